This design comes from an exercise in tuning for small area on the open sky130 flow, not from production work. Function was checked by simulation only, so behaviour that the tests miss may differ from the original. The runs stand in the order in which they began. Some may have run side by side, so a run need not build on the results above it, and the first need not be the original design. Some runs may be left out. An edit can pass the tests and still lose a function that they never use. Power is estimated from default activity; no workload was simulated.

## flow/run.sh

```bash
#!/bin/bash
# synth_recipe.tcl (not shown) runs the flow's synth.tcl, then flattens the netlist and writes it again
# the make line also repeats each setting of config.mk as NAME=value (left out here)
make -C /OpenROAD-flow-scripts/flow DESIGN_CONFIG=/design/flow/config.mk WORK_HOME=/design/flow/orfs CLKGATE_MAP_FILE= SYNTH_SCRIPT=/design/flow/synth_recipe.tcl finish
```

## flow/config.mk

```make
export PLATFORM = sky130hd
export DESIGN_NAME = alu_operand_stage
export DESIGN_NICKNAME = alu_operand_stage
export VERILOG_FILES = /design/flow/design.v
export SDC_FILE = /design/flow/constraint.sdc
export NUM_CORES = 4
export LEC_CHECK = 0
export CAP_MARGIN = 20
export CORE_MARGIN = 2
export CORE_UTILIZATION = 25
export PLACE_DENSITY = 0.35
export SLEW_MARGIN = 20
```

## flow/constraint.sdc

```tcl
create_clock -name core_clock -period 5.0 [get_ports {clk}]
set_input_delay 1.0000 -clock core_clock [delete_from_list [all_inputs] [get_ports {clk}]]
set_output_delay 1.0000 -clock core_clock [all_outputs]
set_load 0.01 [all_outputs]
```

## flow/design.v

```verilog
package alu_operand_stage_pkg;
  localparam int NUM_REGS = 32;
  localparam int ADDR_W   = 5;
  localparam int DATA_W   = 32;
  localparam int FLAG_W   = 4;
  localparam int FLAG_ZERO     = 0;
  localparam int FLAG_OVERFLOW = 1;
  localparam int FLAG_CARRY    = 2;
  localparam int FLAG_NEGATIVE = 3;
  typedef enum logic [2:0] {
    OP_NOP   = 3'd0,
    OP_ADD   = 3'd1,
    OP_SUB   = 3'd2,
    OP_AND   = 3'd3,
    OP_OR    = 3'd4,
    OP_XOR   = 3'd5,
    OP_CMP   = 3'd6,
    OP_SHIFT = 3'd7
  } opcode_t;
endpackage
module reg32
(
  input  logic              clk,
  input  logic              rst,
  input  logic              load,
  input  logic [alu_operand_stage_pkg::DATA_W-1:0] d,
  output logic [alu_operand_stage_pkg::DATA_W-1:0] q
);
  always_ff @(posedge clk) begin
    if (rst)       q <= '0;
    else if (load) q <= d;
  end
endmodule
module alu_operand_stage
(
  input  logic                 clk,
  input  logic                 rst,
  input  logic [alu_operand_stage_pkg::ADDR_W-1:0]    readAddrA,
  input  logic [alu_operand_stage_pkg::ADDR_W-1:0]    readAddrB,
  input  logic [2:0]           controlIn,
  input  logic                 validIn,
  input  logic [alu_operand_stage_pkg::ADDR_W-1:0]    writeAddr,
  input  logic [alu_operand_stage_pkg::DATA_W-1:0]    writeData,
  input  logic                 writeEnable,
  input  logic [alu_operand_stage_pkg::FLAG_W-1:0]    flagsIn,
  input  logic                 flagsEnable,
  output logic [alu_operand_stage_pkg::DATA_W-1:0]    busA,
  output logic [alu_operand_stage_pkg::DATA_W-1:0]    busB,
  output logic [2:0]           control,
  output logic                 validOut,
  output logic [alu_operand_stage_pkg::FLAG_W-1:0]    flags
);
  localparam int NUM_REGS = alu_operand_stage_pkg::NUM_REGS;
  localparam int ADDR_W   = alu_operand_stage_pkg::ADDR_W;
  localparam int DATA_W   = alu_operand_stage_pkg::DATA_W;
  logic [DATA_W-1:0] entry_q [NUM_REGS];
  logic [DATA_W-1:0] opnd_a;
  logic [DATA_W-1:0] opnd_b;
  logic              wr_live;
  assign entry_q[0] = '0;
  genvar i;
  generate
    for (i = 1; i < NUM_REGS; i++) begin : g_entry
      reg32 u_entry (
        .clk  (clk),
        .rst  (rst),
        .load (writeEnable && (writeAddr == ADDR_W'(i))),
        .d    (writeData),
        .q    (entry_q[i])
      );
    end
  endgenerate
  assign wr_live = writeEnable && (writeAddr != '0);
  always_comb begin
    opnd_a = entry_q[readAddrA];
    opnd_b = entry_q[readAddrB];
    if (wr_live && (writeAddr == readAddrA)) opnd_a = writeData;
    if (wr_live && (writeAddr == readAddrB)) opnd_b = writeData;
  end
  reg32 u_bus_a (
    .clk  (clk),
    .rst  (rst),
    .load (validIn),
    .d    (opnd_a),
    .q    (busA)
  );
  reg32 u_bus_b (
    .clk  (clk),
    .rst  (rst),
    .load (validIn),
    .d    (opnd_b),
    .q    (busB)
  );
  always_ff @(posedge clk) begin
    if (rst) begin
      control  <= '0;
      validOut <= 1'b0;
      flags    <= '0;
    end else begin
      validOut <= validIn;
      if (validIn)     control <= controlIn;
      if (flagsEnable) flags   <= flagsIn;
    end
  end
endmodule
```

==> flow_summary.toml, run 1 <==
[power_and_ir_drop]
cellPowerDensity_mw_per_mm2 = 334.2
power.static_leakage_nw = 21.79
vdd_ir_drop_max_v = 0.0003548
power.total_w = 0.02093

[clock_network]
cts.repair_timing.setup_buffer_count = 0
post_cts.resized_instances = 0
numClockSinks = 1064
tritoncts = "done"
clk-insertion-delay-late_ns = 0.83
cts_max_level = 4
post_cts_hold_buffer_count = 0
clkTransAtPathRegs_ns = 0.06
cts-root-to-sink-buffers = 3
cts_root_buf = "sky130_fd_sc_hd__clkbuf_16"
cts_buffers = 137

[finish]
nets = 6972
layout.cells.non_filler = 9737
post_route_cells_drive_above_1_share_pct = 11.27
register_area_mm2 = 0.02130
final_core_utilization_pct = 30.56
areaGrowthSynthToFinish_pct = 21.40
layout.filler_cells = 21930
multiInputGateArea_mm2 = 0.02810

[floorplan]
fp.dieW_um = 458.3
initial_core_util_pct = 25.17
floorplan.die.height_um = 458.3
die_area_mm2 = 0.2101
ios = 131
fp-row-count = 166
coreArea_mm2 = 0.2050

[critical_path]
cp.required_ns = 5.65
start_kind = "primary input"
critical_path_arrival_ns = 4.34
worstSetupEndpointType = "register"
critical_path_peak_fanout = 13
setup.worst_path.class = "primary input to register"

[logic_synthesis]
synth_seq_area_share_pct = 41.28
synth_top_cell_by_area = "sky130_fd_sc_hd__dfxtp_1"
synth_nets = 7048
top_count_cell_post_synth = "sky130_fd_sc_hd__nand2_1"
synth_edf_count = 0
main_synth_ff_type = "sky130_fd_sc_hd__dfxtp_1"
synthCells = 6989
synth_top_cells_by_area = "sky130_fd_sc_hd__dfxtp_1 (41%), sky130_fd_sc_hd__nand2_1 (15%), sky130_fd_sc_hd__a21oi_1 (10%)"
synth_seq_cells = 1064
netlist_area_mm2 = 0.05160
synth_top_cell_area_share_pct = 41.28
postSynthAreaPerCell_um2 = 7.383
netlist_top_cells_count = "sky130_fd_sc_hd__nand2_1 (2106), sky130_fd_sc_hd__dfxtp_1 (1064), sky130_fd_sc_hd__a21oi_1 (1063), sky130_fd_sc_hd__a22oi_1 (580), sky130_fd_sc_hd__clkbuf_1 (549)"
synth.yosys.warnings = 4
synthArstFlopShare_pct = 0
netlist-cell-type-count = 72

[global_route]
grt_first_pass_wirelength_um = 517500
overall_global_routing_usage_pct = 36.14
number_of_antenna_violations_at_the_first_check_in_global_routing = 33
grt_pass1_vias = 55310
grt_overflow_total = 0
largest_net_degree_at_the_start_of_global_routing = 186

[placement]
gpl.final_weighted_congestion = 0.9632
portBuffers = 130
dp_cells = 9460
dp_hpwl_um = 245200

[timing]
maxSlewViolCount = 0
timing_hold_violations_final = 0
worst-slew-pin-transition_ns = 1.294
max_slew_margin_pct = 13.50
setup_total_negative_slack_ns = 0
timing.final.crit_period_ns = 3.700
clock.fmax_mhz = 270.3
final-setup-viol-count = 0
grt_setup_unrepaired = "false"
worst_clock_skew_ns = 0.03899
min_period_over_period_pct = 74.00

[route]
route.detailed.vias_per_inst = 6.187
drc = 0
dr_total_vias = 60250
ant_nets = 0
drtPass1Iterations = 6
wire_per_inst_um = 40.54
drt_first_iter_violations = 9958
final_wirelength_um = 394700

[min_path]
hp-class = "register to register"

[status]
status = "timing/DRC/antenna clean"

[run]
maxCapViolCount = 0
flip-flops by register name, indices dropped and copies added, names as in the netlist:
| signal | cells |
|---|---|
| control | 3 |
| u_bus_a.q | 32 |
| g_entry.u_entry.q | 992 |
| validOut | 1 |
| u_bus_b.q | 32 |
| flags | 4 |
metrics by stage:
| step | hold slack, ns | worst slack [ns] | instance area [um2] |
|---|---|---|---|
| floorplan | 0.4363 | 2.379 | 51600 |
| global placement | 0.4454 | 0.6778 | 57770 |
| detailed placement | 0.4538 | 0.6673 | 57840 |
| CTS | 0.4619 | 1.493 | 62520 |
| global route | 0.4818 | 1.336 | 62570 |
| finish | 0.4640 | 1.300 | 62640 |
cell type report:
cell class                      instances  area share, %
Tap cell                             2688          5.369
Antenna cell                           28         0.1119
Multi-Input combinational cell       5209          44.85
Sequential cell                      1064          34.00
Timing Repair Buffer                  496          8.167
Clock buffer                          203          6.505
Clock inverter                         44         0.9607
Inverter                                5        0.03395
worst paths after layout:
kind / cells after the start / end / slack (ns) / from
max: 7 / g_entry[31].u_entry.q[31] / 1.30 / writeAddr[3]
min reg2reg: 2 / g_entry[25].u_entry.q[18] / 0.46 / g_entry[25].u_entry.q[18]
min: 2 / g_entry[25].u_entry.q[18] / 0.46 / g_entry[25].u_entry.q[18]
max reg2reg: 7 / u_bus_b.q[29] / 2.72 / g_entry[19].u_entry.q[29]
where the power goes:
part	switching [W]	internal, W
clock network	0.00441	0.00632
registers	0.0000747	0.00854
logic	0.00127	0.000312
total	0.00576	0.0152
critical path, cell delays in order:
cell                              delay (ns)
sky130_fd_sc_hd__clkdlybuf4s50_1        1.04
sky130_fd_sc_hd__nand2_1                0.54
sky130_fd_sc_hd__nor2_1                 0.58
sky130_fd_sc_hd__nand3_4                0.50
sky130_fd_sc_hd__buf_4                  0.44
sky130_fd_sc_hd__nand2_1                0.13
sky130_fd_sc_hd__a21oi_1                0.06
cell families (layout without fill, tap and decap cells):
logic type | count (synthesis) | in the layout | synth area share [%]
AND/OR/NAND/NOR | 3174 | 3174 | 27.67
AO/OA/AOI/OAI | 2001 | 2001 | 24.53
flip-flops | 1064 | 1064 | 41.28
buffers and inverters | 716 | 748 | 5.870
multiplexers | 24 | 24 | 0.4825
XOR/XNOR | 10 | 10 | 0.1697
other | 0 | 28 | 0
routing by layer:
metal	GRT usage, %	vias to the layer above	share of wire [%]
met5	0.3904	-	0.036
met4	19.78	8	6.3
met3	7.631	1142	9.9
met2	55.14	4341	43
met1	47.37	30130	40
li1	-	24630	-
layout by cell type, fill, tap and decap left out, drive strengths merged, types with 115 or more instances in the layout:
cell type and instances:
nand3 156, a21oi 1063, nor2 115, clkbuf 203, dfxtp 1064, buf 377
nand2 2108, and3 500, a22oi 580, clkdlybuf4s50 119, a2111oi 146
==> run 2: changes to the inputs <==
--- a/flow/design.v
+++ b/flow/design.v
@@ -18,17 +18,94 @@
     OP_SHIFT = 3'd7
   } opcode_t;
 endpackage
-module reg32
+module rf_hold_mux
 (
-  input  logic              clk,
-  input  logic              rst,
-  input  logic              load,
-  input  logic [alu_operand_stage_pkg::DATA_W-1:0] d,
-  output logic [alu_operand_stage_pkg::DATA_W-1:0] q
+  input  logic q,
+  input  logic ld,
+  input  logic d,
+  input  logic ld_n,
+  output logic x
 );
-  always_ff @(posedge clk) begin
-    if (rst)       q <= '0;
-    else if (load) q <= d;
+  assign x = (q | ld) & (d | ld_n);
+endmodule
+module rf_sel3_n
+(
+  input  logic s0, d0,
+  input  logic s1, d1,
+  input  logic s2, d2,
+  output logic y
+);
+  assign y = ~((s0 & d0) | (s1 & d1) | (s2 & d2));
+endmodule
+module rf_nand4
+(
+  input  logic a, b, c, d,
+  output logic y
+);
+  assign y = ~(a & b & c & d);
+endmodule
+module rf_nand3
+(
+  input  logic a, b, c,
+  output logic y
+);
+  assign y = ~(a & b & c);
+endmodule
+module rf_or3
+(
+  input  logic a, b, c,
+  output logic y
+);
+  assign y = a | b | c;
+endmodule
+module rf_read_bit
+(
+  input  logic [31:0] s,    
+  input  logic [31:0] d,    
+  input  logic        sh,   
+  input  logic        dh,   
+  output logic        y
+);
+  logic [10:0] t;
+  genvar j;
+  generate
+    for (j = 0; j < 10; j++) begin : g_s
+      rf_sel3_n u_s (.s0(s[3*j]), .d0(d[3*j]), .s1(s[3*j+1]), .d1(d[3*j+1]),
+                     .s2(s[3*j+2]), .d2(d[3*j+2]), .y(t[j]));
+    end
+  endgenerate
+  rf_sel3_n u_s10 (.s0(s[30]), .d0(d[30]), .s1(s[31]), .d1(d[31]), .s2(sh), .d2(dh), .y(t[10]));
+  logic p0, p1, p2;
+  rf_nand4 u_n0 (.a(t[0]), .b(t[1]), .c(t[2]), .d(t[3]), .y(p0));
+  rf_nand4 u_n1 (.a(t[4]), .b(t[5]), .c(t[6]), .d(t[7]), .y(p1));
+  rf_nand3 u_n2 (.a(t[8]), .b(t[9]), .c(t[10]), .y(p2));
+  rf_or3   u_o  (.a(p0), .b(p1), .c(p2), .y(y));
+endmodule
+module rf_read_dec
+(
+  input  logic [4:0] addr,
+  input  logic       take,    
+  input  logic       byp,     
+  output logic [31:0] s
+);
+  always_comb begin
+    s[0] = take & byp;
+    for (int k = 1; k < 32; k++) s[k] = take & !byp & (addr == 5'(k));
+  end
+endmodule
+module rf_write_dec
+(
+  input  logic [4:0] addr,
+  input  logic       we,
+  input  logic       rst,
+  output logic [31:1] ld,
+  output logic [31:1] ld_n
+);
+  always_comb begin
+    for (int k = 1; k < 32; k++) begin
+      ld[k]   = rst | (we & (addr == 5'(k)));
+      ld_n[k] = !ld[k];
+    end
   end
 endmodule
 module alu_operand_stage
@@ -53,44 +130,47 @@
   localparam int NUM_REGS = alu_operand_stage_pkg::NUM_REGS;
   localparam int ADDR_W   = alu_operand_stage_pkg::ADDR_W;
   localparam int DATA_W   = alu_operand_stage_pkg::DATA_W;
-  logic [DATA_W-1:0] entry_q [NUM_REGS];
-  logic [DATA_W-1:0] opnd_a;
-  logic [DATA_W-1:0] opnd_b;
-  logic              wr_live;
-  assign entry_q[0] = '0;
-  genvar i;
+  logic [DATA_W-1:0]   entry_q [1:NUM_REGS-1];
+  logic [DATA_W-1:0]   entry_d [1:NUM_REGS-1];
+  logic [NUM_REGS-1:1] ld, ld_n;
+  logic [DATA_W-1:0]   wr_data;
+  logic                wr_live, byp_a, byp_b, take, hold;
+  logic [NUM_REGS-1:0] sel_a, sel_b;
+  logic [DATA_W-1:0]   nxt_a, nxt_b;
+  assign wr_data = rst ? '0 : writeData;
+  rf_write_dec u_wdec (.addr(writeAddr), .we(writeEnable), .rst(rst), .ld(ld), .ld_n(ld_n));
+  genvar i, b;
   generate
     for (i = 1; i < NUM_REGS; i++) begin : g_entry
-      reg32 u_entry (
-        .clk  (clk),
-        .rst  (rst),
-        .load (writeEnable && (writeAddr == ADDR_W'(i))),
-        .d    (writeData),
-        .q    (entry_q[i])
-      );
+      for (b = 0; b < DATA_W; b++) begin : g_bit
+        rf_hold_mux u_m (.q(entry_q[i][b]), .ld(ld[i]), .d(wr_data[b]), .ld_n(ld_n[i]),
+                         .x(entry_d[i][b]));
+      end
+      always_ff @(posedge clk) entry_q[i] <= entry_d[i];
     end
   endgenerate
   assign wr_live = writeEnable && (writeAddr != '0);
-  always_comb begin
-    opnd_a = entry_q[readAddrA];
-    opnd_b = entry_q[readAddrB];
-    if (wr_live && (writeAddr == readAddrA)) opnd_a = writeData;
-    if (wr_live && (writeAddr == readAddrB)) opnd_b = writeData;
+  assign byp_a   = wr_live && (writeAddr == readAddrA);
+  assign byp_b   = wr_live && (writeAddr == readAddrB);
+  assign take    = validIn && !rst;
+  assign hold    = !validIn && !rst;
+  rf_read_dec u_rdec_a (.addr(readAddrA), .take(take), .byp(byp_a), .s(sel_a));
+  rf_read_dec u_rdec_b (.addr(readAddrB), .take(take), .byp(byp_b), .s(sel_b));
+  generate
+    for (b = 0; b < DATA_W; b++) begin : g_rd
+      logic [DATA_W-1:0] col;
+      assign col[0] = writeData[b];
+      for (i = 1; i < NUM_REGS; i++) begin : g_col
+        assign col[i] = entry_q[i][b];
+      end
+      rf_read_bit u_a (.s(sel_a), .d(col), .sh(hold), .dh(busA[b]), .y(nxt_a[b]));
+      rf_read_bit u_b (.s(sel_b), .d(col), .sh(hold), .dh(busB[b]), .y(nxt_b[b]));
+    end
+  endgenerate
+  always_ff @(posedge clk) begin
+    busA <= nxt_a;
+    busB <= nxt_b;
   end
-  reg32 u_bus_a (
-    .clk  (clk),
-    .rst  (rst),
-    .load (validIn),
-    .d    (opnd_a),
-    .q    (busA)
-  );
-  reg32 u_bus_b (
-    .clk  (clk),
-    .rst  (rst),
-    .load (validIn),
-    .d    (opnd_b),
-    .q    (busB)
-  );
   always_ff @(posedge clk) begin
     if (rst) begin
       control  <= '0;
--- a/flow/config.mk
+++ b/flow/config.mk
@@ -10,3 +10,5 @@
 export CORE_UTILIZATION = 25
 export PLACE_DENSITY = 0.35
 export SLEW_MARGIN = 20
+export SYNTH_HIERARCHICAL = 1
+export SYNTH_MINIMUM_KEEP_SIZE = 0
==> run 2 against run 1 <==
Still clean. Sequential share of layout area up 6.2 points. First-iteration DRC count down 18%. Cell area down 15%. Critical endpoint is now busB[13]. Largest power group is now registers.
==> flow_summary.toml, run 2 <==
[logic_synthesis]
synth_nets = 3346
synth.yosys.warnings = 12
synth_top_cells_by_area = "sky130_fd_sc_hd__dfxtp_1 (53%), sky130_fd_sc_hd__o22a_1 (22%), sky130_fd_sc_hd__a222oi_1 (17%)"
synth_top_cell_area_share_pct = 52.83
top_count_cell_post_synth = "sky130_fd_sc_hd__dfxtp_1"
synth_top_cell_by_area = "sky130_fd_sc_hd__dfxtp_1"
synthCells = 3287
synth_edf_count = 0
synth_seq_area_share_pct = 52.83
netlist_area_mm2 = 0.04032
synthArstFlopShare_pct = 0
netlist_top_cells_count = "sky130_fd_sc_hd__dfxtp_1 (1064), sky130_fd_sc_hd__o22a_1 (992), sky130_fd_sc_hd__a222oi_1 (704), sky130_fd_sc_hd__nand4_1 (130)"
synth_seq_cells = 1064
postSynthAreaPerCell_um2 = 12.27
netlist-cell-type-count = 36
main_synth_ff_type = "sky130_fd_sc_hd__dfxtp_1"

[critical_path]
timing.reg2reg.worst_path_depth = 3
cp_num_buf_inv = 5
start_kind = "primary input"
timing.critical_path.depth = 11
worstSetupEndpointType = "register"
path_delay_family = "simple AND/OR/NAND/NOR gates"
critical_path.cell_chain = "clkdlybuf4s50_1 > buf_12 > nor2b_1 > or3b_1 > buf_12 > buf_4 > nor3_4 > buf_4 > a222oi_1 > nand4_1 > or3_1"
worst_path_max_delay_cell = "sky130_fd_sc_hd__nor3_4"
critical_path_peak_fanout = 17
cp.required_ns = 5.72
setup.worst_path.class = "primary input to register"
reg2reg_setup_slack_ns = 2.97
cpPeakStageDelay_ns = 0.98
critical_path.reg2reg.endpoint = "busB[28]"
critical_path_arrival_ns = 5.31
crit-reg2reg-launch = "entry_q[15][28]"

[finish]
largest_register_ff_count = 992
largest_registers = "entry_q x992, busA x32, busB x32"
post_route_cells_drive_above_1_share_pct = 18.54
mostFrequentLayoutCell = "sky130_fd_sc_hd__dfxtp_1"
layout.filler_cells = 16090
nets = 3944
registers.top_by_ff_count = "entry_q"
areaGrowthSynthToFinish_pct = 31.43
mostFrequentLayoutCells = "sky130_fd_sc_hd__dfxtp_1 (1064), sky130_fd_sc_hd__o22a_1 (992), sky130_fd_sc_hd__a222oi_1 (704)"

[floorplan]
floorplan.die.height_um = 405.6
coreArea_mm2 = 0.1604
fp-row-count = 147
die_area_mm2 = 0.1645
fp.dieW_um = 405.6
ios = 131
initial_core_util_pct = 25.14

[global_route]
largest_net_degree_at_the_start_of_global_routing = 65
grt_pass1_vias = 39640
grt_first_pass_wirelength_um = 316900
grt_overflow_total = 0
overall_global_routing_usage_pct = 26.99
number_of_antenna_violations_at_the_first_check_in_global_routing = 6

[power_and_ir_drop]
cellPowerDensity_mw_per_mm2 = 416.9
power.static_leakage_nw = 20.29
power.total_w = 0.02209
vdd_ir_drop_max_v = 0.0003157

[min_path]
whs_path_depth = 1
hp-class = "register to register"
hold-path-endpoint = "entry_q[7][5]"
hold_path_startpoint = "entry_q[7][5]"

[timing]
maxSlewViolCount = 0
grt_setup_unrepaired = "false"
worst_clock_skew_ns = 0.02353
timing.final.crit_period_ns = 4.595
clock.fmax_mhz = 217.6
worst-slew-pin-transition_ns = 1.227
setup_total_negative_slack_ns = 0
setup_slack_ns = 0.4050
holdWs_ns = 0.4950
timing_hold_violations_final = 0
max_slew_margin_pct = 17.95
final-setup-viol-count = 0
min_period_over_period_pct = 91.90

[route]
ant_nets = 0
dr_total_vias = 41140
detail_route.wirelength.met1_um = 93640
route.met2.wl_um = 104300
dr_wl_met3_um = 19510
drt_first_iter_violations = 8127
drtPass1Iterations = 11
final_wirelength_um = 230100
top_signal_layer_used = "met5"
wire_per_inst_um = 37.43
route.detailed.vias_per_inst = 6.690
drc = 0

[placement]
dp_hpwl_um = 151200
place_worst_setup_slack_ns = -0.2895
portBuffers = 130
gpl.final_weighted_congestion = 0.8761

[clock_network]
cts-root-to-sink-buffers = 3
cts_buffers = 130
cts_max_level = 4
cts.repair_timing.setup_buffer_count = 0
clk-insertion-delay-late_ns = 0.77
cts_root_buf = "sky130_fd_sc_hd__clkbuf_16"
numClockSinks = 1064
post_cts_hold_buffer_count = 0
clkTransAtPathRegs_ns = 0.06
tritoncts = "done"
post_cts.resized_instances = 0

[run]
maxCapViolCount = 0

[status]
status = "timing/DRC/antenna clean"
## run 2: cell count changes after synthesis, sizes merged, moves of 59 or more
cell / delta
nand3: -92
a222oi: +699
nand2: -2104
a21oi: -1040
or3: +59
o22a: +992
a2111oi: -146
clkbuf: -526
and3: -500
nor2: -104
o22ai: -63
a22oi: -580
buf: -137
o21ai: -71
## run 2: how the worst max path moves through the flow
stage / startpoint / end
after global placement: validIn / busA[25]
final: validIn / busB[13]
after global routing: validIn / busB[29]
after detailed placement: validIn / busB[13]
after CTS: validIn / busB[29]
after floorplan: writeAddr[1] / busA[0]
## run 2: metal layers
| metal | GRT usage [%] | vias up |
|---|---|---|
| met3 | 4.612 | 463 |
| met1 | 35.07 | 21390 |
| met4 | 14.14 | 2 |
| li1 | - | 16680 |
| met2 | 42.74 | 2606 |
| met5 | 0 | - |
## run 2: cells by family after synthesis
group / synth area share (%)
AOI/OAI and AO/OA: 40.04
xor gates and xnor gates: 0.2172
buffers and inverters: 0.5834
DFF: 52.83
muxes: 0.1738
and+or+nand+nor: 6.154
## run 2: through the flow
stage          instance area (um2)  std cells  util, %
2_1_floorplan                40360       3287        -
3_3_place_gp                 48570       5909    30.29
3_5_place_dp                 48630       5912    30.32
4_1_cts                      52960       6144    33.02
5_1_grt                      52990       6149    33.04
6_report                     52990       6149    33.04
## run 2: final cells by class
cell class / count / area (um2) / share of cell area, %
well taps: 2160 / 2703 / 5.100
flip-flops and latches: 1064 / 21300 / 40.20
multi-input cells: 2175 / 19710 / 37.19
repair buffers: 514 / 4940 / 9.322
diodes: 4 / 10.01 / 0.01889
clock inverters: 34 / 361.6 / 0.6824
clock buffers: 198 / 3965 / 7.483
## run 2: worst register-to-register path, cell delays in order (launching register included)
cell                       delay, ns
sky130_fd_sc_hd__dfxtp_1        0.33
sky130_fd_sc_hd__a222oi_1       0.54
sky130_fd_sc_hd__nand4_1        0.53
sky130_fd_sc_hd__or3_1          0.50
## run 2: modules after synthesis, one instance, submodules excluded, a selection
module	cells	copies in the design	cell area (um2)	flip-flops and latches
alu_operand_stage	1135	1	21760	1064
rf_write_dec	98	1	653.1	0
rf_read_dec	51	2	324.1	0
rf_sel3_n	1	704	10.01	0
rf_hold_mux	1	992	8.758	0
rf_nand4	1	128	6.256	0
rf_or3	1	64	6.256	0
rf_nand3	1	64	5.005	0
## run 2: report_power, final
part           internal, W  total (W)  switching [W]
registers          0.00938     0.0102       0.000801
clock network      0.00568    0.00960        0.00392
logic              0.00101    0.00230        0.00129
==> run 3: changes to the inputs <==
==> flow/design.v (replaced) <==
package alu_operand_stage_pkg;
  localparam int NUM_REGS = 32;
  localparam int ADDR_W   = 5;
  localparam int DATA_W   = 32;
  localparam int FLAG_W   = 4;
  localparam int FLAG_ZERO     = 0;
  localparam int FLAG_OVERFLOW = 1;
  localparam int FLAG_CARRY    = 2;
  localparam int FLAG_NEGATIVE = 3;
  typedef enum logic [2:0] {
    OP_NOP   = 3'd0,
    OP_ADD   = 3'd1,
    OP_SUB   = 3'd2,
    OP_AND   = 3'd3,
    OP_OR    = 3'd4,
    OP_XOR   = 3'd5,
    OP_CMP   = 3'd6,
    OP_SHIFT = 3'd7
  } opcode_t;
endpackage
module rf_hold_mux
(
  input  logic q,
  input  logic hold,
  input  logic d,
  input  logic load,
  output logic x
);
  assign x = (q & hold) | (d & load);
endmodule
module rf_sel3_n
(
  input  logic s0, d0,
  input  logic s1, d1,
  input  logic s2, d2,
  output logic y
);
  assign y = ~((s0 & d0) | (s1 & d1) | (s2 & d2));
endmodule
module rf_nand2
(
  input  logic a, b,
  output logic y
);
  assign y = ~(a & b);
endmodule
module rf_nand4
(
  input  logic a, b, c, d,
  output logic y
);
  assign y = ~(a & b & c & d);
endmodule
module rf_nand3
(
  input  logic a, b, c,
  output logic y
);
  assign y = ~(a & b & c);
endmodule
module rf_and3
(
  input  logic a, b, c,
  output logic y
);
  assign y = a & b & c;
endmodule
module rf_and2
(
  input  logic a, b,
  output logic y
);
  assign y = a & b;
endmodule
module rf_nor2
(
  input  logic a, b,
  output logic y
);
  assign y = ~(a | b);
endmodule
module rf_inv
(
  input  logic a,
  output logic y
);
  assign y = ~a;
endmodule
module rf_or3
(
  input  logic a, b, c,
  output logic y
);
  assign y = a | b | c;
endmodule
module rf_read_bit
(
  input  logic [31:1] s,    
  input  logic [31:1] d,    
  input  logic        sh,   
  input  logic        dh,   
  output logic        y
);
  logic [11:0] t;
  genvar j;
  generate
    for (j = 0; j < 10; j++) begin : g_s
      rf_sel3_n u_s (.s0(s[3*j+1]), .d0(d[3*j+1]), .s1(s[3*j+2]), .d1(d[3*j+2]),
                     .s2(s[3*j+3]), .d2(d[3*j+3]), .y(t[j]));
    end
  endgenerate
  rf_nand2 u_s10 (.a(s[31]), .b(d[31]), .y(t[10]));
  rf_nand2 u_s11 (.a(sh), .b(dh), .y(t[11]));
  logic p0, p1, p2;
  rf_nand4 u_n0 (.a(t[0]), .b(t[1]), .c(t[2]), .d(t[3]), .y(p0));
  rf_nand4 u_n1 (.a(t[4]), .b(t[5]), .c(t[6]), .d(t[7]), .y(p1));
  rf_nand4 u_n2 (.a(t[8]), .b(t[9]), .c(t[10]), .d(t[11]), .y(p2));
  rf_or3   u_o  (.a(p0), .b(p1), .c(p2), .y(y));
endmodule
module rf_predec
(
  input  logic [4:0] addr,
  input  logic       en,
  output logic [3:0] lo,      
  output logic [7:0] hi       
);
  logic [4:0] addr_n;
  genvar j;
  generate
    for (j = 0; j < 5; j++) begin : g_inv
      rf_inv u_i (.a(addr[j]), .y(addr_n[j]));
    end
    for (j = 0; j < 4; j++) begin : g_lo
      rf_and3 u_n (.a(en), .b(j[1] ? addr[1] : addr_n[1]), .c(j[0] ? addr[0] : addr_n[0]),
                   .y(lo[j]));
    end
    for (j = 0; j < 8; j++) begin : g_hi
      rf_and3 u_n (.a(j[2] ? addr[4] : addr_n[4]), .b(j[1] ? addr[3] : addr_n[3]),
                   .c(j[0] ? addr[2] : addr_n[2]), .y(hi[j]));
    end
  endgenerate
endmodule
module rf_read_dec
(
  input  logic [4:0]  addr,
  input  logic        en,      
  output logic [31:1] s
);
  logic [3:0] lo;
  logic [7:0] hi;
  rf_predec u_p (.addr(addr), .en(en), .lo(lo), .hi(hi));
  genvar k;
  generate
    for (k = 1; k < 32; k++) begin : g_s
      rf_and2 u_s (.a(lo[k % 4]), .b(hi[k / 4]), .y(s[k]));
    end
  endgenerate
endmodule
module rf_write_dec
(
  input  logic [4:0]  addr,
  input  logic        en,      
  input  logic        rst,
  output logic [31:1] load,
  output logic [31:1] hold
);
  logic [3:0] lo;
  logic [7:0] hi;
  rf_predec u_p (.addr(addr), .en(en), .lo(lo), .hi(hi));
  genvar k;
  generate
    for (k = 1; k < 32; k++) begin : g_s
      rf_and2  u_l (.a(lo[k % 4]), .b(hi[k / 4]), .y(load[k]));
      rf_nor2  u_h (.a(load[k]), .b(rst), .y(hold[k]));
    end
  endgenerate
endmodule
module alu_operand_stage
(
  input  logic                 clk,
  input  logic                 rst,
  input  logic [alu_operand_stage_pkg::ADDR_W-1:0]    readAddrA,
  input  logic [alu_operand_stage_pkg::ADDR_W-1:0]    readAddrB,
  input  logic [2:0]           controlIn,
  input  logic                 validIn,
  input  logic [alu_operand_stage_pkg::ADDR_W-1:0]    writeAddr,
  input  logic [alu_operand_stage_pkg::DATA_W-1:0]    writeData,
  input  logic                 writeEnable,
  input  logic [alu_operand_stage_pkg::FLAG_W-1:0]    flagsIn,
  input  logic                 flagsEnable,
  output logic [alu_operand_stage_pkg::DATA_W-1:0]    busA,
  output logic [alu_operand_stage_pkg::DATA_W-1:0]    busB,
  output logic [2:0]           control,
  output logic                 validOut,
  output logic [alu_operand_stage_pkg::FLAG_W-1:0]    flags
);
  localparam int NUM_REGS = alu_operand_stage_pkg::NUM_REGS;
  localparam int DATA_W   = alu_operand_stage_pkg::DATA_W;
  logic [DATA_W-1:0]   entry_q [1:NUM_REGS-1];
  logic [DATA_W-1:0]   entry_d [1:NUM_REGS-1];
  logic [NUM_REGS-1:1] ld, hd;
  logic [NUM_REGS-1:1] sel_a, sel_b;
  logic                take, hold;
  logic [DATA_W-1:0]   nxt_a, nxt_b;
  rf_write_dec u_wdec (.addr(writeAddr), .en(writeEnable && !rst), .rst(rst),
                       .load(ld), .hold(hd));
  genvar i, b;
  generate
    for (i = 1; i < NUM_REGS; i++) begin : g_entry
      for (b = 0; b < DATA_W; b++) begin : g_bit
        rf_hold_mux u_m (.q(entry_q[i][b]), .hold(hd[i]), .d(writeData[b]), .load(ld[i]),
                         .x(entry_d[i][b]));
      end
      always_ff @(posedge clk) entry_q[i] <= entry_d[i];
    end
  endgenerate
  assign take   = validIn && !rst;
  assign hold   = !validIn && !rst;
  rf_read_dec u_rdec_a (.addr(readAddrA), .en(take), .s(sel_a));
  rf_read_dec u_rdec_b (.addr(readAddrB), .en(take), .s(sel_b));
  generate
    for (b = 0; b < DATA_W; b++) begin : g_rd
      logic [NUM_REGS-1:1] col;
      for (i = 1; i < NUM_REGS; i++) begin : g_col
        assign col[i] = entry_d[i][b];
      end
      rf_read_bit u_a (.s(sel_a), .d(col), .sh(hold), .dh(busA[b]), .y(nxt_a[b]));
      rf_read_bit u_b (.s(sel_b), .d(col), .sh(hold), .dh(busB[b]), .y(nxt_b[b]));
    end
  endgenerate
  always_ff @(posedge clk) begin
    busA <= nxt_a;
    busB <= nxt_b;
  end
  always_ff @(posedge clk) begin
    if (rst) begin
      control  <= '0;
      validOut <= 1'b0;
      flags    <= '0;
    end else begin
      validOut <= validIn;
      if (validIn)     control <= controlIn;
      if (flagsEnable) flags   <= flagsIn;
    end
  end
endmodule
--- a/flow/config.mk
+++ b/flow/config.mk
@@ -7,8 +7,11 @@
 export LEC_CHECK = 0
 export CAP_MARGIN = 20
 export CORE_MARGIN = 2
-export CORE_UTILIZATION = 25
-export PLACE_DENSITY = 0.35
+export CORE_UTILIZATION = 35
+export CTS_BUF_LIST = sky130_fd_sc_hd__clkbuf_16
+export CTS_CLUSTER_DIAMETER = 60
+export CTS_CLUSTER_SIZE = 30
+export PLACE_DENSITY = 0.45
 export SLEW_MARGIN = 20
 export SYNTH_HIERARCHICAL = 1
 export SYNTH_MINIMUM_KEEP_SIZE = 0
==> run 3 against run 2 <==
Utilization up 10 points. Register-to-register slack lost 0.17 ns. Clock skew down 0.0013 ns. Global-route usage increased by 7.2 points. Count of clock-buffer cells in the layout decreased by 93. Die area is 30% lower. Sequential power decreased by 16%. Cell count shrank 14%. Fmax grew 10%. Cell area decreased by 8.0%. Routed wire length decreased by 9.5%. First-iteration DRC count decreased by 0.70%. Highest routed layer unchanged.
==> flow_summary.toml, run 3 <==
[global_route]
grt_first_pass_wirelength_um = 288400
overall_global_routing_usage_pct = 34.16
number_of_antenna_violations_at_the_first_check_in_global_routing = 8
largest_net_degree_at_the_start_of_global_routing = 65
globalRouteMet3Util_pct = 7.496
grt_overflow_total = 0
global_route.usage.met1_pct = 44.96
grt_pass1_vias = 38310
global_route.usage.met2_pct = 50.26
peak_usage_layer_in_the_global_routing_report = "met2"

[min_path]
hold_path_startpoint = "entry_q[5][19]"
hold-path-endpoint = "entry_q[5][19]"
whs_path_depth = 1
hp-class = "register to register"

[power_and_ir_drop]
power.static_leakage_nw = 17.92
vdd_ir_drop_max_v = 0.0002791
power.total_w = 0.01797
cellPowerDensity_mw_per_mm2 = 368.6

[logic_synthesis]
main_synth_ff_type = "sky130_fd_sc_hd__dfxtp_1"
synth_top_cell_by_area = "sky130_fd_sc_hd__dfxtp_1"
synthArstFlopShare_pct = 0
synth_nets = 3335
netlist_area_mm2 = 0.03960
synth.yosys.warnings = 10
synth_seq_cells = 1064
synth_edf_count = 0
synthCells = 3276
netlist_top_cells_count = "sky130_fd_sc_hd__dfxtp_1 (1064), sky130_fd_sc_hd__a22o_1 (992), sky130_fd_sc_hd__a222oi_1 (640), sky130_fd_sc_hd__nand4_1 (192), sky130_fd_sc_hd__nand2_1 (128)"
synth_seq_area_share_pct = 53.78
synth_top_cells_by_area = "sky130_fd_sc_hd__dfxtp_1 (54%), sky130_fd_sc_hd__a22o_1 (22%), sky130_fd_sc_hd__a222oi_1 (16%)"
netlist-cell-type-count = 14
postSynthAreaPerCell_um2 = 12.09
top_count_cell_post_synth = "sky130_fd_sc_hd__dfxtp_1"
synth_top_cell_area_share_pct = 53.78

[timing]
timing.final.crit_period_ns = 4.167
worst_clock_skew_ns = 0.02218
final-setup-viol-count = 0
max_slew_margin_pct = 23.21
timing_hold_violations_final = 0
setup_total_negative_slack_ns = 0
maxSlewViolCount = 0
worst-slew-pin-transition_ns = 1.148
setup_slack_ns = 0.8331
clock.fmax_mhz = 240.0
grt_setup_unrepaired = "false"
min_period_over_period_pct = 83.34

[critical_path]
cp.required_ns = 5.59
worstSetupEndpointType = "register"
start_kind = "primary input"
timing.reg2reg.worst_path_depth = 4
setup.worst_path.class = "primary input to register"
crit-reg2reg-launch = "entry_q[13][2]"
critical_path_arrival_ns = 4.76
critical_path.reg2reg.endpoint = "busA[2]"
reg2reg_setup_slack_ns = 2.80
critical_path_peak_fanout = 20

[clock_network]
numClockSinks = 1064
cts_max_level = 3
clk-insertion-delay-late_ns = 0.72
cts_root_buf = "sky130_fd_sc_hd__clkbuf_16"
post_cts.resized_instances = 0
cts-root-to-sink-buffers = 3
tritoncts = "done"
cts.repair_timing.setup_buffer_count = 0
cts_buffers = 104
clkTransAtPathRegs_ns = 0.07
post_cts_hold_buffer_count = 0

[floorplan]
coreArea_mm2 = 0.1123
floorplan.die.height_um = 340.4
die_area_mm2 = 0.1159
fp.dieW_um = 340.4
ios = 131
fp-row-count = 123
initial_core_util_pct = 35.25

[placement]
portBuffers = 130
dp_cells = 5108
dp_hpwl_um = 126900
gpl.final_weighted_congestion = 0.9269
place_worst_setup_slack_ns = 0.2250
post_dp_cell_area_mm2 = 0.04502

[finish]
largest_registers = "entry_q x992, busA x32, busB x32"
mostFrequentLayoutCell = "sky130_fd_sc_hd__dfxtp_1"
final_area_mm2 = 0.04876
layout.cells.non_filler = 5309
post_route_cells_drive_above_1_share_pct = 13.64
nets = 3775
areaGrowthSynthToFinish_pct = 23.12
mostFrequentLayoutCells = "sky130_fd_sc_hd__dfxtp_1 (1064), sky130_fd_sc_hd__a22o_1 (992), sky130_fd_sc_hd__a222oi_1 (640)"
registers.top_by_ff_count = "entry_q"
largest_register_ff_count = 992

[route]
final_wirelength_um = 208300
drc = 0
route.detailed.vias_per_inst = 7.509
dr_total_vias = 39870
drt_first_iter_violations = 8070
drtPass1Iterations = 13
ant_nets = 0
wire_per_inst_um = 39.23

[status]
status = "timing/DRC/antenna clean"

[run]
maxCapViolCount = 0
## run 3: critical path, stage by stage
cell                              delay, ns
sky130_fd_sc_hd__clkdlybuf4s50_1       0.46
sky130_fd_sc_hd__nor2b_1               0.33
sky130_fd_sc_hd__buf_4                 0.19
sky130_fd_sc_hd__and3_1                0.41
sky130_fd_sc_hd__and2_2                0.26
sky130_fd_sc_hd__nor2_4                0.17
sky130_fd_sc_hd__buf_4                 0.31
sky130_fd_sc_hd__a22o_1                0.27
sky130_fd_sc_hd__a222oi_1              0.37
sky130_fd_sc_hd__nand4_1               0.46
sky130_fd_sc_hd__or3_1                 0.50
## run 3: power breakdown
group          leakage (nW)  switching (W)  internal (W)
sequential             8.58      0.0000224       0.00853
combinational          7.52       0.000622      0.000193
clock                  1.82        0.00414       0.00446
## run 3: area by class of cell
type	count	area [um2]
Fill cell	10460	63580
Sequential cell	1064	21300
Multi-Input combinational cell	2194	18570
Timing Repair Buffer	337	3258
Clock buffer	105	2628
Tap cell	1500	1877
Clock inverter	89	1061
Inverter	15	56.30
Antenna cell	5	12.51
## run 3: how the worst max path moves through the flow
| stage | start | end | slack [ns] | depth (start not counted) |
|---|---|---|---|---|
| floorplan | rst | busA[0] | 1.04 | 9 |
| global placement | writeEnable | busB[8] | 0.25 | 11 |
| detailed placement | writeEnable | busB[31] | 0.23 | 11 |
| CTS | writeEnable | busB[31] | 0.99 | 11 |
| global route | writeEnable | busB[25] | 0.80 | 11 |
| finish | writeEnable | busA[31] | 0.83 | 11 |
## run 3: modules after synthesis, one instance, submodules excluded, excerpt
module,times used,cell area [um2],flops+latches
rf_and2,93,6.256,0
rf_sel3_n,640,10.01,0
alu_operand_stage,1,21450,1064
rf_inv,15,3.754,0
rf_or3,64,6.256,0
rf_nand2,128,3.754,0
rf_and3,36,6.256,0
rf_hold_mux,992,8.758,0
## run 3: metal layers
| layer | vias to the layer above | wire length, um | part of all wire (%) |
|---|---|---|---|
| met4 | 4 | 15210 | 7.3 |
| met3 | 565 | 23310 | 11 |
| met1 | 20100 | 81820 | 39 |
| met2 | 3197 | 87930 | 42 |
| met5 | - | 23 | 0.011 |
| li1 | 16000 | - | - |
## run 3: logic make-up (layout without fill, tap and decap cells)
| logic type | Yosys count | count (layout) | synth area share [%] |
|---|---|---|---|
| other | 0 | 5 | 0 |
| AO/OA/AOI/OAI | 1632 | 1632 | 38.11 |
| AND/OR/NAND/NOR | 555 | 555 | 7.712 |
| flip-flops | 1064 | 1064 | 53.78 |
| multiplexers | 7 | 7 | 0.1769 |
| buffers and inverters | 18 | 546 | 0.2117 |
## run 3: stage by stage
| stage | utilization [%] | hold slack (ns) |
|---|---|---|
| after floorplan | - | 0.4737 |
| after global placement | 40.07 | 0.4801 |
| after detailed placement | 40.07 | 0.4914 |
| after CTS | 43.35 | 0.5108 |
| after global routing | 43.40 | 0.5216 |
| final | 43.40 | 0.5117 |
==> run 4: changes to the inputs <==
==> flow/flow/run.sh (new file) <==
#!/bin/bash
# Own layout flow: the standard ORFS flow (standard.sh, unchanged synthesis) with
# three changes to how the layout is made:
#  - ports are buffered with the smallest buffer (buf_1) instead of clkdlybuf4s50_1,
#  - the resizer's buffering uses only buf_1/buf_2 (larger and delay buffers are
#    added to the don't-use list; clkbuf_16 stays available for the clock tree),
#  - clock tree: clkbuf_16 sink clusters of up to 20 sinks within 100 um, no dummy loads.
# The full output goes to standard_synth.log and standard_flow.log in the work folder (ORFS keeps
# its per-step logs under orfs/logs/).
set -euo pipefail
# synthesis exactly as the standard flow runs it
bash standard.sh synth > standard_synth.log 2>&1
export BUFFER_PORTS_ARGS="-buffer_cell sky130_fd_sc_hd__buf_1"
export DONT_USE_CELLS="sky130_fd_sc_hd__buf_4 sky130_fd_sc_hd__buf_6 sky130_fd_sc_hd__buf_8 sky130_fd_sc_hd__buf_12 sky130_fd_sc_hd__buf_16 sky130_fd_sc_hd__bufbuf_* sky130_fd_sc_hd__clkdlybuf* sky130_fd_sc_hd__dlygate* sky130_fd_sc_hd__dlymetal* sky130_fd_sc_hd__clkbuf_8"
export CTS_ARGS="-sink_clustering_enable -repair_clock_nets -dont_use_dummy_load -sink_clustering_size 20 -sink_clustering_max_diameter 100 -buf_list sky130_fd_sc_hd__clkbuf_16"
bash standard.sh > standard_flow.log 2>&1
==> flow/standard.sh (new file) <==
#!/bin/bash
# synth_recipe.tcl (not shown) runs the flow's synth.tcl, then flattens the netlist and writes it again
# the make line also repeats each setting of config.mk as NAME=value (left out here)
make -C /OpenROAD-flow-scripts/flow DESIGN_CONFIG=/design/flow/config.mk WORK_HOME=/design/flow/orfs CLKGATE_MAP_FILE= SYNTH_SCRIPT=/design/flow/synth_recipe.tcl "${@:-finish}"
--- a/flow/config.mk
+++ b/flow/config.mk
@@ -8,9 +8,6 @@
 export CAP_MARGIN = 20
 export CORE_MARGIN = 2
 export CORE_UTILIZATION = 35
-export CTS_BUF_LIST = sky130_fd_sc_hd__clkbuf_16
-export CTS_CLUSTER_DIAMETER = 60
-export CTS_CLUSTER_SIZE = 30
 export PLACE_DENSITY = 0.45
 export SLEW_MARGIN = 20
 export SYNTH_HIERARCHICAL = 1
removed: flow/run.sh
==> run 4 against run 3 <==
Cell count decreased by 2.4%. Utilization is 2.8 points lower. Worst hold slack about the same. Synthesized cell count stayed put. Area after synthesis unchanged. Critical endpoint is now busA[23]. Largest cell class unchanged.
==> flow_summary.toml, run 4 <==
[critical_path]
cp.required_ns = 5.60
worstSetupEndpointType = "register"
critical_path_peak_fanout = 17
critical_path_arrival_ns = 4.57
reg2reg_setup_slack_ns = 2.80
setup.worst_path.class = "primary input to register"
start_kind = "primary input"

[floorplan]
fp.dieW_um = 340.4
die_area_mm2 = 0.1159
initial_core_util_pct = 35.25
floorplan.die.height_um = 340.4
fp-row-count = 123
ios = 131
coreArea_mm2 = 0.1123

[clock_network]
tritoncts = "done"
clkTransAtPathRegs_ns = 0.09
cts.repair_timing.setup_buffer_count = 0
cts-root-to-sink-buffers = 3
clk-insertion-delay-late_ns = 0.71
cts_root_buf = "sky130_fd_sc_hd__clkbuf_16"
cts_buffers = 59
post_cts_hold_buffer_count = 0
numClockSinks = 1064
cts_max_level = 2
post_cts.resized_instances = 0

[timing]
final-setup-viol-count = 0
timing_hold_violations_final = 0
worst-slew-pin-transition_ns = 1.254
grt_setup_unrepaired = "false"
worst_clock_skew_ns = 0.03193
timing.final.crit_period_ns = 3.967
min_period_over_period_pct = 79.35
max_slew_margin_pct = 16.42
setup_total_negative_slack_ns = 0
clock.fmax_mhz = 252.1
maxSlewViolCount = 0
setup_slack_ns = 1.033

[finish]
final_area_mm2 = 0.04560
areaGrowthSynthToFinish_pct = 15.15
registers.top_by_ff_count = "entry_q"
mostFrequentLayoutCells = "sky130_fd_sc_hd__dfxtp_1 (1064), sky130_fd_sc_hd__a22o_1 (992), sky130_fd_sc_hd__a222oi_1 (640)"
nets = 3736
largest_register_ff_count = 992
post_route_cells_drive_above_1_share_pct = 10.75
mostFrequentLayoutCell = "sky130_fd_sc_hd__dfxtp_1"
largest_registers = "entry_q x992, busA x32, busB x32"
final_core_utilization_pct = 40.59

[placement]
portBuffers = 130
place_worst_setup_slack_ns = 0.4157
dp_hpwl_um = 131800
gpl.final_weighted_congestion = 0.9135
post_dp_cell_area_mm2 = 0.04408

[logic_synthesis]
synthArstFlopShare_pct = 0
synth_top_cell_by_area = "sky130_fd_sc_hd__dfxtp_1"
synth.yosys.warnings = 10
netlist_area_mm2 = 0.03960
synth_edf_count = 0
top_count_cell_post_synth = "sky130_fd_sc_hd__dfxtp_1"
synth_seq_cells = 1064
netlist_top_cells_count = "sky130_fd_sc_hd__dfxtp_1 (1064), sky130_fd_sc_hd__a22o_1 (992), sky130_fd_sc_hd__a222oi_1 (640), sky130_fd_sc_hd__nand4_1 (192), sky130_fd_sc_hd__nand2_1 (128)"
synthCells = 3276
synth_top_cells_by_area = "sky130_fd_sc_hd__dfxtp_1 (54%), sky130_fd_sc_hd__a22o_1 (22%), sky130_fd_sc_hd__a222oi_1 (16%)"
synth_nets = 3335
synth_top_cell_area_share_pct = 53.78
synth_seq_area_share_pct = 53.78
postSynthAreaPerCell_um2 = 12.09
netlist-cell-type-count = 14
main_synth_ff_type = "sky130_fd_sc_hd__dfxtp_1"

[route]
wire_per_inst_um = 41.81
drt_first_iter_violations = 8703
ant_nets = 0
route.detailed.vias_per_inst = 7.743
drc = 0
drtPass1Iterations = 13
final_wirelength_um = 216700
dr_total_vias = 40130

[min_path]
hp-class = "register to register"

[power_and_ir_drop]
power.static_leakage_nw = 16.51
share_of_power_burned_in_the_clock_network_pct = 35.1
vdd_ir_drop_max_v = 0.0002643
power.share.switching_pct = 25.15
cell_internal_pwr_w = 0.01077
power.sequential.fraction_pct = 59.5
cellPowerDensity_mw_per_mm2 = 315.4
share_comb_of_total_power_pct = 5.4
power.switching_w = 0.003617

[global_route]
largest_net_degree_at_the_start_of_global_routing = 65
grt_overflow_total = 0
grt_pass1_vias = 38740
number_of_antenna_violations_at_the_first_check_in_global_routing = 11
grt_first_pass_wirelength_um = 297700
overall_global_routing_usage_pct = 35.46

[status]
status = "timing/DRC/antenna clean"

[run]
maxCapViolCount = 0
## run 4: cell count changes in the layout (fill, tap and decap cells not counted), moves of 9 or more
cell / delta
sky130_fd_sc_hd__clkdlybuf4s50_1: -126
sky130_fd_sc_hd__inv_8: -20
sky130_fd_sc_hd__clkinv_8: -9
sky130_fd_sc_hd__buf_12: -17
sky130_fd_sc_hd__buf_4: +22
sky130_fd_sc_hd__buf_1: +125
sky130_fd_sc_hd__clkbuf_16: -46
sky130_fd_sc_hd__clkinv_4: -12
sky130_fd_sc_hd__inv_6: -25
## run 4: power by group through the flow
stage	Clock (W)	Sequential, W	Combinational (W)
6_report	0.00505	0.00855	0.000781
5_1_grt	0.00539	0.00856	0.000784
4_1_cts	0.00510	0.00855	0.000746
3_5_place_dp	0	0.00875	0.000746
3_3_place_gp	0	0.00875	0.000732
2_1_floorplan	0	0.00875	0.000233
## run 4: logic make-up (layout without fill, tap and decap cells)
logic type      count (synthesis)  count (layout)  synth area share [%]
flops                        1064            1064                 53.78
other cells                     0               8                     0
compound gates               1632            1632                 38.11
simple gates                  555             555                 7.712
buf+inv                        18             417                0.2117
mux                             7               7                0.1769
## run 4: metal layers
layer  track usage [%]  vias up  share of wire [%]
li1                  -    15780                  -
met4             22.97       14                7.2
met5                 0        -              0.042
met3             9.590      732                 12
met1             45.67    20200                 39
met2             52.20     3407                 42
## run 4: path summary, 6_finish.rpt
kind | from | end | cells past startpoint
min reg2reg | entry_q[14][2] | entry_q[14][2] | 1
max | rst | busA[23] | 10
max reg2reg | entry_q[13][15] | busA[15] | 4
min | entry_q[14][2] | entry_q[14][2] | 1
## run 4: through the flow
step	total power (W)	instances	hold WS, ns
6_report	0.01438	5183	0.5118
5_1_grt	0.01474	5175	0.5264
3_3_place_gp	0.009481	5115	0.4827
2_1_floorplan	0.008978	3276	0.4737
4_1_cts	0.01439	5174	0.5117
3_5_place_dp	0.009496	5115	0.4895
## run 4: critical path, stage by stage
cell	delay, ns
sky130_fd_sc_hd__clkbuf_4	0.19
sky130_fd_sc_hd__nor2b_1	0.36
sky130_fd_sc_hd__and3_1	0.40
sky130_fd_sc_hd__and2_2	0.44
sky130_fd_sc_hd__nor2_4	0.25
sky130_fd_sc_hd__buf_4	0.39
sky130_fd_sc_hd__a22o_1	0.29
sky130_fd_sc_hd__a222oi_1	0.33
sky130_fd_sc_hd__nand4_1	0.42
sky130_fd_sc_hd__or3_1	0.45
## run 4: area by class of cell
class	instances	area, um2
multi-input cells	2194	18570
well taps	1500	1877
fillers	10690	66740
flip-flops and latches	1064	21300
diodes	8	20.02
clock buffers	59	1476
inverters	15	56.30
repair buffers	343	2303
## run 4: per-module statistics from Yosys, one instance, submodules excluded, excerpt
module,times used,cells,flip-flops and latches
rf_and3,36,1,0
rf_inv,15,1,0
rf_nand4,192,1,0
rf_sel3_n,640,1,0
rf_hold_mux,992,1,0
rf_nor2,31,1,0
rf_and2,93,1,0
rf_nand2,128,1,0
alu_operand_stage,1,1085,1064
rf_or3,64,1,0
==> run 5: changes to the inputs <==
==> flow/flow/run.sh (replaced) <==
#!/bin/bash
# Own layout flow: the standard ORFS flow (standard.sh) with the standard synthesis
# unchanged, and three changes to how the layout is made:
#  - ports are buffered with the smallest buffer (buf_1) instead of clkdlybuf4s50_1,
#  - the resizer's buffering uses only buf_1/buf_2: larger and delay buffers are added to
#    the platform's don't-use list (passed on make's command line, so the list is
#    repeated here in full; clkbuf_16 stays available for the clock tree),
#  - clock tree: clkbuf_16 sink clusters of up to 20 sinks within 100 um, no dummy loads.
# The full output goes to standard_synth.log and standard_flow.log in the work folder
# (ORFS keeps its per-step logs under orfs/logs/).
set -euo pipefail
# synthesis exactly as the standard flow runs it
bash standard.sh synth > standard_synth.log 2>&1
PLATFORM_DONT_USE="sky130_fd_sc_hd__probe_p_8 sky130_fd_sc_hd__probec_p_8 sky130_fd_sc_hd__lpflow_bleeder_1 sky130_fd_sc_hd__lpflow_clkbufkapwr_1 sky130_fd_sc_hd__lpflow_clkbufkapwr_16 sky130_fd_sc_hd__lpflow_clkbufkapwr_2 sky130_fd_sc_hd__lpflow_clkbufkapwr_4 sky130_fd_sc_hd__lpflow_clkbufkapwr_8 sky130_fd_sc_hd__lpflow_clkinvkapwr_1 sky130_fd_sc_hd__lpflow_clkinvkapwr_16 sky130_fd_sc_hd__lpflow_clkinvkapwr_2 sky130_fd_sc_hd__lpflow_clkinvkapwr_4 sky130_fd_sc_hd__lpflow_clkinvkapwr_8 sky130_fd_sc_hd__lpflow_decapkapwr_12 sky130_fd_sc_hd__lpflow_decapkapwr_3 sky130_fd_sc_hd__lpflow_decapkapwr_4 sky130_fd_sc_hd__lpflow_decapkapwr_6 sky130_fd_sc_hd__lpflow_decapkapwr_8 sky130_fd_sc_hd__lpflow_inputiso0n_1 sky130_fd_sc_hd__lpflow_inputiso0p_1 sky130_fd_sc_hd__lpflow_inputiso1n_1 sky130_fd_sc_hd__lpflow_inputiso1p_1 sky130_fd_sc_hd__lpflow_inputisolatch_1 sky130_fd_sc_hd__lpflow_isobufsrc_1 sky130_fd_sc_hd__lpflow_isobufsrc_16 sky130_fd_sc_hd__lpflow_isobufsrc_2 sky130_fd_sc_hd__lpflow_isobufsrc_4 sky130_fd_sc_hd__lpflow_isobufsrc_8 sky130_fd_sc_hd__lpflow_isobufsrckapwr_16 sky130_fd_sc_hd__lpflow_lsbuf_lh_hl_isowell_tap_1 sky130_fd_sc_hd__lpflow_lsbuf_lh_hl_isowell_tap_2 sky130_fd_sc_hd__lpflow_lsbuf_lh_hl_isowell_tap_4 sky130_fd_sc_hd__lpflow_lsbuf_lh_isowell_4 sky130_fd_sc_hd__lpflow_lsbuf_lh_isowell_tap_1 sky130_fd_sc_hd__lpflow_lsbuf_lh_isowell_tap_2 sky130_fd_sc_hd__lpflow_lsbuf_lh_isowell_tap_4"
MORE_DONT_USE="sky130_fd_sc_hd__buf_4 sky130_fd_sc_hd__buf_6 sky130_fd_sc_hd__buf_8 sky130_fd_sc_hd__buf_12 sky130_fd_sc_hd__buf_16 sky130_fd_sc_hd__bufbuf_* sky130_fd_sc_hd__clkdlybuf* sky130_fd_sc_hd__dlygate* sky130_fd_sc_hd__dlymetal* sky130_fd_sc_hd__clkbuf_8"
export BUFFER_PORTS_ARGS="-buffer_cell sky130_fd_sc_hd__buf_1"
export CTS_ARGS="-sink_clustering_enable -repair_clock_nets -dont_use_dummy_load -sink_clustering_size 20 -sink_clustering_max_diameter 100 -buf_list sky130_fd_sc_hd__clkbuf_16"
bash standard.sh "DONT_USE_CELLS=$PLATFORM_DONT_USE $MORE_DONT_USE" finish > standard_flow.log 2>&1
==> run 5 against run 4 <==
Still clean. Cell count up 2.5%. Worst hold slack gained 0.00069 ns. Die area is the same. Sequential power hardly changed. Power is 0.51% lower. Count of clock-buffer cells in the layout unchanged. Flip-flop and latch count is the same. Routed wire length shrank 6.5%. Sequential share of layout area up 0.34 points. Register-to-register slack got worse by 0.17 ns. Critical path type unchanged. Largest cell class unchanged.
==> flow_summary.toml, run 5 <==
[floorplan]
fp-row-count = 123
fp.dieW_um = 340.4
floorplan.die.height_um = 340.4
ios = 131
die_area_mm2 = 0.1159
coreArea_mm2 = 0.1123
initial_core_util_pct = 35.25

[power_and_ir_drop]
power.share.switching_pct = 24.89
power.sequential.fraction_pct = 59.8
power.static_leakage_nw = 16.39
vdd_ir_drop_max_v = 0.0002743
cell_internal_pwr_w = 0.01075
share_of_power_burned_in_the_clock_network_pct = 35.2
power.switching_w = 0.003561
cellPowerDensity_mw_per_mm2 = 316.1
power.total_w = 0.01431
share_comb_of_total_power_pct = 5.1

[timing]
grt_setup_unrepaired = "false"
maxSlewViolCount = 0
final-setup-viol-count = 0
setup_slack_ns = 0.9900
worst_clock_skew_ns = 0.03116
timing_hold_violations_final = 0
worst-slew-pin-transition_ns = 1.184
min_period_over_period_pct = 80.20
max_slew_margin_pct = 21.04
setup_total_negative_slack_ns = 0
holdWs_ns = 0.5125
timing.final.crit_period_ns = 4.010
clock.fmax_mhz = 249.4

[clock_network]
numClockSinks = 1064
tritoncts = "done"
clkTransAtPathRegs_ns = 0.09
cts_buffers = 59
cts-root-to-sink-buffers = 3
clk-insertion-delay-late_ns = 0.70
cts_root_buf = "sky130_fd_sc_hd__clkbuf_16"
post_cts.resized_instances = 0
post_cts_hold_buffer_count = 0
cts.repair_timing.setup_buffer_count = 0
cts_max_level = 2

[placement]
dp_hpwl_um = 141900
gpl.final_weighted_congestion = 1.021
post_dp_cell_area_mm2 = 0.04377
place_worst_setup_slack_ns = 0.3700
portBuffers = 130

[finish]
register_area_mm2 = 0.02130
post_route_cells_drive_above_1_share_pct = 9.184
areaGrowthSynthToFinish_pct = 14.32
multiInputGateArea_mm2 = 0.01857
nets = 3861
layout.filler_cells = 10820
mostFrequentLayoutCell = "sky130_fd_sc_hd__dfxtp_1"
largest_register_ff_count = 992
registers.top_by_ff_count = "entry_q"
largest_registers = "entry_q x992, busA x32, busB x32"
final_area_mm2 = 0.04528
mostFrequentLayoutCells = "sky130_fd_sc_hd__dfxtp_1 (1064), sky130_fd_sc_hd__a22o_1 (992), sky130_fd_sc_hd__a222oi_1 (640)"

[logic_synthesis]
netlist_top_cells_count = "sky130_fd_sc_hd__dfxtp_1 (1064), sky130_fd_sc_hd__a22o_1 (992), sky130_fd_sc_hd__a222oi_1 (640), sky130_fd_sc_hd__nand4_1 (192), sky130_fd_sc_hd__nand2_1 (128)"
netlist-cell-type-count = 14
netlist_area_mm2 = 0.03960
synth_top_cells_by_area = "sky130_fd_sc_hd__dfxtp_1 (54%), sky130_fd_sc_hd__a22o_1 (22%), sky130_fd_sc_hd__a222oi_1 (16%)"
synth_top_cell_area_share_pct = 53.78
top_count_cell_post_synth = "sky130_fd_sc_hd__dfxtp_1"
synthCells = 3276
synthArstFlopShare_pct = 0
synth.yosys.warnings = 10
main_synth_ff_type = "sky130_fd_sc_hd__dfxtp_1"
synth_nets = 3335
synth_seq_area_share_pct = 53.78
postSynthAreaPerCell_um2 = 12.09
synth_seq_cells = 1064
synth_edf_count = 0
synth_top_cell_by_area = "sky130_fd_sc_hd__dfxtp_1"

[route]
drt_first_iter_violations = 8631
dr_total_vias = 39530
ant_nets = 0
final_wirelength_um = 202500
route.detailed.vias_per_inst = 7.444
drc = 0
drtPass1Iterations = 14
wire_per_inst_um = 38.14

[global_route]
grt_overflow_total = 0
overall_global_routing_usage_pct = 33.29
largest_net_degree_at_the_start_of_global_routing = 33
grt_pass1_vias = 38170
number_of_antenna_violations_at_the_first_check_in_global_routing = 7
grt_first_pass_wirelength_um = 284900

[critical_path]
critical_path_arrival_ns = 4.66
critical_path_peak_fanout = 13
cp.required_ns = 5.65
start_kind = "primary input"
setup.worst_path.class = "primary input to register"
worstSetupEndpointType = "register"

[min_path]
hp-class = "register to register"

[run]
maxCapViolCount = 0

[status]
status = "timing/DRC/antenna clean"
-- run 5: cell counts after synthesis --
Identical to the previous run, type by type.
-- run 5: cell families (layout without fill, tap and decap cells) --
kind of cell           Yosys count  after routing  share of synthesized area, %
buffers and inverters           18            542                        0.2117
and+or+nand+nor                555            555                         7.712
DFF                           1064           1064                         53.78
AOI/OAI and AO/OA             1632           1632                         38.11
muxes                            7              7                        0.1769
other                            0             10                             0
-- run 5: worst max-delay path, stage by stage --
cell and delay (ns):
sky130_fd_sc_hd__clkbuf_4 0.15, sky130_fd_sc_hd__nor2b_1 0.29, sky130_fd_sc_hd__and3_1 0.44, sky130_fd_sc_hd__and2_2 0.45, sky130_fd_sc_hd__buf_1 0.60, sky130_fd_sc_hd__buf_1 0.86, sky130_fd_sc_hd__a22o_1 0.29, sky130_fd_sc_hd__a222oi_1 0.08
sky130_fd_sc_hd__nand4_1 0.30, sky130_fd_sc_hd__or3_1 0.16
-- run 5: routing by layer --
layer  global-route usage (%)  share of wire, %  up-vias
met5                  0.08170             0.014        -
met3                    5.837                10      498
met4                    18.54               6.5        4
li1                         -                 -    16060
met2                    51.08                44     3044
met1                    44.28                39    19920
-- run 5: layout make-up --
class	instances	share of cell area [%]
Sequential cell	1064	47.05
Antenna cell	10	0.05527
Inverter	15	0.1244
Clock buffer	59	3.261
Timing Repair Buffer	468	4.364
Tap cell	1500	4.145
Multi-Input combinational cell	2194	41.00
-- run 5: per-module statistics from Yosys, one instance, submodules excluded, excerpt --
| module | copies in the design | cell area [um2] | flip-flops and latches |
|---|---|---|---|
| rf_and3 | 36 | 6.256 | 0 |
| rf_or3 | 64 | 6.256 | 0 |
| rf_inv | 15 | 3.754 | 0 |
| rf_and2 | 93 | 6.256 | 0 |
| rf_hold_mux | 992 | 8.758 | 0 |
| rf_sel3_n | 640 | 10.01 | 0 |
| rf_nor2 | 31 | 3.754 | 0 |
| rf_nand4 | 192 | 6.256 | 0 |
-- run 5: worst paths after layout --
check,start,endpoint,slack (ns),depth (start not counted)
max reg2reg,entry_q[16][5],busB[5],2.63,4
max,rst,busA[4],0.99,10
min,entry_q[11][28],entry_q[11][28],0.51,1
min reg2reg,entry_q[11][28],entry_q[11][28],0.51,1
-- run 5: per-stage QoR --
step                      util [%]  cells
after global routing         40.28   5302
after global placement       38.96   5241
after floorplan                  -   3276
after detailed placement     38.96   5241
after CTS                    40.28   5300
final                        40.30   5310
-- run 5: power by group through the flow --
stage	clock network, W	logic (W)	registers [W]
2_1_floorplan	0	0.000233	0.00875
3_3_place_gp	0	0.000689	0.00875
3_5_place_dp	0	0.000700	0.00875
4_1_cts	0.00513	0.000699	0.00855
5_1_grt	0.00539	0.000741	0.00856
6_report	0.00503	0.000723	0.00855
==> run 6: changes to the inputs <==
==> flow/flow/run.sh (replaced) <==
#!/bin/bash
# Own layout flow: the standard ORFS flow (standard.sh) with the standard synthesis
# unchanged, and three changes to how the layout is made:
#  - ports are buffered with the smallest buffer (buf_1) instead of clkdlybuf4s50_1,
#  - the resizer's buffering uses only buf_1/buf_2: larger and delay buffers are added to
#    the platform's don't-use list (passed on make's command line, so the list is
#    repeated here in full; clkbuf_16 stays available for the clock tree),
#  - clock tree: clkbuf_16 sink clusters of up to 24 sinks within 100 um, no dummy loads.
# The full output goes to standard_synth.log and standard_flow.log in the work folder
# (ORFS keeps its per-step logs under orfs/logs/).
set -euo pipefail
# synthesis exactly as the standard flow runs it
bash standard.sh synth > standard_synth.log 2>&1
PLATFORM_DONT_USE="sky130_fd_sc_hd__probe_p_8 sky130_fd_sc_hd__probec_p_8 sky130_fd_sc_hd__lpflow_bleeder_1 sky130_fd_sc_hd__lpflow_clkbufkapwr_1 sky130_fd_sc_hd__lpflow_clkbufkapwr_16 sky130_fd_sc_hd__lpflow_clkbufkapwr_2 sky130_fd_sc_hd__lpflow_clkbufkapwr_4 sky130_fd_sc_hd__lpflow_clkbufkapwr_8 sky130_fd_sc_hd__lpflow_clkinvkapwr_1 sky130_fd_sc_hd__lpflow_clkinvkapwr_16 sky130_fd_sc_hd__lpflow_clkinvkapwr_2 sky130_fd_sc_hd__lpflow_clkinvkapwr_4 sky130_fd_sc_hd__lpflow_clkinvkapwr_8 sky130_fd_sc_hd__lpflow_decapkapwr_12 sky130_fd_sc_hd__lpflow_decapkapwr_3 sky130_fd_sc_hd__lpflow_decapkapwr_4 sky130_fd_sc_hd__lpflow_decapkapwr_6 sky130_fd_sc_hd__lpflow_decapkapwr_8 sky130_fd_sc_hd__lpflow_inputiso0n_1 sky130_fd_sc_hd__lpflow_inputiso0p_1 sky130_fd_sc_hd__lpflow_inputiso1n_1 sky130_fd_sc_hd__lpflow_inputiso1p_1 sky130_fd_sc_hd__lpflow_inputisolatch_1 sky130_fd_sc_hd__lpflow_isobufsrc_1 sky130_fd_sc_hd__lpflow_isobufsrc_16 sky130_fd_sc_hd__lpflow_isobufsrc_2 sky130_fd_sc_hd__lpflow_isobufsrc_4 sky130_fd_sc_hd__lpflow_isobufsrc_8 sky130_fd_sc_hd__lpflow_isobufsrckapwr_16 sky130_fd_sc_hd__lpflow_lsbuf_lh_hl_isowell_tap_1 sky130_fd_sc_hd__lpflow_lsbuf_lh_hl_isowell_tap_2 sky130_fd_sc_hd__lpflow_lsbuf_lh_hl_isowell_tap_4 sky130_fd_sc_hd__lpflow_lsbuf_lh_isowell_4 sky130_fd_sc_hd__lpflow_lsbuf_lh_isowell_tap_1 sky130_fd_sc_hd__lpflow_lsbuf_lh_isowell_tap_2 sky130_fd_sc_hd__lpflow_lsbuf_lh_isowell_tap_4"
MORE_DONT_USE="sky130_fd_sc_hd__buf_4 sky130_fd_sc_hd__buf_6 sky130_fd_sc_hd__buf_8 sky130_fd_sc_hd__buf_12 sky130_fd_sc_hd__buf_16 sky130_fd_sc_hd__bufbuf_* sky130_fd_sc_hd__clkdlybuf* sky130_fd_sc_hd__dlygate* sky130_fd_sc_hd__dlymetal* sky130_fd_sc_hd__clkbuf_8"
export BUFFER_PORTS_ARGS="-buffer_cell sky130_fd_sc_hd__buf_1"
export CTS_ARGS="-sink_clustering_enable -repair_clock_nets -dont_use_dummy_load -sink_clustering_size 24 -sink_clustering_max_diameter 100 -buf_list sky130_fd_sc_hd__clkbuf_16"
bash standard.sh "DONT_USE_CELLS=$PLATFORM_DONT_USE $MORE_DONT_USE" finish > standard_flow.log 2>&1
==> run 6 against run 5 <==
Still clean on timing, DRC and antenna. Die area unchanged. Area after synthesis unchanged. Routed wire length decreased by 0.11%. Critical endpoint unchanged.
==> flow_summary.toml, run 6 <==
[clock_network]
post_cts.resized_instances = 0
clkTransAtPathRegs_ns = 0.10
post_cts_hold_buffer_count = 0
cts_buffers = 51
cts_max_level = 2
cts.repair_timing.setup_buffer_count = 0
numClockSinks = 1064
cts_root_buf = "sky130_fd_sc_hd__clkbuf_16"
tritoncts = "done"
clk-insertion-delay-late_ns = 0.69
cts-root-to-sink-buffers = 3

[route]
route.detailed.vias_per_inst = 7.435
final_wirelength_um = 202300
drt_first_iter_violations = 8587
drc = 0
ant_nets = 0
dr_total_vias = 39420
drtPass1Iterations = 15
wire_per_inst_um = 38.16

[min_path]
hp-class = "register to register"
whs_path_depth = 2
hold_path_startpoint = "control[2]"
hold-path-endpoint = "control[2]"

[finish]
registers.top_by_ff_count = "entry_q"
largest_register_ff_count = 992
mostFrequentLayoutCells = "sky130_fd_sc_hd__dfxtp_1 (1064), sky130_fd_sc_hd__a22o_1 (992), sky130_fd_sc_hd__a222oi_1 (640)"
nets = 3853
mostFrequentLayoutCell = "sky130_fd_sc_hd__dfxtp_1"
areaGrowthSynthToFinish_pct = 13.81
post_route_cells_drive_above_1_share_pct = 8.993
largest_registers = "entry_q x992, busA x32, busB x32"

[timing]
clock.fmax_mhz = 248.2
min_period_over_period_pct = 80.59
grt_setup_unrepaired = "false"
maxSlewViolCount = 0
final-setup-viol-count = 0
worst_clock_skew_ns = 0.03104
timing_hold_violations_final = 0
holdWs_ns = 0.5127
timing.final.crit_period_ns = 4.029
max_slew_margin_pct = 20.95
worst-slew-pin-transition_ns = 1.183
setup_total_negative_slack_ns = 0

[logic_synthesis]
main_synth_ff_type = "sky130_fd_sc_hd__dfxtp_1"
synth_top_cells_by_area = "sky130_fd_sc_hd__dfxtp_1 (54%), sky130_fd_sc_hd__a22o_1 (22%), sky130_fd_sc_hd__a222oi_1 (16%)"
netlist-cell-type-count = 14
netlist_area_mm2 = 0.03960
synth_nets = 3335
synth_top_cell_by_area = "sky130_fd_sc_hd__dfxtp_1"
synth_edf_count = 0
synthArstFlopShare_pct = 0
synth_seq_area_share_pct = 53.78
synthCells = 3276
synth.yosys.warnings = 10
postSynthAreaPerCell_um2 = 12.09
synth_top_cell_area_share_pct = 53.78
top_count_cell_post_synth = "sky130_fd_sc_hd__dfxtp_1"
synth_seq_cells = 1064
netlist_top_cells_count = "sky130_fd_sc_hd__dfxtp_1 (1064), sky130_fd_sc_hd__a22o_1 (992), sky130_fd_sc_hd__a222oi_1 (640), sky130_fd_sc_hd__nand4_1 (192), sky130_fd_sc_hd__nand2_1 (128)"

[floorplan]
die_area_mm2 = 0.1159
initial_core_util_pct = 35.25
ios = 131
coreArea_mm2 = 0.1123
floorplan.die.height_um = 340.4
fp-row-count = 123
fp.dieW_um = 340.4

[critical_path]
timing.reg2reg.worst_path_depth = 4
cp.required_ns = 5.64
start_kind = "primary input"
cpPeakStageDelay_ns = 0.91
critical_path_arrival_ns = 4.67
worstSetupEndpointType = "register"
critical_path_peak_fanout = 13
cp_common_cell = "sky130_fd_sc_hd__buf_1"
worst_path_max_delay_cell = "sky130_fd_sc_hd__buf_1"
setup.worst_path.class = "primary input to register"
critical_path.cell_chain = "clkbuf_4 > nor2b_1 > and3_1 > and2_2 > buf_1 > buf_1 > a22o_1 > a222oi_1 > nand4_1 > or3_1"
critical_path.reg2reg.endpoint = "busB[5]"
reg2reg_setup_slack_ns = 2.67
crit-reg2reg-launch = "entry_q[16][5]"

[global_route]
grt_overflow_total = 0
grt_pass1_vias = 38050
grt_first_pass_wirelength_um = 284500
overall_global_routing_usage_pct = 33.24
number_of_antenna_violations_at_the_first_check_in_global_routing = 6
largest_net_degree_at_the_start_of_global_routing = 33

[power_and_ir_drop]
power.static_leakage_nw = 16.29
cellPowerDensity_mw_per_mm2 = 310.4
vdd_ir_drop_max_v = 0.0002241

[placement]
portBuffers = 130
dp_hpwl_um = 141900
gpl.final_weighted_congestion = 1.021

[status]
status = "timing/DRC/antenna clean"

[run]
maxCapViolCount = 0
run 6: cell families (layout without fill, tap and decap cells):
kind of cell	count (synthesis)	in the layout	synth area share, %
and+or+nand+nor	555	555	7.712
buffers and inverters	18	534	0.2117
AOI/OAI and AO/OA	1632	1632	38.11
other	0	9	0
muxes	7	7	0.1769
DFF	1064	1064	53.78
run 6: area by class of cell:
| cell class | instances | area (um2) |
|---|---|---|
| Antenna cell | 9 | 22.52 |
| Clock buffer | 51 | 1276 |
| Fill cell | 10840 | 67270 |
| Inverter | 15 | 56.30 |
| Multi-Input combinational cell | 2194 | 18570 |
| Sequential cell | 1064 | 21300 |
| Tap cell | 1500 | 1877 |
| Timing Repair Buffer | 468 | 1976 |
run 6: power breakdown:
group          internal [W]  switching, W  total [W]
combinational      0.000129      0.000594   0.000722
clock               0.00183       0.00289    0.00471
sequential          0.00853     0.0000221    0.00855
total                0.0105       0.00350     0.0140
run 6: worst max path at each step:
stage,slack (ns),endpoint,cells after the start,start
after floorplan,1.04,busA[0],9,rst
after global placement,0.38,busA[5],8,validIn
after detailed placement,0.37,busA[5],10,writeAddr[2]
after CTS,1.11,busA[5],10,writeAddr[2]
after global routing,0.98,busA[22],10,rst
final,0.97,busA[4],10,rst
run 6: per-module statistics from Yosys, one instance, submodules excluded, a selection:
module	cells	cell area, um2	times used
rf_sel3_n	1	10.01	640
rf_hold_mux	1	8.758	992
rf_inv	1	3.754	15
rf_nand2	1	3.754	128
rf_and3	1	6.256	36
rf_or3	1	6.256	64
rf_nor2	1	3.754	31
rf_nand4	1	6.256	192
run 6: layer usage:
metal / global-route usage, % / wire, um
met1: 44.32 / 80240
met2: 50.73 / 88040
met3: 5.368 / 20320
met4: 19.57 / 13680
met5: 0.08170 / 13
run 6: critical path, delay by kind of cell:
kind | cells | cell delay [ns]
compound gates | 2 | 0.37
buf+inv | 3 | 1.66
simple gates | 5 | 1.60
run 6: stage by stage:
step	total power, W	setup WS [ns]	cells	area (um2)	utilization [%]
after floorplan	0.008978	1.044	3276	39600	-
final	0.01399	0.9707	5301	45070	40.12
after detailed placement	0.009450	0.3700	5241	43770	38.96
after global routing	0.01436	0.9763	5294	45060	40.10
after global placement	0.009438	0.3792	5241	43770	38.96
after CTS	0.01405	1.114	5292	45050	40.10
==> run 7: changes to the inputs <==
==> flow/flow/run.sh: back to that of run 5 <==
--- a/flow/config.mk
+++ b/flow/config.mk
@@ -8,7 +8,9 @@
 export CAP_MARGIN = 20
 export CORE_MARGIN = 2
 export CORE_UTILIZATION = 35
+export GPL_TIMING_DRIVEN = 0
 export PLACE_DENSITY = 0.45
+export SETUP_SLACK_MARGIN = 0.35
 export SLEW_MARGIN = 20
 export SYNTH_HIERARCHICAL = 1
 export SYNTH_MINIMUM_KEEP_SIZE = 0
==> run 7 against run 6 <==
Sequential power about the same. Cell count down 3.5%. Critical endpoint is now busB[13]. Largest power group unchanged. Critical path type unchanged. Synthesized cell count unchanged. Highest routed layer unchanged. Via count down 0.52%.
==> flow_summary.toml, run 7 <==
[logic_synthesis]
synth_nets = 3335
synth_seq_area_share_pct = 53.78
synth_top_cell_area_share_pct = 53.78
synthArstFlopShare_pct = 0
synth_top_cells_by_area = "sky130_fd_sc_hd__dfxtp_1 (54%), sky130_fd_sc_hd__a22o_1 (22%), sky130_fd_sc_hd__a222oi_1 (16%)"
netlist-cell-type-count = 14
synthCells = 3276
netlist_top_cells_count = "sky130_fd_sc_hd__dfxtp_1 (1064), sky130_fd_sc_hd__a22o_1 (992), sky130_fd_sc_hd__a222oi_1 (640), sky130_fd_sc_hd__nand4_1 (192), sky130_fd_sc_hd__nand2_1 (128)"
top_count_cell_post_synth = "sky130_fd_sc_hd__dfxtp_1"
synth_top_cell_by_area = "sky130_fd_sc_hd__dfxtp_1"
postSynthAreaPerCell_um2 = 12.09
main_synth_ff_type = "sky130_fd_sc_hd__dfxtp_1"
netlist_area_mm2 = 0.03960
synth_seq_cells = 1064
synth_edf_count = 0
synth.yosys.warnings = 10

[finish]
areaGrowthSynthToFinish_pct = 12.64
largest_register_ff_count = 992
post_route_cells_drive_above_1_share_pct = 10.08
mostFrequentLayoutCell = "sky130_fd_sc_hd__dfxtp_1"
mostFrequentLayoutCells = "sky130_fd_sc_hd__dfxtp_1 (1064), sky130_fd_sc_hd__a22o_1 (992), sky130_fd_sc_hd__a222oi_1 (640)"
registers.top_by_ff_count = "entry_q"
layout.filler_cells = 10780
largest_registers = "entry_q x992, busA x32, busB x32"
nets = 3671

[power_and_ir_drop]
power.switching_w = 0.003591
vdd_ir_drop_max_v = 0.0002710
cell_internal_pwr_w = 0.01074
cellPowerDensity_mw_per_mm2 = 321.2
share_comb_of_total_power_pct = 5.1
power.static_leakage_nw = 16.17
power.total_w = 0.01433
power.sequential.fraction_pct = 59.7
power.share.switching_pct = 25.06
share_of_power_burned_in_the_clock_network_pct = 35.2

[floorplan]
fp.dieW_um = 340.4
initial_core_util_pct = 35.25
ios = 131
floorplan.die.height_um = 340.4
fp-row-count = 123
die_area_mm2 = 0.1159
coreArea_mm2 = 0.1123

[placement]
portBuffers = 128
dp_hpwl_um = 131200
gpl.final_weighted_congestion = 0.9148

[run]
maxCapViolCount = 0

[timing]
holdWs_ns = 0.5042
final-setup-viol-count = 0
max_slew_margin_pct = 14.93
worst_clock_skew_ns = 0.03639
grt_setup_unrepaired = "true"
worst-slew-pin-transition_ns = 1.276
timing_hold_violations_final = 0
clock.fmax_mhz = 210.3
timing.final.crit_period_ns = 4.756
maxSlewViolCount = 0
min_period_over_period_pct = 95.12

[min_path]
hold_path_startpoint = "flagsIn[2]"
whs_path_depth = 3
hp-class = "primary input to register"
hold-path-endpoint = "flags[2]"

[critical_path]
setup.worst_path.class = "primary input to register"
crit-reg2reg-launch = "entry_q[7][13]"
worstSetupEndpointType = "register"
critical_path_arrival_ns = 5.34
timing.reg2reg.worst_path_depth = 4
reg2reg_setup_slack_ns = 3.04
cp.required_ns = 5.59
start_kind = "primary input"
critical_path_peak_fanout = 14
critical_path.reg2reg.endpoint = "busB[13]"

[route]
drtPass1Iterations = 13
drc = 0
route.detailed.vias_per_inst = 7.665
drt_first_iter_violations = 8071
dr_total_vias = 39210
ant_nets = 0
wire_per_inst_um = 39.80
final_wirelength_um = 203600

[clock_network]
clkTransAtPathRegs_ns = 0.09
cts-root-to-sink-buffers = 3
clk-insertion-delay-late_ns = 0.73
tritoncts = "done"
cts_buffers = 59
numClockSinks = 1064
cts_root_buf = "sky130_fd_sc_hd__clkbuf_16"
cts_max_level = 2

[global_route]
largest_net_degree_at_the_start_of_global_routing = 32
overall_global_routing_usage_pct = 33.08
grt_overflow_total = 0
grt_first_pass_wirelength_um = 280300
number_of_antenna_violations_at_the_first_check_in_global_routing = 6
grt_pass1_vias = 37920

[status]
status = "timing/DRC/antenna clean"
-- run 7: cell counts after synthesis --
No cell type changed its count.
-- run 7: layer usage --
layer,GRT usage [%],routed length (um),vias up
li1,-,-,15650
met1,43.55,79400,19770
met2,47.76,84840,3254
met3,9.964,26910,539
met4,19.29,12440,2
met5,0,12,-
-- run 7: worst max path at each step --
stage | from | endpoint | slack, ns | cells past startpoint
after floorplan | rst | busA[0] | 1.04 | 9
after global placement | rst | busA[30] | -3.78 | 10
after detailed placement | rst | busA[11] | -1.38 | 14
after CTS | rst | busB[25] | 0.30 | 12
after global routing | rst | busB[19] | 0.33 | 12
final | rst | busB[13] | 0.24 | 13
-- run 7: per-module statistics from Yosys (local to each module, per instance), a selection --
module       area [um2]  copies in the design
rf_and2           6.256                    93
rf_or3            6.256                    64
rf_nor2           3.754                    31
rf_nand4          6.256                   192
rf_sel3_n         10.01                   640
rf_nand2          3.754                   128
rf_and3           6.256                    36
rf_hold_mux       8.758                   992
-- run 7: layout make-up --
| class | count | area, um2 | area share (%) |
|---|---|---|---|
| Sequential cell | 1064 | 21300 | 47.75 |
| Buffer | 3 | 27.53 | 0.06171 |
| Inverter | 15 | 56.30 | 0.1262 |
| Tap cell | 1500 | 1877 | 4.207 |
| Timing Repair Buffer | 273 | 1239 | 2.777 |
| Multi-Input combinational cell | 2196 | 18620 | 41.73 |
| Antenna cell | 6 | 15.01 | 0.03366 |
| Clock buffer | 59 | 1476 | 3.310 |
-- run 7: cell families after synthesis --
| family | Yosys count | share of synthesized area [%] |
|---|---|---|
| DFF | 1064 | 53.78 |
| muxes | 7 | 0.1769 |
| AOI/OAI and AO/OA | 1632 | 38.11 |
| buffers and inverters | 18 | 0.2117 |
| and+or+nand+nor | 555 | 7.712 |
-- run 7: what timing repair did --
action | CTS | global route
setup buffers | 10 | 1
resized for setup | 9 | 7
setup endpoints to repair | 64 | 50
gates cloned | 3 | 1
hold buffers | 0 | 0
pin swaps | 1 | 3
-- run 7: power by group through the flow --
stage	registers [W]	logic (W)	clock network, W
after floorplan	0.00875	0.000233	0
after global placement	0.00875	0.000626	0
after detailed placement	0.00875	0.000688	0
after CTS	0.00855	0.000691	0.00513
after global routing	0.00856	0.000732	0.00540
final	0.00855	0.000727	0.00505
-- run 7: critical path, cell delays in order --
cell                       delay [ns]
sky130_fd_sc_hd__buf_2           0.27
sky130_fd_sc_hd__buf_2           0.24
sky130_fd_sc_hd__buf_2           0.20
sky130_fd_sc_hd__nor2b_2         0.30
sky130_fd_sc_hd__and3_2          0.43
sky130_fd_sc_hd__and2_4          0.45
sky130_fd_sc_hd__nor2_4          0.14
sky130_fd_sc_hd__buf_2           0.34
sky130_fd_sc_hd__buf_2           0.36
sky130_fd_sc_hd__a22o_1          0.30
sky130_fd_sc_hd__a222oi_1        0.56
sky130_fd_sc_hd__nand4_1         0.30
sky130_fd_sc_hd__or3_1           0.41
-- run 7: metrics by stage --
stage | std cells | worst slack [ns] | TNS (ns) | instance area [um2] | utilization, %
global placement | 4904 | -3.783 | -2794.46 | 41960 | 37.35
floorplan | 3276 | 1.044 | 0 | 39600 | -
CTS | 5108 | 0.3021 | 0 | 44570 | 39.67
finish | 5116 | 0.2439 | 0 | 44610 | 39.71
global route | 5112 | 0.3338 | 0 | 44600 | 39.70
detailed placement | 5037 | -1.378 | -92.19 | 43030 | 38.30
==> run 8: changes to the inputs <==
==> flow/flow/run.sh: back to that of run 6 <==
==> run 8 against run 7 <==
Still clean. Flip-flop and latch count stayed put. Cell count decreased by 0.14%. Via count is essentially flat. Synthesized cell count is the same. Area after synthesis is the same. Worst hold slack improved by 0.0089 ns. Critical endpoint is now busA[11].
==> flow_summary.toml, run 8 <==
[critical_path]
reg2reg_setup_slack_ns = 3.01
cp.required_ns = 5.57
setup.worst_path.class = "primary input to register"
timing.reg2reg.worst_path_depth = 4
critPathLaunch = "rst"
worstSetupEndpointType = "register"
critical_path_peak_fanout = 12
crit-reg2reg-launch = "entry_q[16][8]"
cpPeakStageDelay_ns = 0.55
worst_path_max_delay_cell = "sky130_fd_sc_hd__buf_1"
cp_common_cell = "sky130_fd_sc_hd__buf_2"
critical_path.reg2reg.endpoint = "busB[8]"
critical_path.cell_chain = "buf_2 > buf_2 > buf_2 > nor2b_2 > and3_2 > and2_4 > buf_1 > buf_1 > a22o_1 > a222oi_1 > nand4_1 > or3_1"
start_kind = "primary input"
critical_path_arrival_ns = 5.29

[finish]
largest_register_ff_count = 992
largest_registers = "entry_q x992, busA x32, busB x32"
nets = 3664
registers.top_by_ff_count = "entry_q"
layout.cells.non_filler = 5109
register_area_mm2 = 0.02130
multiInputGateArea_mm2 = 0.01862
post_route_cells_drive_above_1_share_pct = 9.825
mostFrequentLayoutCell = "sky130_fd_sc_hd__dfxtp_1"
areaGrowthSynthToFinish_pct = 12.09
layout.filler_cells = 10800
mostFrequentLayoutCells = "sky130_fd_sc_hd__dfxtp_1 (1064), sky130_fd_sc_hd__a22o_1 (992), sky130_fd_sc_hd__a222oi_1 (640)"

[power_and_ir_drop]
vdd_ir_drop_max_v = 0.0002531
power.total_w = 0.01394
power.static_leakage_nw = 16.06
cellPowerDensity_mw_per_mm2 = 314.1

[logic_synthesis]
netlist-cell-type-count = 14
synth_seq_area_share_pct = 53.78
main_synth_ff_type = "sky130_fd_sc_hd__dfxtp_1"
netlist_area_mm2 = 0.03960
synth_seq_cells = 1064
synth_edf_count = 0
synth_top_cells_by_area = "sky130_fd_sc_hd__dfxtp_1 (54%), sky130_fd_sc_hd__a22o_1 (22%), sky130_fd_sc_hd__a222oi_1 (16%)"
synth_top_cell_area_share_pct = 53.78
synthArstFlopShare_pct = 0
netlist_top_cells_count = "sky130_fd_sc_hd__dfxtp_1 (1064), sky130_fd_sc_hd__a22o_1 (992), sky130_fd_sc_hd__a222oi_1 (640), sky130_fd_sc_hd__nand4_1 (192), sky130_fd_sc_hd__nand2_1 (128)"
synth.yosys.warnings = 10
postSynthAreaPerCell_um2 = 12.09
top_count_cell_post_synth = "sky130_fd_sc_hd__dfxtp_1"
synth_top_cell_by_area = "sky130_fd_sc_hd__dfxtp_1"
synthCells = 3276
synth_nets = 3335

[timing]
setup_total_negative_slack_ns = 0
final-setup-viol-count = 0
holdWs_ns = 0.5131
timing_hold_violations_final = 0
worst_clock_skew_ns = 0.02482
grt_setup_unrepaired = "true"
clock.fmax_mhz = 212.3
maxSlewViolCount = 0
setup_slack_ns = 0.2891
max_slew_margin_pct = 15.82
min_period_over_period_pct = 94.22
timing.final.crit_period_ns = 4.711
worst-slew-pin-transition_ns = 1.263

[route]
dr_wl_met3_um = 27200
wire_per_inst_um = 39.80
ant_nets = 0
dr_total_vias = 39230
drtPass1Iterations = 11
drt_first_iter_violations = 8019
top_signal_layer_used = "met5"
drc = 0
route.met2.wl_um = 84570
detail_route.wirelength.met1_um = 78620
route.detailed.vias_per_inst = 7.678
final_wirelength_um = 203300

[clock_network]
cts_root_buf = "sky130_fd_sc_hd__clkbuf_16"
cts-root-to-sink-buffers = 3
cts_max_level = 2
clk-insertion-delay-late_ns = 0.69
cts_buffers = 50
post_cts_hold_buffer_count = 0
tritoncts = "done"
numClockSinks = 1064
clkTransAtPathRegs_ns = 0.10

[min_path]
hold-path-endpoint = "entry_q[5][9]"
whs_path_depth = 1
hold_path_startpoint = "entry_q[5][9]"
hp-class = "register to register"

[status]
status = "timing/DRC/antenna clean"

[floorplan]
fp-row-count = 123
die_area_mm2 = 0.1159
floorplan.die.height_um = 340.4
fp.dieW_um = 340.4
ios = 131
coreArea_mm2 = 0.1123
initial_core_util_pct = 35.25

[placement]
dp_cells = 5037
place_worst_setup_slack_ns = -1.378
portBuffers = 128
dp_hpwl_um = 131200
gpl.final_weighted_congestion = 0.9148

[global_route]
overall_global_routing_usage_pct = 33.10
grt_overflow_total = 0
number_of_antenna_violations_at_the_first_check_in_global_routing = 6
grt_first_pass_wirelength_um = 280400
grt_pass1_vias = 37960
largest_net_degree_at_the_start_of_global_routing = 32

[run]
maxCapViolCount = 0
==> run 8: logic make-up (layout without fill, tap and decap cells) <==
family | Yosys count | count (layout) | synth area share (%)
AOI/OAI and AO/OA | 1632 | 1632 | 38.11
buffers and inverters | 18 | 342 | 0.2117
DFF | 1064 | 1064 | 53.78
muxes | 7 | 7 | 0.1769
other | 0 | 6 | 0
and+or+nand+nor | 555 | 558 | 7.712
==> run 8: power breakdown <==
| group | total [W] | switching (W) | internal [W] |
|---|---|---|---|
| Combinational | 0.000726 | 0.000607 | 0.000119 |
| Sequential | 0.00855 | 0.0000216 | 0.00853 |
| Clock | 0.00466 | 0.00287 | 0.00179 |
| Total | 0.0139 | 0.00350 | 0.0104 |
==> run 8: worst max-delay path by stage <==
stage | depth (start not counted) | endpoint | slack, ns
2_1_floorplan | 9 | busA[0] | 1.04
3_3_place_gp | 10 | busA[30] | -3.78
3_5_place_dp | 14 | busA[11] | -1.38
4_1_cts | 14 | busA[11] | 0.41
5_1_grt | 12 | busB[22] | 0.31
6_report | 12 | busA[11] | 0.29
==> run 8: critical path, delay by kind of cell <==
family	cells	cell delay, ns
AO/OA/AOI/OAI	2	0.77
buffers and inverters	5	1.94
AND/OR/NAND/NOR	5	1.55
==> run 8: per-stage QoR <==
stage / area [um2] / util [%]
finish: 44390 / 39.51
detailed placement: 43030 / 38.30
global route: 44380 / 39.50
global placement: 41960 / 37.35
floorplan: 39600 / -
CTS: 44360 / 39.48
==> run 8: timing repair <==
item,4_1_cts,5_1_grt
cloned,4,1
endpoints found under the hold margin,0,0
resized for setup,10,5
pin swaps,2,2
setup buffers,11,1
endpoints found under the setup margin,64,27
==> run 8: layout make-up <==
class                   count  share of cell area, %
diodes                      6                0.03382
plain buffers               3                0.06201
clock buffers              50                  2.819
inverters                  15                 0.1268
multi-input cells        2197                  41.95
flip-flops and latches   1064                  47.98
well taps                1500                  4.228
repair buffers            274                  2.796
==> run 8: Yosys stat by module, one instance, submodules excluded, excerpt <==
module	cells inside	cell area (um2)	times used	flops+latches
rf_or3	1	6.256	64	0
rf_inv	1	3.754	15	0
rf_and2	1	6.256	93	0
rf_and3	1	6.256	36	0
rf_hold_mux	1	8.758	992	0
rf_nor2	1	3.754	31	0
rf_nand2	1	3.754	128	0
alu_operand_stage	1085	21450	1	1064
rf_sel3_n	1	10.01	640	0
rf_nand4	1	6.256	192	0
==> run 8: metal layers <==
metal  vias up  track usage, %
met1     19690           43.61
met4         2           19.99
met2      3320           47.77
met5         -               0
li1      15650               -
met3       565           9.523

==> re-timing with driven ports <==
No port has a modelled driver above. Below, the same layouts with a new extraction and two added sets of constraints. Step 1, drivers: a clkbuf_16 drives clk and a buf_2 each remaining input, both assumed. Step 2 adds t to the input delays and takes it off the output delays; t is the mean of the earliest and latest rising clock arrival at the registers after step 1. Input paths then give back, and output paths get back, about the clock's delay inside the block. Slacks: no drivers / after step 1 / after step 2; pairs: no drivers / after step 1.
| run | t (ns) | setup WS [ns] | slew at the worst register clock pin (ns) | worst data-port slew with drivers (ns) |
|---|---|---|---|---|
| run 1 | 0.906 | 1.300 / 1.372 / 0.466 | 0.07 / 0.07 | 0.06 |
| run 2 | 0.842 | 0.405 / 0.441 / -0.401 | 0.07 / 0.07 | 0.10 |
| run 3 | 0.776 | 0.833 / 0.879 / 0.102 | 0.09 / 0.09 | 0.10 |
| run 4 | 0.772 | 1.033 / 1.085 / 0.313 | 0.09 / 0.09 | 0.09 |
| run 5 | 0.768 | 0.990 / 1.022 / 0.254 | 0.10 / 0.10 | 0.13 |
| run 6 | 0.752 | 0.971 / 0.993 / 0.241 | 0.11 / 0.11 | 0.13 |
| run 7 | 0.788 | 0.244 / 0.299 / -0.488 | 0.10 / 0.10 | 0.12 |
| run 8 | 0.760 | 0.289 / 0.342 / -0.417 | 0.11 / 0.11 | 0.12 |
With both steps, setup timing fails in run 2, run 7 and run 8, where it was met with ideal ports. The setup slack of run 1, which loses most, moves by +0.072 ns with the drivers and by -0.834 ns with both steps.
